This is an optimization exercise on Yosys and OpenROAD, whose aim is a short achievable clock period and few clock cycles, not a production implementation. In this exercise RTL edits were held to simulation tests only and were not proved equivalent to the original. Runs are listed by start time; runs that overlapped did not see each other's results, and the first one shown may already differ from the original design. The series may have gaps, and a smaller design here may also do less where the tests do not look. Power is estimated from default activity; no workload was simulated.

## flow/config.mk

```make
export PLATFORM = sky130hd
export DESIGN_NAME = rv32i_core
export DESIGN_NICKNAME = rv32i_core
export VERILOG_FILES = /design/flow/design.v
export SDC_FILE = /design/flow/constraint.sdc
export NUM_CORES = 8
export LEC_CHECK = 0
export CAP_MARGIN = 20
export CORE_MARGIN = 2
export CORE_UTILIZATION = 40
export PLACE_DENSITY = 0.6
export SLEW_MARGIN = 20
```

## flow/constraint.sdc

```tcl
create_clock -name core_clock -period 13.0 [get_ports {clock}]
set_input_delay 2.6000 -clock core_clock [delete_from_list [all_inputs] [get_ports {clock}]]
set_output_delay 2.6000 -clock core_clock [all_outputs]
set_load 0.01 [all_outputs]
```

## flow/design.v

```verilog
package rv_pkg;
   typedef logic [31:0] word_t;
   typedef logic [31:0] addr_t;
   typedef logic [4:0]  reg_index_t;
   typedef logic [6:0]  opcode_t;
   typedef struct packed {
      logic branch;
      logic jalr;
      logic jal;
      logic lui;
      logic auipc;
      logic reg_imm;
      logic reg_reg;
      logic load;
      logic store;
      logic fence;
   } op_class_t;
   typedef struct packed {
      op_class_t  op_class;
      reg_index_t rd;
      reg_index_t rs1;
      reg_index_t rs2;
      logic [2:0] funct3;
      logic       alt;
      word_t      imm;
      logic       legal;
   } decoded_t;
   typedef struct packed {
      addr_t      pc;
      reg_index_t rd;
      word_t      rd_value;
      logic       rd_write;
   } retire_t;
   typedef enum logic [1:0] {
      SEQ_FETCH,
      SEQ_DECODE,
      SEQ_EXECUTE,
      SEQ_HALT
   } seq_state_t;
endpackage
`timescale 1ns/1ns
module rv32i_core (
   input  logic        clock,
   input  logic        rst_n,
   output logic        wb_cyc,
   output logic        wb_stb,
   output logic [31:0] wb_adr,
   input  logic [31:0] wb_dat,
   input  logic        wb_ack,
   output logic        retire_valid,
   output logic [31:0] retire_pc,
   output logic [4:0]  retire_rd,
   output logic [31:0] retire_rd_value,
   output logic        retire_rd_write,
   output logic        halted
);
   localparam int BTB_BITS = 4;
   localparam int BTB_N    = 1 << BTB_BITS;
   localparam int TAG_W    = 32 - 2 - BTB_BITS + 1;    
   logic [31:0] fpc;         
   logic        fcyc;        
   logic        fdisc;       
   logic [31:0] fsaved;      
   logic        hpend;       
   logic        halt_q;
   logic               btb_v   [0:BTB_N-1];
   logic [TAG_W-1:0]   btb_tag [0:BTB_N-1];
   logic [31:0]        btb_tgt [0:BTB_N-1];
   logic [1:0]         btb_ctr [0:BTB_N-1];
   logic        d_valid;
   logic [31:0] d_ir;
   logic [31:0] d_pc;
   logic        d_hit;
   logic [1:0]  d_ctr;
   logic        d_pred;
   logic [31:0] rf   [1:31];
   logic        rf_v [1:31];
   logic        x_valid;
   logic [31:0] x_pc;
   logic [4:0]  x_rd;
   logic        x_wr;        
   logic        x_ill;       
   logic        x_br;
   logic        x_jalr;
   logic        x_pred;      
   logic [31:0] x_alt;       
   logic [31:0] x_tgt;       
   logic        x_hit;
   logic [1:0]  x_ctr;
   logic [31:0] x_a;
   logic [31:0] x_b;
   logic [31:0] x_pre;       
   logic        x_sub;
   logic        x_s_add, x_s_sll, x_s_slt, x_s_sltu, x_s_xor, x_s_sr, x_s_or, x_s_and, x_s_pre;
   logic        x_sra;
   logic        x_c_eq, x_c_lt, x_c_ltu, x_c_inv;
   logic        r_valid;
   logic [31:0] r_pc;
   logic [4:0]  r_rd;
   logic [31:0] r_val;
   logic        r_wr;
   logic [31:0] add_b;
   logic [31:0] add_out;
   logic [31:0] sll_out, srl_out, sra_out;
   logic        eq, lt, ltu;
   logic [31:0] x_result;
   logic        taken;
   logic        x_redirect;
   logic [31:0] x_target;
   logic        x_halt;
   assign add_b   = x_sub ? ~x_b : x_b;
   assign add_out = x_a + add_b + {31'd0, x_sub};
   assign sll_out = x_a << x_b[4:0];
   assign srl_out = x_a >> x_b[4:0];
   assign sra_out = 32'($signed(x_a) >>> x_b[4:0]);
   assign eq      = (x_a == x_b);
   assign lt      = ($signed(x_a) < $signed(x_b));
   assign ltu     = (x_a < x_b);
   assign x_result = ({32{x_s_add}}  & add_out)
                   | ({32{x_s_sll}}  & sll_out)
                   | ({32{x_s_slt}}  & {31'd0, lt})
                   | ({32{x_s_sltu}} & {31'd0, ltu})
                   | ({32{x_s_xor}}  & (x_a ^ x_b))
                   | ({32{x_s_sr}}   & (x_sra ? sra_out : srl_out))
                   | ({32{x_s_or}}   & (x_a | x_b))
                   | ({32{x_s_and}}  & (x_a & x_b))
                   | ({32{x_s_pre}}  & x_pre);
   assign taken      = ((x_c_eq & eq) | (x_c_lt & lt) | (x_c_ltu & ltu)) ^ x_c_inv;
   assign x_redirect = x_valid & (x_jalr | (x_br & (taken ^ x_pred)));
   assign x_target   = x_jalr ? {add_out[31:1], 1'b0} : x_alt;
   assign x_halt     = x_valid & x_ill;
   logic [6:0]  op;
   logic [2:0]  f3;
   logic [4:0]  rs1, rs2, rd;
   logic        alt;
   logic        is_lui, is_auipc, is_jal, is_jalr, is_br, is_opi, is_op, is_fence, legal;
   logic [31:0] imm_i, imm_b, imm_j, imm_u, imm_t;
   logic [31:0] tgt, pc4;
   logic [31:0] rv1, rv2, opa, opb;
   logic        dr_jal, dr_bt, dr_bad;
   logic        d_redirect;
   logic [31:0] d_target;
   logic        d_take;
   logic        kill;        
   assign op  = d_ir[6:0];
   assign rd  = d_ir[11:7];
   assign f3  = d_ir[14:12];
   assign rs1 = d_ir[19:15];
   assign rs2 = d_ir[24:20];
   assign alt = (d_ir[31:25] == 7'b0100000);
   assign is_lui   = (op == 7'h37);
   assign is_auipc = (op == 7'h17);
   assign is_jal   = (op == 7'h6f);
   assign is_jalr  = (op == 7'h67);
   assign is_br    = (op == 7'h63);
   assign is_opi   = (op == 7'h13);
   assign is_op    = (op == 7'h33);
   assign is_fence = (op == 7'h0f);
   assign legal    = is_lui | is_auipc | is_jal | is_jalr | is_br | is_opi | is_op | is_fence;
   assign imm_i = {{20{d_ir[31]}}, d_ir[31:20]};
   assign imm_b = {{19{d_ir[31]}}, d_ir[31], d_ir[7], d_ir[30:25], d_ir[11:8], 1'b0};
   assign imm_j = {{11{d_ir[31]}}, d_ir[31], d_ir[19:12], d_ir[20], d_ir[30:21], 1'b0};
   assign imm_u = {d_ir[31:12], 12'd0};
   assign imm_t = is_jal ? imm_j : is_br ? imm_b : imm_u;
   assign tgt   = d_pc + imm_t;
   assign pc4   = d_pc + 32'd4;
   assign rv1 = (x_valid && x_wr && x_rd == rs1) ? x_result :
                (rs1 != 5'd0 && rf_v[rs1]) ? rf[rs1] : 32'd0;
   assign rv2 = (x_valid && x_wr && x_rd == rs2) ? x_result :
                (rs2 != 5'd0 && rf_v[rs2]) ? rf[rs2] : 32'd0;
   assign opa = rv1;
   assign opb = (is_opi || is_jalr) ? imm_i : rv2;
   assign kill = x_halt | hpend | halt_q;
   assign dr_jal = is_jal;
   assign dr_bt  = is_br & ~d_hit & d_ir[31];
   assign dr_bad = d_pred & ~is_br;
   assign d_redirect = d_valid & (dr_jal | dr_bt | dr_bad) & ~x_redirect & ~kill;
   assign d_target   = (dr_jal | dr_bt) ? tgt : pc4;
   assign d_take     = is_br & (d_pred | dr_bt);
   logic [BTB_BITS-1:0] f_idx;
   logic                f_hit;
   logic                f_pred;
   logic [31:0]         f_next;
   logic                ack;
   assign f_idx  = fpc[2 +: BTB_BITS];
   assign f_hit  = btb_v[f_idx] && (btb_tag[f_idx] == {fpc[31:2+BTB_BITS], fpc[1]});
   assign f_pred = f_hit && btb_ctr[f_idx][1];
   assign f_next = f_pred ? btb_tgt[f_idx] : fpc + 32'd4;
   assign ack    = fcyc & wb_ack;
   assign wb_cyc = fcyc;
   assign wb_stb = fcyc;
   assign wb_adr = fpc;
   always_ff @(posedge clock or negedge rst_n) begin
      if (!rst_n) begin
         fpc     <= 32'd0;
         fcyc    <= 1'b1;
         fdisc   <= 1'b0;
         hpend   <= 1'b0;
         halt_q  <= 1'b0;
         d_valid <= 1'b0;
         x_valid <= 1'b0;
         r_valid <= 1'b0;
      end else begin
         if (ack) begin
            if (x_redirect)      fpc <= x_target;
            else if (d_redirect) fpc <= d_target;
            else if (fdisc)      fpc <= fsaved;
            else                 fpc <= f_next;
            fdisc <= 1'b0;
         end else if (x_redirect || d_redirect) begin
            fdisc <= 1'b1;
         end
         if ((x_halt || hpend) && !halt_q) begin
            if (ack || !fcyc) begin
               fcyc   <= 1'b0;
               halt_q <= 1'b1;
               hpend  <= 1'b0;
            end else begin
               hpend  <= 1'b1;
            end
         end
         d_valid <= ack & ~fdisc & ~x_redirect & ~d_redirect & ~kill;
         x_valid <= d_valid & ~x_redirect & ~kill;
         r_valid <= x_valid & ~x_ill;
      end
   end
   always_ff @(posedge clock) begin
      if (!ack) begin
         if (x_redirect)      fsaved <= x_target;
         else if (d_redirect) fsaved <= d_target;
      end
   end
   always_ff @(posedge clock) begin
      d_ir   <= wb_dat;
      d_pc   <= fpc;
      d_hit  <= f_hit;
      d_ctr  <= btb_ctr[f_idx];
      d_pred <= f_pred;
   end
   always_ff @(posedge clock) begin
      x_pc     <= d_pc;
      x_rd     <= rd;
      x_wr     <= (is_lui | is_auipc | is_jal | is_jalr | is_opi | is_op) & (rd != 5'd0);
      x_ill    <= ~legal;
      x_br     <= is_br;
      x_jalr   <= is_jalr;
      x_pred   <= d_take;
      x_alt    <= d_take ? pc4 : tgt;
      x_tgt    <= tgt;
      x_hit    <= d_hit;
      x_ctr    <= d_ctr;
      x_a      <= opa;
      x_b      <= opb;
      x_pre    <= is_lui ? imm_u : is_auipc ? tgt : pc4;
      x_sub    <= is_op & alt & (f3 == 3'b000);
      x_sra    <= alt;
      x_s_add  <= (is_op | is_opi) & (f3 == 3'b000);
      x_s_sll  <= (is_op | is_opi) & (f3 == 3'b001);
      x_s_slt  <= (is_op | is_opi) & (f3 == 3'b010);
      x_s_sltu <= (is_op | is_opi) & (f3 == 3'b011);
      x_s_xor  <= (is_op | is_opi) & (f3 == 3'b100);
      x_s_sr   <= (is_op | is_opi) & (f3 == 3'b101);
      x_s_or   <= (is_op | is_opi) & (f3 == 3'b110);
      x_s_and  <= (is_op | is_opi) & (f3 == 3'b111);
      x_s_pre  <= is_lui | is_auipc | is_jal | is_jalr;
      x_c_eq   <= (f3[2:1] == 2'b00);
      x_c_lt   <= (f3[2:1] == 2'b10);
      x_c_ltu  <= (f3[2:1] == 2'b11);
      x_c_inv  <= f3[0] & (f3[2:1] != 2'b01);
   end
   always_ff @(posedge clock) begin
      for (int i = 1; i < 32; i++) begin
         if (x_valid && x_wr && x_rd == 5'(i)) rf[i] <= x_result;
      end
   end
   always_ff @(posedge clock or negedge rst_n) begin
      if (!rst_n) begin
         for (int i = 1; i < 32; i++) rf_v[i] <= 1'b0;
      end else begin
         for (int i = 1; i < 32; i++) begin
            if (x_valid && x_wr && x_rd == 5'(i)) rf_v[i] <= 1'b1;
         end
      end
   end
   always_ff @(posedge clock or negedge rst_n) begin
      if (!rst_n) begin
         for (int i = 0; i < BTB_N; i++) btb_v[i] <= 1'b0;
      end else if (x_valid && x_br && (taken || x_hit)) begin
         btb_v[x_pc[2 +: BTB_BITS]] <= 1'b1;
      end
   end
   always_ff @(posedge clock) begin
      if (x_valid && x_br && (taken || x_hit)) begin
         btb_tag[x_pc[2 +: BTB_BITS]] <= {x_pc[31:2+BTB_BITS], x_pc[1]};
         btb_tgt[x_pc[2 +: BTB_BITS]] <= x_tgt;
         if (!x_hit)
            btb_ctr[x_pc[2 +: BTB_BITS]] <= 2'b10;
         else if (taken)
            btb_ctr[x_pc[2 +: BTB_BITS]] <= (x_ctr == 2'b11) ? 2'b11 : x_ctr + 2'b01;
         else
            btb_ctr[x_pc[2 +: BTB_BITS]] <= (x_ctr == 2'b00) ? 2'b00 : x_ctr - 2'b01;
      end
   end
   always_ff @(posedge clock) begin
      r_pc  <= x_pc;
      r_rd  <= x_rd;
      r_val <= x_result;
      r_wr  <= x_wr;
   end
   assign retire_valid    = r_valid;
   assign retire_pc       = r_pc;
   assign retire_rd       = r_rd;
   assign retire_rd_value = r_val;
   assign retire_rd_write = r_wr;
   assign halted          = halt_q;
endmodule
```

## flow/run.sh

```bash
#!/bin/bash
# synth_recipe.tcl (not shown) runs the flow's synth.tcl, then flattens the netlist and writes it again
# the make line also repeats each setting of config.mk as NAME=value (left out here)
make -C /OpenROAD-flow-scripts/flow DESIGN_CONFIG=/design/flow/config.mk WORK_HOME=/design/flow/orfs CLKGATE_MAP_FILE= SYNTH_SCRIPT=/design/flow/synth_recipe.tcl finish
```

==> results of run 1 <==
==> synth_stat cells, drive strengths merged (20+ instances only) <==
cell and number:
a211oi 46, xor2 96, and2 34, a22oi 596, mux4 280, and3 33, nand4 138, or2 62
nor2b 47, a21o 60, buf 125, edfxtp 2000, a31oi 26, dfrtp 85, a21oi 257, nor2 354
nand2b 37, or4 56, o211ai 46, nand3 181, a221oi 189, o2111ai 65, ha 162, mux2i 202
inv 157, mux2 22, nand2 337, nor4 20, clkbuf 358, nor3 45, xnor2 86, a222oi 69
dfxtp 356, o21ai 248, a22o 168
==> final cells by class <==
type	count	area, um2	share of cell area (%)
diodes	49	123	0.101
clock buffers	378	7820	6.43
clock inverters	108	1240	1.02
inverters	158	596	0.490
multi-input cells	4219	34400	28.3
flip-flops and latches	2442	69400	57.0
well taps	3515	4400	3.62
repair buffers	418	3620	2.98
==> layer usage <==
metal | global-route usage, % | wire length [um] | vias to the layer above
met5 | 0.249 | 324 | -
met4 | 21.0 | 37100 | 31
met3 | 11.0 | 64700 | 2105
met2 | 46.1 | 186000 | 7579
met1 | 41.9 | 160000 | 39000
li1 | - | - | 29900
==> report_power, final <==
group	total (mW)	switching [mW]	internal (mW)
clock network	7.89	3.20	4.69
registers	8.44	0.0469	8.39
logic	0.548	0.381	0.168
total	16.9	3.62	13.3
==> kinds of logic after synthesis <==
| logic type | after synthesis | share of synthesized area [%] |
|---|---|---|
| simple gates | 1400 | 6.55 |
| xor+xnor | 183 | 1.53 |
| buf+inv | 641 | 2.47 |
| compound gates | 1968 | 13.6 |
| flops | 2442 | 65.7 |
| mux | 504 | 8.14 |
| fa+ha+maj | 164 | 1.96 |
==> worst max-delay path: stages, from the launching register on <==
cell and delay [ps]:
dfxtp_1 700, inv_1 110, ha_1 360, nor4_1 860, nand4b_1 530, a21oi_1 260
nor4_1 140, o221ai_1 520, and2_1 260, xnor2_1 430, nor2_1 360, nor3b_2 490
nor2b_4 610, buf_4 860
==> final timing paths <==
check / start / end / cells past startpoint
max reg2reg: x_a[13] / btb_tgt[14][11] / 13
max in group asynchronous: rst_n / rf_v[20] / 2
min: d_ctr[0] / x_ctr[0] / 0
min reg2reg: d_ctr[0] / x_ctr[0] / 0
max: x_a[13] / btb_tgt[14][11] / 13
min in group asynchronous: rst_n / x_valid / 1
==> stage by stage <==
step | cell area [um2] | cells | setup slack (ps) | util, % | hold WS (ps)
final | 122000 | 11300 | 6050 | 46.4 | 326
after global routing | 122000 | 11300 | 5980 | 46.3 | 335
after CTS | 121000 | 11200 | 6280 | 46.2 | 325
after detailed placement | 112000 | 10700 | 6270 | 42.8 | 315
after global placement | 112000 | 10700 | 6380 | 42.8 | 314
after floorplan | 106000 | 7302 | 3330 | - | 310
==> impl_metrics.xml, run 1 <==
<?xml version="1.0" encoding="UTF-8"?>
<metrics>
  <group name="logic_synthesis">
    <metric name="post_synth_instance_area" unit="um2">106000</metric>
    <metric name="synthArstFlopShare" unit="%">3.52</metric>
    <metric name="ys_top_cells_by_area" unit="">edfxtp_1 (57%), dfxtp_1 (6.8%), mux4_2 (5.9%)</metric>
    <metric name="synth-seq-cells" unit="">2442</metric>
    <metric name="synth_top_area_share" unit="%">56.9</metric>
    <metric name="synth_top_area_cell" unit="">edfxtp_1</metric>
    <metric name="ys_types" unit="">96</metric>
    <metric name="synth-warning-count" unit="">37</metric>
    <metric name="ys_seq_area_share" unit="%">65.7</metric>
    <metric name="synth_enable_flop_cells" unit="">2000</metric>
    <metric name="syn_area_per_cell" unit="um2">14.4</metric>
    <metric name="synthCells" unit="">7302</metric>
    <metric name="ys.flop_type" unit="">edfxtp_1</metric>
  </group>
  <group name="route">
    <metric name="drt_drc_violations_left" unit="">0</metric>
    <metric name="drt_antenna_net_count" unit="">0</metric>
    <metric name="route.vias.total" unit="">78600</metric>
    <metric name="detail_route.vias_per_cell" unit="">6.96</metric>
    <metric name="detailedRoute.firstPassIterationCount" unit="">13</metric>
    <metric name="drt_iter0_markers" unit="">16500</metric>
    <metric name="wl_per_cell" unit="um">39.7</metric>
    <metric name="drt_wl_total" unit="um">448000</metric>
  </group>
  <group name="pwr">
    <metric name="peak_supply_drop" unit="V">0.000154</metric>
    <metric name="power_density" unit="nW/um2">139</metric>
    <metric name="p_total" unit="mW">16.9</metric>
    <metric name="power.static_leakage" unit="nW">40.7</metric>
  </group>
  <group name="clocking">
    <metric name="numCtsBuffers" unit="">279</metric>
    <metric name="cts_tree" unit="">built</metric>
    <metric name="hold_buf_cts" unit="">0</metric>
    <metric name="cts-root-buf" unit="">clkbuf_16</metric>
    <metric name="cts_max_level" unit="">5</metric>
    <metric name="clock_insertion_delay_worst_skew" unit="ps">970</metric>
    <metric name="clock_slew_at_reported_path_ffs" unit="ps">60</metric>
    <metric name="cts_buffer_depth" unit="">4</metric>
    <metric name="cts-resized-gates" unit="">0</metric>
    <metric name="cts_post_setup_buffers_inserted" unit="">0</metric>
    <metric name="clkSinkCount" unit="">2442</metric>
  </group>
  <group name="timing">
    <metric name="max_freq" unit="MHz">144</metric>
    <metric name="rsz0062_at_grt" unit="">false</metric>
    <metric name="timing.clock.skew" unit="ps">108</metric>
    <metric name="min_period" unit="ps">6950</metric>
    <metric name="finalSetupViolations" unit="">0</metric>
    <metric name="timing.slew.headroom" unit="%">-27.5</metric>
    <metric name="timing.final.crit_share" unit="%">53.4</metric>
    <metric name="timing.final.max_slew_violations" unit="">8</metric>
    <metric name="transition_time_of_the_tightest_slew_check_pin" unit="ps">1900</metric>
    <metric name="timing_hold_violations_final" unit="">0</metric>
    <metric name="tns" unit="ps">0</metric>
  </group>
  <group name="placed_design">
    <metric name="gp_congestion" unit="">0.977</metric>
    <metric name="buffer_ports.inserted" unit="">140</metric>
    <metric name="dp.final_hpwl" unit="um">262000</metric>
  </group>
  <group name="setup_path">
    <metric name="r2r_slack" unit="ps">6050</metric>
    <metric name="worstSetupPathType" unit="">flop to flop</metric>
    <metric name="worst-endpoint-required" unit="ps">13550</metric>
    <metric name="critical_path_arrival" unit="ps">7490</metric>
    <metric name="cp_max_fo" unit="">44</metric>
    <metric name="worstSetupStartpointType" unit="">flop</metric>
    <metric name="end_kind" unit="">flop</metric>
  </group>
  <group name="status">
    <metric name="failed_checks" unit="">capacitance limit, slew limit</metric>
    <metric name="run_status" unit="">failed layout checks</metric>
  </group>
  <group name="flow_run">
    <metric name="drv.max_cap_violation_count" unit="">1</metric>
  </group>
  <group name="grt">
    <metric name="residual_overflow_from_global_routing" unit="">0</metric>
    <metric name="largest_net_degree_at_the_start_of_global_routing" unit="">93</metric>
    <metric name="global_route.usage.total" unit="%">32.3</metric>
    <metric name="grt_pass1_wl" unit="um">608000</metric>
    <metric name="grt_antenna_before_repair" unit="">51</metric>
    <metric name="grt_pass1_vias" unit="">73400</metric>
  </group>
  <group name="floorplanning">
    <metric name="pin_count" unit="">141</metric>
    <metric name="design.core.area" unit="um2">262000</metric>
    <metric name="die_height" unit="um">518</metric>
    <metric name="initial_core_util" unit="%">40.2</metric>
    <metric name="die_area" unit="um2">268000</metric>
    <metric name="die-width" unit="um">518</metric>
    <metric name="rows" unit="">188</metric>
  </group>
  <group name="final_layout">
    <metric name="final_cell_mix" unit="">edfxtp_1 (2000), a22oi_1 (595), dfxtp_1 (349), nand2_1 (337), clkbuf_16 (286)</metric>
    <metric name="area_delta_synth_final" unit="%">15.3</metric>
    <metric name="layout.cells.most_common" unit="">edfxtp_1</metric>
    <metric name="registers.top_by_ff_count" unit="">rf</metric>
    <metric name="layout.nets" unit="">7717</metric>
    <metric name="final.fill_count" unit="">22700</metric>
    <metric name="largest_register_ff_count" unit="">992</metric>
    <metric name="post_route_cells_drive_above_1_share" unit="%">15.7</metric>
  </group>
  <group name="worst_hold_path">
    <metric name="timing.hold.worst.class" unit="">flop to flop</metric>
  </group>
</metrics>
Testbench counts, summed over its fixed seeds: cycles 90,610.
==> run 2, diff against run 1 <==
==> flow/design.v (replaced) <==
package rv_pkg;
   typedef logic [31:0] word_t;
   typedef logic [31:0] addr_t;
   typedef logic [4:0]  reg_index_t;
   typedef logic [6:0]  opcode_t;
   typedef struct packed {
      logic branch;
      logic jalr;
      logic jal;
      logic lui;
      logic auipc;
      logic reg_imm;
      logic reg_reg;
      logic load;
      logic store;
      logic fence;
   } op_class_t;
   typedef struct packed {
      op_class_t  op_class;
      reg_index_t rd;
      reg_index_t rs1;
      reg_index_t rs2;
      logic [2:0] funct3;
      logic       alt;
      word_t      imm;
      logic       legal;
   } decoded_t;
   typedef struct packed {
      addr_t      pc;
      reg_index_t rd;
      word_t      rd_value;
      logic       rd_write;
   } retire_t;
   typedef enum logic [1:0] {
      SEQ_FETCH,
      SEQ_DECODE,
      SEQ_EXECUTE,
      SEQ_HALT
   } seq_state_t;
endpackage
`timescale 1ns/1ns
module rv32i_core (
   input  logic        clock,
   input  logic        rst_n,
   output logic        wb_cyc,
   output logic        wb_stb,
   output logic [31:0] wb_adr,
   input  logic [31:0] wb_dat,
   input  logic        wb_ack,
   output logic        retire_valid,
   output logic [31:0] retire_pc,
   output logic [4:0]  retire_rd,
   output logic [31:0] retire_rd_value,
   output logic        retire_rd_write,
   output logic        halted
);
   localparam int BP_BITS = 6;
   localparam int BP_N    = 1 << BP_BITS;
   logic [31:0] fpc;         
   logic        fcyc;        
   logic        fdisc;       
   logic [31:0] fsaved;      
   logic        hpend;       
   logic        halt_q;
   logic [31:0] fpc_o;       
   logic        fcyc_o;
   logic        halt_o;
   logic [31:0] fpc_d;       
   logic        fcyc_d;
   logic        halt_d;
   logic        bp_v   [0:BP_N-1];
   logic [1:0]  bp_ctr [0:BP_N-1];
   logic        u_en;        
   logic [BP_BITS-1:0] u_idx;
   logic [1:0]  u_ctr;
   logic [31:0] rf   [1:31];
   logic [31:1] rf_v;
   logic        x_valid;
   logic [31:0] x_pc;
   logic [4:0]  x_rd;
   logic [31:1] x_rdoh;      
   logic        x_wr;        
   logic        x_ill;       
   logic        x_br;
   logic        x_jalr;
   logic [31:0] x_alt;       
   logic        x_hit;
   logic [1:0]  x_ctr;
   logic [31:0] x_a;
   logic [31:0] x_b;
   logic [31:0] x_bs;        
   logic [31:0] x_sa;        
   logic [4:0]  x_shl;
   logic [4:0]  x_shr;
   logic        x_sub;
   logic        x_s_add, x_s_sll, x_s_slt, x_s_sltu, x_s_xor, x_s_sr, x_s_or, x_s_and;
   logic        x_s_pre;
   logic [31:0] x_pre;       
   logic        x_sra;
   logic        x_c_eq, x_c_lt, x_c_ltu, x_c_inv;
   logic        x_flip;      
   logic        r_valid;
   logic [31:0] r_pc;
   logic [4:0]  r_rd;
   logic [31:0] r_val;
   logic        r_wr;
   logic [31:0] x_result;
   logic [31:0] jalr_tgt;
   logic        taken;
   logic        mis;
   logic        x_redirect;
   logic [31:0] x_target;
   logic        x_halt;
   logic [31:1] x_wroh;      
   rv_alu i_alu (
      .a       (x_a),
      .b       (x_b),
      .bs      (x_bs),
      .sa      (x_sa),
      .shl     (x_shl),
      .shr     (x_shr),
      .pre     (x_pre),
      .sub     (x_sub),
      .s_add   (x_s_add),
      .s_sll   (x_s_sll),
      .s_slt   (x_s_slt),
      .s_sltu  (x_s_sltu),
      .s_xor   (x_s_xor),
      .s_sr    (x_s_sr),
      .s_or    (x_s_or),
      .s_and   (x_s_and),
      .s_pre   (x_s_pre),
      .sra     (x_sra),
      .result  (x_result)
   );
   rv_cmp i_cmp (
      .a     (x_a),
      .b     (x_b),
      .c_eq  (x_c_eq),
      .c_lt  (x_c_lt),
      .c_ltu (x_c_ltu),
      .c_inv (x_c_inv),
      .flip  (x_flip),
      .taken (taken),
      .mis   (mis)
   );
   rv_jt i_jt (.a(x_a), .b(x_b), .tgt(jalr_tgt));
   assign x_redirect = x_valid & (x_jalr | (x_br & mis));
   assign x_target   = x_jalr ? jalr_tgt : x_alt;
   assign x_halt     = x_valid & x_ill;
   assign x_wroh     = {31{x_valid}} & x_rdoh;
   logic        ack;
   logic [31:0] ir;
   logic [6:0]  op;
   logic [2:0]  f3;
   logic [4:0]  rs1, rs2, rd;
   logic        alt;
   logic        is_lui, is_auipc, is_jal, is_jalr, is_br, is_opi, is_op, is_fence, legal;
   logic        is_alu, writes;
   logic [31:0] imm_i, imm_b, imm_j, imm_u;
   logic [31:0] fpc4;
   logic [18:0] hi13_p1, hi13_m1;    
   logic [10:0] hi21_p1, hi21_m1;    
   logic [31:0] tgt_b, tgt_j, tgt_u;
   logic [32*31-1:0] rf_flat;
   logic [31:1] rd_v;
   logic        byp_en, b_imm, is_shift, sub_d;
   logic [31:0] imm_b_op;
   logic [31:0] a_d, b_d, bs_d, sa_d;
   logic [4:0]  shl_d, shr_d;
   logic [BP_BITS-1:0] f_idx;
   logic        f_hit;
   logic [1:0]  f_ctr;
   logic        f_dir;
   logic        f_take;
   logic [31:0] f_next;
   logic        kill;        
   assign ack = fcyc & wb_ack;
   assign ir  = wb_dat;
   assign op  = ir[6:0];
   assign rd  = ir[11:7];
   assign f3  = ir[14:12];
   assign rs1 = ir[19:15];
   assign rs2 = ir[24:20];
   assign alt = (ir[31:25] == 7'b0100000);
   assign is_lui   = (op == 7'h37);
   assign is_auipc = (op == 7'h17);
   assign is_jal   = (op == 7'h6f);
   assign is_jalr  = (op == 7'h67);
   assign is_br    = (op == 7'h63);
   assign is_opi   = (op == 7'h13);
   assign is_op    = (op == 7'h33);
   assign is_fence = (op == 7'h0f);
   assign legal    = is_lui | is_auipc | is_jal | is_jalr | is_br | is_opi | is_op | is_fence;
   assign is_alu   = is_op | is_opi;
   assign writes   = is_lui | is_auipc | is_jal | is_jalr | is_alu;
   assign imm_i = {{20{ir[31]}}, ir[31:20]};
   assign imm_b = {{19{ir[31]}}, ir[31], ir[7], ir[30:25], ir[11:8], 1'b0};
   assign imm_j = {{11{ir[31]}}, ir[31], ir[19:12], ir[20], ir[30:21], 1'b0};
   assign imm_u = {ir[31:12], 12'd0};
   always_comb begin
      for (int i = 1; i < 32; i++) rf_flat[32*(i-1) +: 32] = rf[i];
   end
   assign rd_v     = rf_v & ~x_wroh;
   assign byp_en   = x_valid & x_wr;
   assign b_imm    = is_opi | is_jalr;
   assign imm_b_op = imm_i;
   assign is_shift = is_alu & (f3[1:0] == 2'b01);
   assign sub_d    = (is_op & alt & (f3 == 3'b000)) | (is_alu & (f3[2:1] == 2'b01));
   rv_rdport #(.W(32)) i_rd_a (.rs(rs1), .v(rd_v), .rf_flat(rf_flat), .rd_en(1'b1),
      .byp_en(byp_en), .byp_rd(x_rd), .byp_val(x_result), .imm_en(1'b0), .imm(32'd0),
      .inv(1'b0), .val(a_d));
   rv_rdport #(.W(32)) i_rd_b (.rs(rs2), .v(rd_v), .rf_flat(rf_flat), .rd_en(~b_imm),
      .byp_en(byp_en), .byp_rd(x_rd), .byp_val(x_result), .imm_en(b_imm), .imm(imm_b_op),
      .inv(1'b0), .val(b_d));
   rv_rdport #(.W(32)) i_rd_bs (.rs(rs2), .v(rd_v), .rf_flat(rf_flat), .rd_en(~b_imm),
      .byp_en(byp_en), .byp_rd(x_rd), .byp_val(x_result), .imm_en(b_imm), .imm(imm_b_op),
      .inv(sub_d), .val(bs_d));
   rv_rdport #(.W(32)) i_rd_sa (.rs(rs1), .v(rd_v), .rf_flat(rf_flat), .rd_en(is_shift),
      .byp_en(byp_en), .byp_rd(x_rd), .byp_val(x_result), .imm_en(1'b0), .imm(32'd0),
      .inv(1'b0), .val(sa_d));
   rv_rdport #(.W(5)) i_rd_shl (.rs(rs2), .v(rd_v), .rf_flat(rf_flat),
      .rd_en(is_op & (f3 == 3'b001)), .byp_en(byp_en), .byp_rd(x_rd), .byp_val(x_result[4:0]),
      .imm_en(is_opi & (f3 == 3'b001)), .imm(imm_i[4:0]), .inv(1'b0), .val(shl_d));
   rv_rdport #(.W(5)) i_rd_shr (.rs(rs2), .v(rd_v), .rf_flat(rf_flat),
      .rd_en(is_op & (f3 == 3'b101)), .byp_en(byp_en), .byp_rd(x_rd), .byp_val(x_result[4:0]),
      .imm_en(is_opi & (f3 == 3'b101)), .imm(imm_i[4:0]), .inv(1'b0), .val(shr_d));
   assign fpc4    = fpc + 32'd4;
   assign hi13_p1 = fpc[31:13] + 19'd1;
   assign hi13_m1 = fpc[31:13] - 19'd1;
   assign hi21_p1 = fpc[31:21] + 11'd1;
   assign hi21_m1 = fpc[31:21] - 11'd1;
   rv_tgt #(.LW(13), .L(4)) i_tgt_b (
      .pc_lo  (fpc[12:0]),
      .imm_lo (imm_b[12:0]),
      .neg    (ir[31]),
      .hi     (fpc[31:13]),
      .hi_p1  (hi13_p1),
      .hi_m1  (hi13_m1),
      .tgt    (tgt_b)
   );
   rv_tgt #(.LW(21), .L(5)) i_tgt_j (
      .pc_lo  (fpc[20:0]),
      .imm_lo (imm_j[20:0]),
      .neg    (ir[31]),
      .hi     (fpc[31:21]),
      .hi_p1  (hi21_p1),
      .hi_m1  (hi21_m1),
      .tgt    (tgt_j)
   );
   rv_addhi i_tgt_u (.a(fpc[31:12]), .b(ir[31:12]), .sum(tgt_u[31:12]));
   assign tgt_u[11:0] = fpc[11:0];
   assign f_idx  = fpc[2 +: BP_BITS];
   assign f_hit  = bp_v[f_idx];
   assign f_ctr  = bp_ctr[f_idx];
   assign f_dir  = f_hit ? f_ctr[1] : ir[31];
   assign f_take = is_jal | (is_br & f_dir);
   assign f_next = !f_take ? fpc4 : is_jal ? tgt_j : tgt_b;
   assign kill = x_halt | hpend | halt_q;
   assign wb_cyc = fcyc_o;
   assign wb_stb = fcyc_o;
   assign wb_adr = fpc_o;
   logic sel_f, sel_j, sel_b, sel_4, sel_x, sel_s, sel_h;
   logic [31:0] fpc_od;      
   assign sel_f = ack & ~x_redirect & ~fdisc;
   assign sel_j = sel_f & is_jal;
   assign sel_b = sel_f & is_br & f_dir;
   assign sel_4 = sel_f & ~f_take;
   assign sel_x = ack & x_redirect;
   assign sel_s = ack & ~x_redirect & fdisc;
   assign sel_h = ~ack;
   rv_fnext i_fnext (
      .sel   ({sel_j, sel_b, sel_4, sel_x, sel_s, sel_h}),
      .en    (1'b1),
      .tgt_j (tgt_j),
      .tgt_b (tgt_b),
      .fpc4  (fpc4),
      .x_tgt (x_target),
      .saved (fsaved),
      .fpc   (fpc),
      .nxt   (fpc_d)
   );
   rv_fnext i_fnext_o (
      .sel   ({sel_j, sel_b, sel_4, sel_x, sel_s, sel_h}),
      .en    (rst_n),
      .tgt_j (tgt_j),
      .tgt_b (tgt_b),
      .fpc4  (fpc4),
      .x_tgt (x_target),
      .saved (fsaved),
      .fpc   (fpc),
      .nxt   (fpc_od)
   );
   always_comb begin
      fcyc_d = fcyc;
      halt_d = halt_q;
      if ((x_halt || hpend) && !halt_q && (ack || !fcyc)) begin
         fcyc_d = 1'b0;
         halt_d = 1'b1;
      end
   end
   always_ff @(posedge clock or negedge rst_n) begin
      if (!rst_n) begin
         fpc     <= 32'd0;
         fcyc    <= 1'b1;
         fdisc   <= 1'b0;
         hpend   <= 1'b0;
         halt_q  <= 1'b0;
         x_valid <= 1'b0;
      end else begin
         fpc    <= fpc_d;
         fcyc   <= fcyc_d;
         halt_q <= halt_d;
         if (ack)             fdisc <= 1'b0;
         else if (x_redirect) fdisc <= 1'b1;
         hpend   <= (x_halt || hpend) && !halt_d;
         x_valid <= ack & ~fdisc & ~x_redirect & ~kill;
      end
   end
   always_ff @(posedge clock) begin
      fpc_o   <= fpc_od;
      fcyc_o  <= rst_n ? fcyc_d : 1'b1;
      halt_o  <= rst_n & halt_d;
      r_valid <= rst_n & x_valid & ~x_ill;
   end
   always_ff @(posedge clock) begin
      if (!fdisc) fsaved <= x_target;
   end
   always_ff @(posedge clock) begin
      for (int i = 1; i < 32; i++) begin
         x_rdoh[i] <= (rd == 5'(i)) & writes;
      end
      x_pc      <= fpc;
      x_rd      <= rd;
      x_wr      <= writes & (rd != 5'd0);
      x_ill     <= ~legal;
      x_br      <= is_br;
      x_jalr    <= is_jalr;
      x_alt     <= f_dir ? fpc4 : tgt_b;
      x_hit     <= f_hit;
      x_ctr     <= f_ctr;
      x_a       <= a_d;
      x_b       <= b_d;
      x_bs      <= bs_d;
      x_sa      <= sa_d;
      x_shl     <= shl_d;
      x_shr     <= shr_d;
      x_sub     <= sub_d;
      x_sra     <= alt;
      x_s_add   <= is_alu & (f3 == 3'b000);
      x_s_sll   <= is_alu & (f3 == 3'b001);
      x_s_slt   <= is_alu & (f3 == 3'b010);
      x_s_sltu  <= is_alu & (f3 == 3'b011);
      x_s_xor   <= is_alu & (f3 == 3'b100);
      x_s_sr    <= is_alu & (f3 == 3'b101);
      x_s_or    <= is_alu & (f3 == 3'b110);
      x_s_and   <= is_alu & (f3 == 3'b111);
      x_s_pre   <= is_lui | is_auipc | is_jal | is_jalr;
      x_pre     <= is_lui ? imm_u : is_auipc ? tgt_u : fpc4;
      x_c_eq    <= (f3[2:1] == 2'b00);
      x_c_lt    <= (f3[2:1] == 2'b10);
      x_c_ltu   <= (f3[2:1] == 2'b11);
      x_c_inv   <= f3[0] & (f3[2:1] != 2'b01);
      x_flip    <= (f3[0] & (f3[2:1] != 2'b01)) ^ (is_br & f_dir);
   end
   always_ff @(posedge clock) begin
      for (int i = 1; i < 32; i++) begin
         if (x_wroh[i]) rf[i] <= x_result;
      end
   end
   always_ff @(posedge clock or negedge rst_n) begin
      if (!rst_n) rf_v <= '0;
      else        rf_v <= rf_v | x_wroh;
   end
   always_ff @(posedge clock or negedge rst_n) begin
      if (!rst_n) begin
         u_en <= 1'b0;
         for (int i = 0; i < BP_N; i++) bp_v[i] <= 1'b0;
      end else begin
         u_en <= x_valid & x_br & (taken | x_hit);
         if (u_en) bp_v[u_idx] <= 1'b1;
      end
   end
   always_ff @(posedge clock) begin
      u_idx <= x_pc[2 +: BP_BITS];
      if (!x_hit)
         u_ctr <= 2'b10;
      else if (taken)
         u_ctr <= (x_ctr == 2'b11) ? 2'b11 : x_ctr + 2'b01;
      else
         u_ctr <= (x_ctr == 2'b00) ? 2'b00 : x_ctr - 2'b01;
      if (u_en) bp_ctr[u_idx] <= u_ctr;
   end
   always_ff @(posedge clock) begin
      r_pc  <= x_pc;
      r_rd  <= x_rd;
      r_val <= x_result;
      r_wr  <= x_wr;
   end
   assign retire_valid    = r_valid;
   assign retire_pc       = r_pc;
   assign retire_rd       = r_rd;
   assign retire_rd_value = r_val;
   assign retire_rd_write = r_wr;
   assign halted          = halt_o;
endmodule
module rv_rdport #(
   parameter int W = 32
) (
   input  logic [4:0]        rs,
   input  logic [31:1]       v,
   input  logic [32*31-1:0]  rf_flat,
   input  logic              rd_en,
   input  logic              byp_en,
   input  logic [4:0]        byp_rd,
   input  logic [W-1:0]      byp_val,
   input  logic              imm_en,
   input  logic [W-1:0]      imm,
   input  logic              inv,
   output logic [W-1:0]      val
);
   logic [W-1:0] rd;
   logic         byp;
   always_comb begin
      rd = {W{1'b0}};
      for (int i = 1; i < 32; i++) begin
         rd = rd | ({W{(rs == 5'(i)) & v[i]}} & rf_flat[32*(i-1) +: W]);
      end
   end
   assign byp = byp_en & (rs == byp_rd);
   assign val = (({W{rd_en}} & (rd | ({W{byp}} & byp_val))) | ({W{imm_en}} & imm)) ^ {W{inv}};
endmodule
module rv_alu (
   input  logic [31:0] a,
   input  logic [31:0] b,
   input  logic [31:0] bs,
   input  logic [31:0] sa,
   input  logic [4:0]  shl,
   input  logic [4:0]  shr,
   input  logic [31:0] pre,
   input  logic        sub,
   input  logic        s_add, s_sll, s_slt, s_sltu, s_xor, s_sr, s_or, s_and,
   input  logic        s_pre,
   input  logic        sra,
   output logic [31:0] result
);
   logic [31:0] add_b, add_out, sll_out, sr_out, other;
   logic        cout, lt, ltu;
   logic [32:0] sr_wide;
   assign add_b = bs;
   logic [31:0] g [0:5];
   logic [31:0] p [0:5];
   logic [32:0] c;
   assign g[0] = a & add_b;
   assign p[0] = a ^ add_b;
   for (genvar l = 0; l < 5; l++) begin : g_lvl
      for (genvar i = 0; i < 32; i++) begin : g_bit
         if (i >= (1 << l)) begin : g_op
            assign g[l+1][i] = g[l][i] | (p[l][i] & g[l][i - (1 << l)]);
            assign p[l+1][i] = p[l][i] & p[l][i - (1 << l)];
         end else begin : g_pass
            assign g[l+1][i] = g[l][i];
            assign p[l+1][i] = p[l][i];
         end
      end
   end
   assign c[0] = sub;
   for (genvar i = 0; i < 32; i++) begin : g_carry
      assign c[i+1] = g[5][i] | (p[5][i] & sub);
   end
   assign add_out = p[0] ^ c[31:0];
   assign cout    = c[32];
   assign ltu = ~cout;
   assign lt  = (a[31] ^ b[31]) ? a[31] : ~cout;
   assign sll_out = sa << shl;
   assign sr_wide = $signed({sra & sa[31], sa}) >>> shr;
   assign sr_out  = sr_wide[31:0];
   assign other  = ({32{s_sll}}   & sll_out)
                 | ({32{s_slt}}   & {31'd0, lt})
                 | ({32{s_sltu}}  & {31'd0, ltu})
                 | ({32{s_xor}}   & (a ^ b))
                 | ({32{s_sr}}    & sr_out)
                 | ({32{s_or}}    & (a | b))
                 | ({32{s_and}}   & (a & b))
                 | ({32{s_pre}}   & pre);
   assign result = ({32{s_add}} & add_out) | other;
endmodule
module rv_cmp (
   input  logic [31:0] a,
   input  logic [31:0] b,
   input  logic        c_eq, c_lt, c_ltu, c_inv,
   input  logic        flip,
   output logic        taken,
   output logic        mis
);
   logic        eq, lt, ltu, cond;
   logic [30:0] gl [0:5];    
   logic [30:0] el [0:5];    
   assign gl[0] = ~a[30:0] & b[30:0];
   assign el[0] = ~(a[30:0] ^ b[30:0]);
   for (genvar l = 0; l < 5; l++) begin : g_lvl
      for (genvar i = 0; i < 31; i++) begin : g_bit
         if (i >= (1 << l)) begin : g_op
            assign gl[l+1][i] = gl[l][i] | (el[l][i] & gl[l][i - (1 << l)]);
            assign el[l+1][i] = el[l][i] & el[l][i - (1 << l)];
         end else begin : g_pass
            assign gl[l+1][i] = gl[l][i];
            assign el[l+1][i] = el[l][i];
         end
      end
   end
   assign eq   = el[5][30] & (a[31] == b[31]);
   assign ltu  = (~a[31] & b[31]) | ((a[31] == b[31]) & gl[5][30]);
   assign lt   = (a[31] & ~b[31]) | ((a[31] == b[31]) & gl[5][30]);
   assign cond = (c_eq & eq) | (c_lt & lt) | (c_ltu & ltu);
   assign taken = cond ^ c_inv;
   assign mis   = cond ^ flip;
endmodule
module rv_addhi (
   input  logic [19:0] a,
   input  logic [19:0] b,
   output logic [19:0] sum
);
   logic [19:0] g [0:5];
   logic [19:0] p [0:5];
   assign g[0] = a & b;
   assign p[0] = a ^ b;
   for (genvar l = 0; l < 5; l++) begin : g_lvl
      for (genvar i = 0; i < 20; i++) begin : g_bit
         if (i >= (1 << l)) begin : g_op
            assign g[l+1][i] = g[l][i] | (p[l][i] & g[l][i - (1 << l)]);
            assign p[l+1][i] = p[l][i] & p[l][i - (1 << l)];
         end else begin : g_pass
            assign g[l+1][i] = g[l][i];
            assign p[l+1][i] = p[l][i];
         end
      end
   end
   assign sum = p[0] ^ {g[5][18:0], 1'b0};
endmodule
module rv_jt (
   input  logic [31:0] a,
   input  logic [31:0] b,
   output logic [31:0] tgt
);
   logic [31:0] g [0:5];
   logic [31:0] p [0:5];
   assign g[0] = a & b;
   assign p[0] = a ^ b;
   for (genvar l = 0; l < 5; l++) begin : g_lvl
      for (genvar i = 0; i < 32; i++) begin : g_bit
         if (i >= (1 << l)) begin : g_op
            assign g[l+1][i] = g[l][i] | (p[l][i] & g[l][i - (1 << l)]);
            assign p[l+1][i] = p[l][i] & p[l][i - (1 << l)];
         end else begin : g_pass
            assign g[l+1][i] = g[l][i];
            assign p[l+1][i] = p[l][i];
         end
      end
   end
   assign tgt = {p[0][31:1] ^ g[5][30:0], 1'b0};
endmodule
module rv_fnext (
   input  logic [5:0]  sel,
   input  logic        en,
   input  logic [31:0] tgt_j,
   input  logic [31:0] tgt_b,
   input  logic [31:0] fpc4,
   input  logic [31:0] x_tgt,
   input  logic [31:0] saved,
   input  logic [31:0] fpc,
   output logic [31:0] nxt
);
   logic [5:0] s;
   assign s   = sel & {6{en}};
   assign nxt = ({32{s[5]}} & tgt_j) | ({32{s[4]}} & tgt_b) | ({32{s[3]}} & fpc4)
              | ({32{s[2]}} & x_tgt) | ({32{s[1]}} & saved) | ({32{s[0]}} & fpc);
endmodule
module rv_tgt #(
   parameter int LW = 13,
   parameter int L  = 4     
) (
   input  logic [LW-1:0]    pc_lo,
   input  logic [LW-1:0]    imm_lo,
   input  logic             neg,
   input  logic [31-LW:0]   hi,
   input  logic [31-LW:0]   hi_p1,
   input  logic [31-LW:0]   hi_m1,
   output logic [31:0]      tgt
);
   logic [LW-1:0] g [0:L];
   logic [LW-1:0] p [0:L];
   logic [LW:0]   c;
   assign g[0] = pc_lo & imm_lo;
   assign p[0] = pc_lo ^ imm_lo;
   for (genvar l = 0; l < L; l++) begin : g_lvl
      for (genvar i = 0; i < LW; i++) begin : g_bit
         if (i >= (1 << l)) begin : g_op
            assign g[l+1][i] = g[l][i] | (p[l][i] & g[l][i - (1 << l)]);
            assign p[l+1][i] = p[l][i] & p[l][i - (1 << l)];
         end else begin : g_pass
            assign g[l+1][i] = g[l][i];
            assign p[l+1][i] = p[l][i];
         end
      end
   end
   assign c[0] = 1'b0;
   for (genvar i = 0; i < LW; i++) begin : g_carry
      assign c[i+1] = g[L][i];
   end
   assign tgt[LW-1:0] = p[0] ^ c[LW-1:0];
   assign tgt[31:LW]  = (neg == c[LW]) ? hi : c[LW] ? hi_p1 : hi_m1;
endmodule
==> flow/flow/run.sh (new file) <==
#!/bin/bash
# Layout with the standard flow (standard.sh), with these changes:
# - the resizer aims for far more setup slack than the 13 ns clock needs, so
#   that it works on every path (SETUP_SLACK_MARGIN), and may resize cells to
#   other footprints (MATCH_CELL_FOOTPRINT=0);
# - synthesis and the resizer also avoid the slow complex cells listed in
#   dont_use.txt (the platform's own don't-use cells are in that list too).
# Each tool's full output stays in orfs/logs; make's output goes to
# standard.log in the work folder.
set -euo pipefail
here=$(cd "$(dirname "$0")" && pwd)
bash standard.sh SETUP_SLACK_MARGIN=9.3 MATCH_CELL_FOOTPRINT=0 \
   "DONT_USE_CELLS=$(cat "$here/dont_use.txt")" finish > standard.log 2>&1
==> flow/flow/dont_use.txt (new file) <==
sky130_fd_sc_hd__probe_p_8 sky130_fd_sc_hd__probec_p_8 sky130_fd_sc_hd__lpflow_bleeder_1 sky130_fd_sc_hd__lpflow_clkbufkapwr_1 sky130_fd_sc_hd__lpflow_clkbufkapwr_16 sky130_fd_sc_hd__lpflow_clkbufkapwr_2 sky130_fd_sc_hd__lpflow_clkbufkapwr_4 sky130_fd_sc_hd__lpflow_clkbufkapwr_8 sky130_fd_sc_hd__lpflow_clkinvkapwr_1 sky130_fd_sc_hd__lpflow_clkinvkapwr_16 sky130_fd_sc_hd__lpflow_clkinvkapwr_2 sky130_fd_sc_hd__lpflow_clkinvkapwr_4 sky130_fd_sc_hd__lpflow_clkinvkapwr_8 sky130_fd_sc_hd__lpflow_decapkapwr_12 sky130_fd_sc_hd__lpflow_decapkapwr_3 sky130_fd_sc_hd__lpflow_decapkapwr_4 sky130_fd_sc_hd__lpflow_decapkapwr_6 sky130_fd_sc_hd__lpflow_decapkapwr_8 sky130_fd_sc_hd__lpflow_inputiso0n_1 sky130_fd_sc_hd__lpflow_inputiso0p_1 sky130_fd_sc_hd__lpflow_inputiso1n_1 sky130_fd_sc_hd__lpflow_inputiso1p_1 sky130_fd_sc_hd__lpflow_inputisolatch_1 sky130_fd_sc_hd__lpflow_isobufsrc_1 sky130_fd_sc_hd__lpflow_isobufsrc_16 sky130_fd_sc_hd__lpflow_isobufsrc_2 sky130_fd_sc_hd__lpflow_isobufsrc_4 sky130_fd_sc_hd__lpflow_isobufsrc_8 sky130_fd_sc_hd__lpflow_isobufsrckapwr_16 sky130_fd_sc_hd__lpflow_lsbuf_lh_hl_isowell_tap_1 sky130_fd_sc_hd__lpflow_lsbuf_lh_hl_isowell_tap_2 sky130_fd_sc_hd__lpflow_lsbuf_lh_hl_isowell_tap_4 sky130_fd_sc_hd__lpflow_lsbuf_lh_isowell_4 sky130_fd_sc_hd__lpflow_lsbuf_lh_isowell_tap_1 sky130_fd_sc_hd__lpflow_lsbuf_lh_isowell_tap_2 sky130_fd_sc_hd__lpflow_lsbuf_lh_isowell_tap_4 sky130_fd_sc_hd__a2111o_1 sky130_fd_sc_hd__a2111o_2 sky130_fd_sc_hd__a2111o_4 sky130_fd_sc_hd__a2111oi_0 sky130_fd_sc_hd__a2111oi_1 sky130_fd_sc_hd__a2111oi_2 sky130_fd_sc_hd__a2111oi_4 sky130_fd_sc_hd__o2111a_1 sky130_fd_sc_hd__o2111a_2 sky130_fd_sc_hd__o2111a_4 sky130_fd_sc_hd__o2111ai_1 sky130_fd_sc_hd__o2111ai_2 sky130_fd_sc_hd__o2111ai_4 sky130_fd_sc_hd__a41o_1 sky130_fd_sc_hd__a41o_2 sky130_fd_sc_hd__a41o_4 sky130_fd_sc_hd__a41oi_1 sky130_fd_sc_hd__a41oi_2 sky130_fd_sc_hd__a41oi_4 sky130_fd_sc_hd__o41a_1 sky130_fd_sc_hd__o41a_2 sky130_fd_sc_hd__o41a_4 sky130_fd_sc_hd__o41ai_1 sky130_fd_sc_hd__o41ai_2 sky130_fd_sc_hd__o41ai_4 sky130_fd_sc_hd__nor4_1 sky130_fd_sc_hd__nor4_2 sky130_fd_sc_hd__nor4_4 sky130_fd_sc_hd__nor4b_1 sky130_fd_sc_hd__nor4b_2 sky130_fd_sc_hd__nor4b_4 sky130_fd_sc_hd__nor4bb_1 sky130_fd_sc_hd__nor4bb_2 sky130_fd_sc_hd__nor4bb_4 sky130_fd_sc_hd__or4_1 sky130_fd_sc_hd__or4_2 sky130_fd_sc_hd__or4_4 sky130_fd_sc_hd__or4b_1 sky130_fd_sc_hd__or4b_2 sky130_fd_sc_hd__or4b_4 sky130_fd_sc_hd__or4bb_1 sky130_fd_sc_hd__or4bb_2 sky130_fd_sc_hd__or4bb_4 sky130_fd_sc_hd__a222oi_1 sky130_fd_sc_hd__a311oi_1 sky130_fd_sc_hd__a311oi_2 sky130_fd_sc_hd__a311oi_4 sky130_fd_sc_hd__o311ai_0 sky130_fd_sc_hd__o311ai_1 sky130_fd_sc_hd__o311ai_2 sky130_fd_sc_hd__o311ai_4 sky130_fd_sc_hd__a21boi_0 sky130_fd_sc_hd__and2_0 sky130_fd_sc_hd__o21ai_0 sky130_fd_sc_hd__or2_0 sky130_fd_sc_hd__einvn_0 sky130_fd_sc_hd__xor3_1 sky130_fd_sc_hd__xor3_2 sky130_fd_sc_hd__xor3_4 sky130_fd_sc_hd__xnor3_1 sky130_fd_sc_hd__xnor3_2 sky130_fd_sc_hd__xnor3_4 sky130_fd_sc_hd__mux4_1 sky130_fd_sc_hd__mux4_2 sky130_fd_sc_hd__mux4_4
==> flow/standard.sh (new file) <==
#!/bin/bash
# synth_recipe.tcl (not shown) runs the flow's synth.tcl, then flattens the netlist and writes it again
# the make line also repeats each setting of config.mk as NAME=value (left out here)
make -C /OpenROAD-flow-scripts/flow DESIGN_CONFIG=/design/flow/config.mk WORK_HOME=/design/flow/orfs CLKGATE_MAP_FILE= SYNTH_SCRIPT=/design/flow/synth_recipe.tcl "${@:-finish}"
--- a/flow/config.mk
+++ b/flow/config.mk
@@ -9,4 +9,5 @@
 export CORE_MARGIN = 2
-export CORE_UTILIZATION = 40
-export PLACE_DENSITY = 0.6
+export CORE_UTILIZATION = 55
+export PLACE_DENSITY = 0.7
 export SLEW_MARGIN = 20
+export SYNTH_HIERARCHICAL = 1
removed: flow/run.sh
==> impl_metrics.xml, run 2 <==
<?xml version="1.0" encoding="UTF-8"?>
<metrics>
  <group name="floorplanning">
    <metric name="rows" unit="">163</metric>
    <metric name="die-width" unit="um">449</metric>
    <metric name="initial_core_util" unit="%">55.3</metric>
    <metric name="pin_count" unit="">141</metric>
    <metric name="die_height" unit="um">449</metric>
  </group>
  <group name="placed_design">
    <metric name="gp_congestion" unit="">1.33</metric>
    <metric name="dp.final_hpwl" unit="um">500000</metric>
    <metric name="buffer_ports.inserted" unit="">140</metric>
  </group>
  <group name="logic_synthesis">
    <metric name="synth-warning-count" unit="">29</metric>
    <metric name="post_synth_instance_area" unit="um2">109000</metric>
    <metric name="synth-seq-cells" unit="">1685</metric>
    <metric name="synthTopCellsByCount" unit="">a22oi_1 (1769), edfxtp_1 (1152), nand3_1 (630)</metric>
    <metric name="synth_enable_flop_cells" unit="">1152</metric>
    <metric name="ys.flop_type" unit="">edfxtp_1</metric>
    <metric name="library_cell_with_the_highest_instance_count_after_synthesis" unit="">a22oi_1</metric>
    <metric name="ys_seq_area_share" unit="%">42.1</metric>
    <metric name="synth_top_area_cell" unit="">edfxtp_1</metric>
    <metric name="synth_top_area_share" unit="%">31.7</metric>
    <metric name="ys_top_cells_by_area" unit="">edfxtp_1 (32%), a22oi_1 (12%), dfxtp_1 (7.3%)</metric>
    <metric name="ys_types" unit="">110</metric>
    <metric name="synthCells" unit="">10900</metric>
    <metric name="synthArstFlopShare" unit="%">7.89</metric>
    <metric name="syn_area_per_cell" unit="um2">10.0</metric>
  </group>
  <group name="clocking">
    <metric name="cts-root-buf" unit="">clkbuf_16</metric>
    <metric name="numCtsBuffers" unit="">181</metric>
    <metric name="cts_max_level" unit="">4</metric>
    <metric name="cts_buffer_depth" unit="">3</metric>
    <metric name="hold_buf_cts" unit="">0</metric>
    <metric name="clkSinkCount" unit="">1685</metric>
  </group>
  <group name="status">
    <metric name="run_status" unit="">stopped before the end</metric>
    <metric name="toolErrorMsg" unit="">[ERROR GRT-0116] Global routing finished with congestion. Check the congestion regions in the DRC Viewer.</metric>
    <metric name="failed_stage" unit="">5_1_grt</metric>
  </group>
  <group name="grt">
    <metric name="global_route.usage.total" unit="%">97.7</metric>
    <metric name="grt_pass1_vias" unit="">149000</metric>
    <metric name="largest_net_degree_at_the_start_of_global_routing" unit="">104</metric>
    <metric name="residual_overflow_from_global_routing" unit="">6398</metric>
    <metric name="grt_pass1_wl" unit="um">1400000</metric>
  </group>
</metrics>
[run 2: logic make-up after synthesis]
family / Yosys count / synth area share [%]
flip-flops: 1685 / 42.1
adder cells (fa/ha/maj): 226 / 2.63
AND/OR/NAND/NOR: 3966 / 22.4
XOR/XNOR: 195 / 1.57
multiplexers: 336 / 3.36
AO/OA/AOI/OAI: 3337 / 22.7
other: 3 / 0.0103
buffers and inverters: 1125 / 5.28
[run 2: power by group through the flow]
stage | combinational, mW | clock, mW | sequential, mW
CTS | 1.27 | 5.56 | 5.85
floorplan | 0.644 | 0 | 5.85
global placement | 0.954 | 0 | 5.96
detailed placement | 0.980 | 0 | 5.96
[run 2: layer usage]
layer,overflow,global-route usage [%]
met3,891,93.5
met4,1451,97.3
met5,177,83.3
met1,956,96.3
met2,2923,104
[run 2: timing repair]
item,in CTS
pin swaps,596
endpoints found under the hold margin,0
cloned,210
setup buffers,1079
gates resized for setup,2409
endpoints found under the setup margin,789
[run 2: Yosys stat by module, one instance, submodules excluded, a selection]
| module | times used | cells inside | flops+latches |
|---|---|---|---|
| rv32i_core | 1 | 2835 | 1685 |
| rv_alu | 1 | 975 | 0 |
| rv_jt | 1 | 251 | 0 |
| rv_fnext | 2 | 150 | 0 |
| rv_addhi | 1 | 126 | 0 |
| rv_cmp | 1 | 123 | 0 |
[run 2: stage by stage]
stage / hold WS (ps) / cells / setup WS [ps] / cell area (um2) / power (mW)
2_1_floorplan: 310 / 11000 / 8370 / 113000 / 6.49
3_5_place_dp: 312 / 13100 / 5840 / 114000 / 6.94
3_3_place_gp: 310 / 13100 / 5550 / 114000 / 6.91
4_1_cts: 326 / 14800 / 8740 / 142000 / 12.7
[run 2: worst max-delay path by stage]
| stage | from | to | slack (ps) |
|---|---|---|---|
| CTS | wb_dat[18] | x_sa[3] | 8740 |
| detailed placement | wb_dat[25] | x_bs[18] | 5840 |
| global placement | wb_dat[27] | x_bs[18] | 5550 |
| floorplan | wb_dat[21] | fpc[20] | 8370 |
Testbench counts for the RTL of run 2, summed over its fixed seeds: cycles 85,789.
==> run 3, diff against run 2 <==
--- a/flow/config.mk
+++ b/flow/config.mk
@@ -9,4 +9,4 @@
 export CORE_MARGIN = 2
-export CORE_UTILIZATION = 55
-export PLACE_DENSITY = 0.7
+export CORE_UTILIZATION = 45
+export PLACE_DENSITY = 0.62
 export SLEW_MARGIN = 20
==> impl_metrics.xml, run 3 <==
<?xml version="1.0" encoding="UTF-8"?>
<metrics>
  <group name="logic_synthesis">
    <metric name="synthTopCellsByCount" unit="">a22oi_1 (1769), edfxtp_1 (1152), nand3_1 (630)</metric>
    <metric name="ys_top_cells_by_area" unit="">edfxtp_1 (32%), a22oi_1 (12%), dfxtp_1 (7.3%)</metric>
    <metric name="library_cell_with_the_highest_instance_count_after_synthesis" unit="">a22oi_1</metric>
    <metric name="synthArstFlopShare" unit="%">7.89</metric>
    <metric name="synth-simple-area-share" unit="%">22.4</metric>
    <metric name="synth_top_area_cell" unit="">edfxtp_1</metric>
    <metric name="dominant_combinational_cell_family_by_area_after_synthesis" unit="">compound AO/OA/AOI/OAI gates</metric>
    <metric name="synthAdderAreaFrac" unit="%">2.63</metric>
    <metric name="synth-xor-area-share" unit="%">1.57</metric>
    <metric name="synth_compound_area_share" unit="%">22.7</metric>
    <metric name="post_synth_instance_area" unit="um2">109000</metric>
    <metric name="ys.flop_type" unit="">edfxtp_1</metric>
    <metric name="muxShareOfSynthArea" unit="%">3.36</metric>
    <metric name="synth_enable_flop_cells" unit="">1152</metric>
    <metric name="synth-warning-count" unit="">29</metric>
    <metric name="syn_area_per_cell" unit="um2">10.0</metric>
    <metric name="synthCells" unit="">10900</metric>
    <metric name="ys_seq_area_share" unit="%">42.1</metric>
    <metric name="synth-seq-cells" unit="">1685</metric>
    <metric name="ys_types" unit="">110</metric>
    <metric name="synth_top_area_share" unit="%">31.7</metric>
  </group>
  <group name="floorplanning">
    <metric name="die_height" unit="um">496</metric>
    <metric name="die-width" unit="um">496</metric>
    <metric name="initial_core_util" unit="%">45.3</metric>
    <metric name="rows" unit="">180</metric>
    <metric name="pin_count" unit="">141</metric>
  </group>
  <group name="clocking">
    <metric name="clkSinkCount" unit="">1685</metric>
    <metric name="hold_buf_cts" unit="">0</metric>
    <metric name="numCtsBuffers" unit="">190</metric>
    <metric name="cts_max_level" unit="">4</metric>
    <metric name="cts_buffer_depth" unit="">3</metric>
    <metric name="cts-root-buf" unit="">clkbuf_16</metric>
  </group>
  <group name="placed_design">
    <metric name="placed_cell_area" unit="um2">115000</metric>
    <metric name="buffer_ports.inserted" unit="">140</metric>
    <metric name="detailedPlace.worstSlack" unit="ps">5890</metric>
    <metric name="gp_congestion" unit="">1.21</metric>
    <metric name="dp.final_hpwl" unit="um">545000</metric>
  </group>
  <group name="grt">
    <metric name="largest_net_degree_at_the_start_of_global_routing" unit="">123</metric>
    <metric name="grt_pass1_wl" unit="um">1450000</metric>
    <metric name="global_route.usage.total" unit="%">85.5</metric>
    <metric name="grt_pass1_vias" unit="">143000</metric>
    <metric name="residual_overflow_from_global_routing" unit="">1243</metric>
  </group>
  <group name="status">
    <metric name="failed_stage" unit="">5_1_grt</metric>
    <metric name="run_status" unit="">stopped before the end</metric>
    <metric name="toolErrorMsg" unit="">[ERROR GRT-0116] Global routing finished with congestion. Check the congestion regions in the DRC Viewer.</metric>
  </group>
</metrics>
[run 3: cell counts after synthesis]
No cell type changed its count.
[run 3: how the worst max path moves through the flow]
stage / cells past startpoint / from / endpoint / slack, ps
after floorplan: 9 / wb_dat[21] / fpc[20] / 8370
after global placement: 10 / wb_dat[22] / x_b[1] / 5910
after detailed placement: 10 / wb_dat[22] / x_b[1] / 5890
after CTS: 11 / wb_dat[21] / fpc[20] / 8610
[run 3: what timing repair did]
action                                  in CTS
resized for setup                         2604
endpoints found under the setup margin     820
cloned                                     214
setup buffers                             1157
pin swaps                                  734
[run 3: Yosys stat by module, one instance, submodules excluded, excerpt]
module,area [um2],cells inside
rv_jt,1770,251
rv_alu,7110,975
rv_fnext,1070,150
rv_addhi,957,126
rv32i_core,53300,2835
rv_cmp,895,123
[run 3: cell families after synthesis]
family	Yosys count
compound gates	3337
flops	1685
mux	336
fa+ha+maj	226
xor+xnor	195
simple gates	3966
buf+inv	1125
other cells	3
[run 3: power by group through the flow]
stage | registers [mW] | clock network, mW | logic (mW)
floorplan | 5.85 | 0 | 0.644
global placement | 5.96 | 0 | 0.993
detailed placement | 5.96 | 0 | 1.01
CTS | 5.85 | 5.80 | 1.31
[run 3: layer usage]
layer | overflow | global-route usage, %
met3 | 212 | 79.7
met5 | 25 | 64.1
met2 | 459 | 92.8
met1 | 166 | 88.2
met4 | 381 | 77.1
[run 3: per-stage QoR]
stage	util (%)	instances
floorplan	-	11000
global placement	47.7	13700
detailed placement	47.7	13700
CTS	60.5	15500
==> run 4, diff against run 3 <==
--- a/flow/design.v
+++ b/flow/design.v
@@ -75,2 +75,5 @@
    logic [1:0]  u_ctr;
+   logic        lc_v;
+   logic [4:0]  lc_reg;
+   logic [31:0] lc_val;
    logic [31:0] rf   [1:31];
@@ -85,2 +88,7 @@
    logic        x_jalr;
+   logic        x_jrr;       
+   logic        x_brv;       
+   logic        x_addv;      
+   logic        x_zsum;      
+   logic        x_link;      
    logic [31:0] x_alt;       
@@ -88,8 +96,8 @@
    logic [1:0]  x_ctr;
-   logic [31:0] x_a;
-   logic [31:0] x_b;
-   logic [31:0] x_bs;        
-   logic [31:0] x_sa;        
-   logic [4:0]  x_shl;
-   logic [4:0]  x_shr;
+   logic [31:0] x_a_rf;      
+   logic [31:0] x_b_rf;
+   logic [31:0] x_imm;
+   logic        x_sa_p, x_sa_r;           
+   logic        x_sb_i, x_sb_p, x_sb_r;   
+   logic [31:0] x_prev;      
    logic        x_sub;
@@ -107,2 +115,3 @@
    logic [31:0] x_result;
+   logic [31:0] x_a, x_b;
    logic [31:0] jalr_tgt;
@@ -110,2 +119,3 @@
    logic        mis;
+   logic        cmp_lt, cmp_ltu;
    logic        x_redirect;
@@ -114,2 +124,5 @@
    logic [31:1] x_wroh;      
+   rv_opmux i_opmux (.sa_p(x_sa_p), .sa_r(x_sa_r), .sb_i(x_sb_i), .sb_p(x_sb_p),
+      .sb_r(x_sb_r), .prev(x_prev), .a_rf(x_a_rf), .b_rf(x_b_rf), .imm(x_imm),
+      .a(x_a), .b(x_b));
    rv_alu i_alu (
@@ -117,7 +130,8 @@
       .b       (x_b),
-      .bs      (x_bs),
-      .sa      (x_sa),
-      .shl     (x_shl),
-      .shr     (x_shr),
+      .sa      (x_a),
+      .shl     (x_b[4:0]),
+      .shr     (x_b[4:0]),
       .pre     (x_pre),
+      .lt      (cmp_lt),
+      .ltu     (cmp_ltu),
       .sub     (x_sub),
@@ -143,2 +157,4 @@
       .flip  (x_flip),
+      .lt    (cmp_lt),
+      .ltu   (cmp_ltu),
       .taken (taken),
@@ -147,3 +163,4 @@
    rv_jt i_jt (.a(x_a), .b(x_b), .tgt(jalr_tgt));
-   assign x_redirect = x_valid & (x_jalr | (x_br & mis));
+   rv_zsum i_zsum (.a(x_a), .b(x_b), .z(x_zsum));
+   assign x_redirect = x_jrr | (x_brv & mis);
    assign x_target   = x_jalr ? jalr_tgt : x_alt;
@@ -164,8 +181,8 @@
    logic [31:0] tgt_b, tgt_j, tgt_u;
+   logic        x_wr_rs1, jr_a, jr_b;
+   logic [19:0] xp_p1, xp_m1, lc_p1, lc_m1;
+   logic [31:0] tgt_ja_s, tgt_jb_s, tgt_ja, tgt_jb;
    logic [32*31-1:0] rf_flat;
-   logic [31:1] rd_v;
-   logic        byp_en, b_imm, is_shift, sub_d;
-   logic [31:0] imm_b_op;
-   logic [31:0] a_d, b_d, bs_d, sa_d;
-   logic [4:0]  shl_d, shr_d;
+   logic        byp_en, b_imm, sub_d, byp_a, byp_b;
+   logic [31:0] a_d, b_d;
    logic [BP_BITS-1:0] f_idx;
@@ -174,2 +191,3 @@
    logic        f_dir;
+   logic        br_same, br_zero, br_known;
    logic        f_take;
@@ -177,2 +195,3 @@
    logic        kill;        
+   logic        valid_d;     
    assign ack = fcyc & wb_ack;
@@ -203,26 +222,9 @@
    end
-   assign rd_v     = rf_v & ~x_wroh;
    assign byp_en   = x_valid & x_wr;
    assign b_imm    = is_opi | is_jalr;
-   assign imm_b_op = imm_i;
-   assign is_shift = is_alu & (f3[1:0] == 2'b01);
-   assign sub_d    = (is_op & alt & (f3 == 3'b000)) | (is_alu & (f3[2:1] == 2'b01));
-   rv_rdport #(.W(32)) i_rd_a (.rs(rs1), .v(rd_v), .rf_flat(rf_flat), .rd_en(1'b1),
-      .byp_en(byp_en), .byp_rd(x_rd), .byp_val(x_result), .imm_en(1'b0), .imm(32'd0),
-      .inv(1'b0), .val(a_d));
-   rv_rdport #(.W(32)) i_rd_b (.rs(rs2), .v(rd_v), .rf_flat(rf_flat), .rd_en(~b_imm),
-      .byp_en(byp_en), .byp_rd(x_rd), .byp_val(x_result), .imm_en(b_imm), .imm(imm_b_op),
-      .inv(1'b0), .val(b_d));
-   rv_rdport #(.W(32)) i_rd_bs (.rs(rs2), .v(rd_v), .rf_flat(rf_flat), .rd_en(~b_imm),
-      .byp_en(byp_en), .byp_rd(x_rd), .byp_val(x_result), .imm_en(b_imm), .imm(imm_b_op),
-      .inv(sub_d), .val(bs_d));
-   rv_rdport #(.W(32)) i_rd_sa (.rs(rs1), .v(rd_v), .rf_flat(rf_flat), .rd_en(is_shift),
-      .byp_en(byp_en), .byp_rd(x_rd), .byp_val(x_result), .imm_en(1'b0), .imm(32'd0),
-      .inv(1'b0), .val(sa_d));
-   rv_rdport #(.W(5)) i_rd_shl (.rs(rs2), .v(rd_v), .rf_flat(rf_flat),
-      .rd_en(is_op & (f3 == 3'b001)), .byp_en(byp_en), .byp_rd(x_rd), .byp_val(x_result[4:0]),
-      .imm_en(is_opi & (f3 == 3'b001)), .imm(imm_i[4:0]), .inv(1'b0), .val(shl_d));
-   rv_rdport #(.W(5)) i_rd_shr (.rs(rs2), .v(rd_v), .rf_flat(rf_flat),
-      .rd_en(is_op & (f3 == 3'b101)), .byp_en(byp_en), .byp_rd(x_rd), .byp_val(x_result[4:0]),
-      .imm_en(is_opi & (f3 == 3'b101)), .imm(imm_i[4:0]), .inv(1'b0), .val(shr_d));
+   assign sub_d    = is_op & alt & (f3 == 3'b000);
+   assign byp_a    = byp_en & (x_rd == rs1);
+   assign byp_b    = byp_en & (x_rd == rs2);
+   rv_rdmux #(.W(32)) i_rd_a (.rs(rs1), .v(rf_v), .rf_flat(rf_flat), .rd(a_d));
+   rv_rdmux #(.W(32)) i_rd_b (.rs(rs2), .v(rf_v), .rf_flat(rf_flat), .rd(b_d));
    assign fpc4    = fpc + 32'd4;
@@ -252,2 +254,29 @@
    assign tgt_u[11:0] = fpc[11:0];
+   assign x_wr_rs1 = x_valid & x_wr & (x_rd == rs1);
+   assign jr_a     = x_wr_rs1 & x_s_pre;
+   assign jr_b     = lc_v & (lc_reg == rs1) & ~x_wr_rs1;
+   assign xp_p1    = x_pre[31:12] + 20'd1;
+   assign xp_m1    = x_pre[31:12] - 20'd1;
+   assign lc_p1    = lc_val[31:12] + 20'd1;
+   assign lc_m1    = lc_val[31:12] - 20'd1;
+   rv_tgt #(.LW(12), .L(4)) i_tgt_ja (
+      .pc_lo  (x_pre[11:0]),
+      .imm_lo (imm_i[11:0]),
+      .neg    (ir[31]),
+      .hi     (x_pre[31:12]),
+      .hi_p1  (xp_p1),
+      .hi_m1  (xp_m1),
+      .tgt    (tgt_ja_s)
+   );
+   rv_tgt #(.LW(12), .L(4)) i_tgt_jb (
+      .pc_lo  (lc_val[11:0]),
+      .imm_lo (imm_i[11:0]),
+      .neg    (ir[31]),
+      .hi     (lc_val[31:12]),
+      .hi_p1  (lc_p1),
+      .hi_m1  (lc_m1),
+      .tgt    (tgt_jb_s)
+   );
+   assign tgt_ja = {tgt_ja_s[31:1], 1'b0};
+   assign tgt_jb = {tgt_jb_s[31:1], 1'b0};
    assign f_idx  = fpc[2 +: BP_BITS];
@@ -255,6 +284,12 @@
    assign f_ctr  = bp_ctr[f_idx];
-   assign f_dir  = f_hit ? f_ctr[1] : ir[31];
-   assign f_take = is_jal | (is_br & f_dir);
+   assign br_same = (rs1 == rs2);
+   assign br_zero = (f3[2:1] == 2'b00) & (rs2 == 5'd0) & x_addv & (x_rd == rs1);
+   assign br_known = br_same | br_zero;
+   assign f_dir  = br_same ? ((f3 == 3'b000) | (f3 == 3'b101) | (f3 == 3'b111)) :
+                   br_zero ? (x_zsum ^ f3[0]) :
+                   f_hit ? f_ctr[1] : ir[31];
+   assign f_take = is_jal | (is_br & f_dir) | (is_jalr & (jr_a | jr_b));
    assign f_next = !f_take ? fpc4 : is_jal ? tgt_j : tgt_b;
-   assign kill = x_halt | hpend | halt_q;
+   assign kill    = x_halt | hpend | halt_q;
+   assign valid_d = ack & ~fdisc & ~x_redirect & ~kill;
    assign wb_cyc = fcyc_o;
@@ -262,5 +297,8 @@
    assign wb_adr = fpc_o;
-   logic sel_f, sel_j, sel_b, sel_4, sel_x, sel_s, sel_h;
+   logic sel_f, sel_ja, sel_jb, sel_j, sel_b, sel_4, sel_x, sel_s, sel_h;
    logic [31:0] fpc_od;      
-   assign sel_f = ack & ~x_redirect & ~fdisc;
+   logic [31:0] fpc_f;       
+   assign sel_f = ack & ~fdisc;
+   assign sel_ja = sel_f & is_jalr & jr_a;
+   assign sel_jb = sel_f & is_jalr & jr_b;
    assign sel_j = sel_f & is_jal;
@@ -269,18 +307,8 @@
    assign sel_x = ack & x_redirect;
-   assign sel_s = ack & ~x_redirect & fdisc;
+   assign sel_s = ack & fdisc;
    assign sel_h = ~ack;
    rv_fnext i_fnext (
-      .sel   ({sel_j, sel_b, sel_4, sel_x, sel_s, sel_h}),
-      .en    (1'b1),
-      .tgt_j (tgt_j),
-      .tgt_b (tgt_b),
-      .fpc4  (fpc4),
-      .x_tgt (x_target),
-      .saved (fsaved),
-      .fpc   (fpc),
-      .nxt   (fpc_d)
-   );
-   rv_fnext i_fnext_o (
-      .sel   ({sel_j, sel_b, sel_4, sel_x, sel_s, sel_h}),
-      .en    (rst_n),
+      .sel   ({sel_ja, sel_jb, sel_j, sel_b, sel_4, sel_s, sel_h}),
+      .tgt_ja(tgt_ja),
+      .tgt_jb(tgt_jb),
       .tgt_j (tgt_j),
@@ -288,7 +316,8 @@
       .fpc4  (fpc4),
-      .x_tgt (x_target),
       .saved (fsaved),
       .fpc   (fpc),
-      .nxt   (fpc_od)
+      .nxt   (fpc_f)
    );
+   rv_fmux i_fmux   (.en(1'b1),  .redir(sel_x), .x_tgt(x_target), .f(fpc_f), .nxt(fpc_d));
+   rv_fmux i_fmux_o (.en(rst_n), .redir(sel_x), .x_tgt(x_target), .f(fpc_f), .nxt(fpc_od));
    always_comb begin
@@ -309,2 +338,4 @@
          x_valid <= 1'b0;
+         x_jrr   <= 1'b0;
+         x_brv   <= 1'b0;
       end else begin
@@ -316,3 +347,5 @@
          hpend   <= (x_halt || hpend) && !halt_d;
-         x_valid <= ack & ~fdisc & ~x_redirect & ~kill;
+         x_valid <= valid_d;
+         x_jrr   <= valid_d & is_jalr & ~(jr_a | jr_b);
+         x_brv   <= valid_d & is_br & ~br_known;
       end
@@ -338,2 +371,3 @@
       x_jalr    <= is_jalr;
+      x_link    <= is_jal | is_jalr;
       x_alt     <= f_dir ? fpc4 : tgt_b;
@@ -341,8 +375,10 @@
       x_ctr     <= f_ctr;
-      x_a       <= a_d;
-      x_b       <= b_d;
-      x_bs      <= bs_d;
-      x_sa      <= sa_d;
-      x_shl     <= shl_d;
-      x_shr     <= shr_d;
+      x_a_rf    <= a_d;
+      x_b_rf    <= b_d;
+      x_imm     <= imm_i;
+      x_sa_p    <= byp_a;
+      x_sa_r    <= ~byp_a;
+      x_sb_i    <= b_imm;
+      x_sb_p    <= ~b_imm & byp_b;
+      x_sb_r    <= ~b_imm & ~byp_b;
       x_sub     <= sub_d;
@@ -350,2 +386,3 @@
       x_s_add   <= is_alu & (f3 == 3'b000);
+      x_addv    <= valid_d & writes & (rd != 5'd0) & is_alu & (f3 == 3'b000) & ~sub_d;
       x_s_sll   <= is_alu & (f3 == 3'b001);
@@ -376,2 +413,16 @@
       if (!rst_n) begin
+         lc_v <= 1'b0;
+      end else if (x_valid && x_wr) begin
+         if (x_link)                lc_v <= 1'b1;
+         else if (x_rd == lc_reg)   lc_v <= 1'b0;
+      end
+   end
+   always_ff @(posedge clock) begin
+      if (x_valid && x_wr && x_link) begin
+         lc_reg <= x_rd;
+         lc_val <= x_pre;
+      end
+   end
+   always_ff @(posedge clock or negedge rst_n) begin
+      if (!rst_n) begin
          u_en <= 1'b0;
@@ -394,2 +445,5 @@
    always_ff @(posedge clock) begin
+      x_prev <= x_result & {32{x_valid & x_wr}};
+   end
+   always_ff @(posedge clock) begin
       r_pc  <= x_pc;
@@ -406,3 +460,3 @@
 endmodule
-module rv_rdport #(
+module rv_rdmux #(
    parameter int W = 32
@@ -412,13 +466,4 @@
    input  logic [32*31-1:0]  rf_flat,
-   input  logic              rd_en,
-   input  logic              byp_en,
-   input  logic [4:0]        byp_rd,
-   input  logic [W-1:0]      byp_val,
-   input  logic              imm_en,
-   input  logic [W-1:0]      imm,
-   input  logic              inv,
-   output logic [W-1:0]      val
+   output logic [W-1:0]      rd
 );
-   logic [W-1:0] rd;
-   logic         byp;
    always_comb begin
@@ -429,4 +474,15 @@
    end
-   assign byp = byp_en & (rs == byp_rd);
-   assign val = (({W{rd_en}} & (rd | ({W{byp}} & byp_val))) | ({W{imm_en}} & imm)) ^ {W{inv}};
+endmodule
+module rv_opmux (
+   input  logic        sa_p, sa_r,
+   input  logic        sb_i, sb_p, sb_r,
+   input  logic [31:0] prev,
+   input  logic [31:0] a_rf,
+   input  logic [31:0] b_rf,
+   input  logic [31:0] imm,
+   output logic [31:0] a,
+   output logic [31:0] b
+);
+   assign a = ({32{sa_p}} & prev) | ({32{sa_r}} & a_rf);
+   assign b = ({32{sb_i}} & imm) | ({32{sb_p}} & prev) | ({32{sb_r}} & b_rf);
 endmodule
@@ -435,3 +491,2 @@
    input  logic [31:0] b,
-   input  logic [31:0] bs,
    input  logic [31:0] sa,
@@ -440,2 +495,4 @@
    input  logic [31:0] pre,
+   input  logic        lt,
+   input  logic        ltu,
    input  logic        sub,
@@ -446,30 +503,26 @@
 );
-   logic [31:0] add_b, add_out, sll_out, sr_out, other;
-   logic        cout, lt, ltu;
+   logic [31:0] add_b, add_out, other;
+   logic [32:0] sum33;
+   rv_xor #(.W(32)) i_inv (.a(b), .b({32{sub}}), .y(add_b));
+   rv_ks #(.W(33), .L(6)) i_add (.a({a, sub}), .b({add_b, sub}), .sum(sum33), .cout());
+   assign add_out = sum33[32:1];
+   rv_other i_oth (.a(a), .b(b), .sa(sa), .shl(shl), .shr(shr), .pre(pre),
+      .s_sll(s_sll), .s_xor(s_xor), .s_sr(s_sr), .s_or(s_or), .s_and(s_and),
+      .s_pre(s_pre), .sra(sra), .other(other));
+   rv_resfin i_fin (.add_out(add_out), .s_add(s_add), .lt(lt), .ltu(ltu), .s_slt(s_slt),
+      .s_sltu(s_sltu), .other(other), .result(result));
+endmodule
+module rv_other (
+   input  logic [31:0] a,
+   input  logic [31:0] b,
+   input  logic [31:0] sa,
+   input  logic [4:0]  shl,
+   input  logic [4:0]  shr,
+   input  logic [31:0] pre,
+   input  logic        s_sll, s_xor, s_sr, s_or, s_and, s_pre,
+   input  logic        sra,
+   output logic [31:0] other
+);
+   logic [31:0] sll_out, sr_out;
    logic [32:0] sr_wide;
-   assign add_b = bs;
-   logic [31:0] g [0:5];
-   logic [31:0] p [0:5];
-   logic [32:0] c;
-   assign g[0] = a & add_b;
-   assign p[0] = a ^ add_b;
-   for (genvar l = 0; l < 5; l++) begin : g_lvl
-      for (genvar i = 0; i < 32; i++) begin : g_bit
-         if (i >= (1 << l)) begin : g_op
-            assign g[l+1][i] = g[l][i] | (p[l][i] & g[l][i - (1 << l)]);
-            assign p[l+1][i] = p[l][i] & p[l][i - (1 << l)];
-         end else begin : g_pass
-            assign g[l+1][i] = g[l][i];
-            assign p[l+1][i] = p[l][i];
-         end
-      end
-   end
-   assign c[0] = sub;
-   for (genvar i = 0; i < 32; i++) begin : g_carry
-      assign c[i+1] = g[5][i] | (p[5][i] & sub);
-   end
-   assign add_out = p[0] ^ c[31:0];
-   assign cout    = c[32];
-   assign ltu = ~cout;
-   assign lt  = (a[31] ^ b[31]) ? a[31] : ~cout;
    assign sll_out = sa << shl;
@@ -477,11 +530,20 @@
    assign sr_out  = sr_wide[31:0];
-   assign other  = ({32{s_sll}}   & sll_out)
-                 | ({32{s_slt}}   & {31'd0, lt})
-                 | ({32{s_sltu}}  & {31'd0, ltu})
-                 | ({32{s_xor}}   & (a ^ b))
-                 | ({32{s_sr}}    & sr_out)
-                 | ({32{s_or}}    & (a | b))
-                 | ({32{s_and}}   & (a & b))
-                 | ({32{s_pre}}   & pre);
-   assign result = ({32{s_add}} & add_out) | other;
+   assign other = ({32{s_sll}} & sll_out)
+                | ({32{s_xor}} & (a ^ b))
+                | ({32{s_sr}}  & sr_out)
+                | ({32{s_or}}  & (a | b))
+                | ({32{s_and}} & (a & b))
+                | ({32{s_pre}} & pre);
+endmodule
+module rv_resfin (
+   input  logic [31:0] add_out,
+   input  logic        s_add,
+   input  logic        lt,
+   input  logic        ltu,
+   input  logic        s_slt,
+   input  logic        s_sltu,
+   input  logic [31:0] other,
+   output logic [31:0] result
+);
+   assign result = ({32{s_add}} & add_out) | {31'd0, (s_slt & lt) | (s_sltu & ltu)} | other;
 endmodule
@@ -492,2 +554,4 @@
    input  logic        flip,
+   output logic        lt,
+   output logic        ltu,
    output logic        taken,
@@ -495,21 +559,10 @@
 );
-   logic        eq, lt, ltu, cond;
-   logic [30:0] gl [0:5];    
-   logic [30:0] el [0:5];    
-   assign gl[0] = ~a[30:0] & b[30:0];
-   assign el[0] = ~(a[30:0] ^ b[30:0]);
-   for (genvar l = 0; l < 5; l++) begin : g_lvl
-      for (genvar i = 0; i < 31; i++) begin : g_bit
-         if (i >= (1 << l)) begin : g_op
-            assign gl[l+1][i] = gl[l][i] | (el[l][i] & gl[l][i - (1 << l)]);
-            assign el[l+1][i] = el[l][i] & el[l][i - (1 << l)];
-         end else begin : g_pass
-            assign gl[l+1][i] = gl[l][i];
-            assign el[l+1][i] = el[l][i];
-         end
-      end
-   end
-   assign eq   = el[5][30] & (a[31] == b[31]);
-   assign ltu  = (~a[31] & b[31]) | ((a[31] == b[31]) & gl[5][30]);
-   assign lt   = (a[31] & ~b[31]) | ((a[31] == b[31]) & gl[5][30]);
+   logic        eq, cond;
+   logic [30:0] gb, eb, GL, EL;    
+   rv_andn #(.W(31)) i_lt (.a(a[30:0]), .b(b[30:0]), .y(gb));
+   rv_xnor #(.W(31)) i_eq (.a(a[30:0]), .b(b[30:0]), .y(eb));
+   rv_pfxnet #(.W(31), .L(5)) i_net (.g(gb), .p(eb), .G(GL), .P(EL));
+   assign eq   = EL[30] & (a[31] == b[31]);
+   assign ltu  = (~a[31] & b[31]) | ((a[31] == b[31]) & GL[30]);
+   assign lt   = (a[31] & ~b[31]) | ((a[31] == b[31]) & GL[30]);
    assign cond = (c_eq & eq) | (c_lt & lt) | (c_ltu & ltu);
@@ -523,18 +576,13 @@
 );
-   logic [19:0] g [0:5];
-   logic [19:0] p [0:5];
-   assign g[0] = a & b;
-   assign p[0] = a ^ b;
-   for (genvar l = 0; l < 5; l++) begin : g_lvl
-      for (genvar i = 0; i < 20; i++) begin : g_bit
-         if (i >= (1 << l)) begin : g_op
-            assign g[l+1][i] = g[l][i] | (p[l][i] & g[l][i - (1 << l)]);
-            assign p[l+1][i] = p[l][i] & p[l][i - (1 << l)];
-         end else begin : g_pass
-            assign g[l+1][i] = g[l][i];
-            assign p[l+1][i] = p[l][i];
-         end
-      end
-   end
-   assign sum = p[0] ^ {g[5][18:0], 1'b0};
+   rv_ks #(.W(20), .L(5)) i_add (.a(a), .b(b), .sum(sum), .cout());
+endmodule
+module rv_zsum (
+   input  logic [31:0] a,
+   input  logic [31:0] b,
+   output logic        z
+);
+   logic [31:0] p, k;
+   assign p = a ^ b;
+   assign k = {a[30:0] | b[30:0], 1'b0};
+   assign z = ~|(p ^ k);
 endmodule
@@ -545,22 +593,10 @@
 );
-   logic [31:0] g [0:5];
-   logic [31:0] p [0:5];
-   assign g[0] = a & b;
-   assign p[0] = a ^ b;
-   for (genvar l = 0; l < 5; l++) begin : g_lvl
-      for (genvar i = 0; i < 32; i++) begin : g_bit
-         if (i >= (1 << l)) begin : g_op
-            assign g[l+1][i] = g[l][i] | (p[l][i] & g[l][i - (1 << l)]);
-            assign p[l+1][i] = p[l][i] & p[l][i - (1 << l)];
-         end else begin : g_pass
-            assign g[l+1][i] = g[l][i];
-            assign p[l+1][i] = p[l][i];
-         end
-      end
-   end
-   assign tgt = {p[0][31:1] ^ g[5][30:0], 1'b0};
+   logic [31:0] sum;
+   rv_ks #(.W(32), .L(5)) i_add (.a(a), .b(b), .sum(sum), .cout());
+   assign tgt = {sum[31:1], 1'b0};
 endmodule
 module rv_fnext (
-   input  logic [5:0]  sel,
-   input  logic        en,
+   input  logic [6:0]  sel,
+   input  logic [31:0] tgt_ja,
+   input  logic [31:0] tgt_jb,
    input  logic [31:0] tgt_j,
@@ -568,3 +604,2 @@
    input  logic [31:0] fpc4,
-   input  logic [31:0] x_tgt,
    input  logic [31:0] saved,
@@ -573,6 +608,14 @@
 );
-   logic [5:0] s;
-   assign s   = sel & {6{en}};
-   assign nxt = ({32{s[5]}} & tgt_j) | ({32{s[4]}} & tgt_b) | ({32{s[3]}} & fpc4)
-              | ({32{s[2]}} & x_tgt) | ({32{s[1]}} & saved) | ({32{s[0]}} & fpc);
+   assign nxt = ({32{sel[6]}} & tgt_ja) | ({32{sel[5]}} & tgt_jb)
+              | ({32{sel[4]}} & tgt_j) | ({32{sel[3]}} & tgt_b) | ({32{sel[2]}} & fpc4)
+              | ({32{sel[1]}} & saved) | ({32{sel[0]}} & fpc);
+endmodule
+module rv_fmux (
+   input  logic        en,
+   input  logic        redir,
+   input  logic [31:0] x_tgt,
+   input  logic [31:0] f,
+   output logic [31:0] nxt
+);
+   assign nxt = {32{en}} & (redir ? x_tgt : f);
 endmodule
@@ -590,24 +633,97 @@
 );
-   logic [LW-1:0] g [0:L];
-   logic [LW-1:0] p [0:L];
-   logic [LW:0]   c;
-   assign g[0] = pc_lo & imm_lo;
-   assign p[0] = pc_lo ^ imm_lo;
-   for (genvar l = 0; l < L; l++) begin : g_lvl
-      for (genvar i = 0; i < LW; i++) begin : g_bit
-         if (i >= (1 << l)) begin : g_op
-            assign g[l+1][i] = g[l][i] | (p[l][i] & g[l][i - (1 << l)]);
-            assign p[l+1][i] = p[l][i] & p[l][i - (1 << l)];
-         end else begin : g_pass
-            assign g[l+1][i] = g[l][i];
-            assign p[l+1][i] = p[l][i];
-         end
+   logic [LW-1:0] lo;
+   logic          c;
+   rv_ks #(.W(LW), .L(L)) i_add (.a(pc_lo), .b(imm_lo), .sum(lo), .cout(c));
+   assign tgt[LW-1:0] = lo;
+   assign tgt[31:LW]  = (neg == c) ? hi : c ? hi_p1 : hi_m1;
+endmodule
+module rv_and #(
+   parameter int W = 32
+) (
+   input  logic [W-1:0] a,
+   input  logic [W-1:0] b,
+   output logic [W-1:0] y
+);
+   assign y = a & b;
+endmodule
+module rv_andn #(
+   parameter int W = 32
+) (
+   input  logic [W-1:0] a,
+   input  logic [W-1:0] b,
+   output logic [W-1:0] y
+);
+   assign y = ~a & b;
+endmodule
+module rv_xor #(
+   parameter int W = 32
+) (
+   input  logic [W-1:0] a,
+   input  logic [W-1:0] b,
+   output logic [W-1:0] y
+);
+   assign y = a ^ b;
+endmodule
+module rv_xnor #(
+   parameter int W = 32
+) (
+   input  logic [W-1:0] a,
+   input  logic [W-1:0] b,
+   output logic [W-1:0] y
+);
+   assign y = ~(a ^ b);
+endmodule
+module rv_pfx #(
+   parameter int W = 32,
+   parameter int D = 1
+) (
+   input  logic [W-1:0] gi,
+   input  logic [W-1:0] pi,
+   output logic [W-1:0] go,
+   output logic [W-1:0] po
+);
+   for (genvar i = 0; i < W; i++) begin : g_bit
+      if (i >= D) begin : g_op
+         assign go[i] = gi[i] | (pi[i] & gi[i-D]);
+         assign po[i] = pi[i] & pi[i-D];
+      end else begin : g_pass
+         assign go[i] = gi[i];
+         assign po[i] = pi[i];
       end
    end
-   assign c[0] = 1'b0;
-   for (genvar i = 0; i < LW; i++) begin : g_carry
-      assign c[i+1] = g[L][i];
+endmodule
+module rv_pfxnet #(
+   parameter int W = 32,
+   parameter int L = 5
+) (
+   input  logic [W-1:0] g,
+   input  logic [W-1:0] p,
+   output logic [W-1:0] G,
+   output logic [W-1:0] P
+);
+   logic [W-1:0] gl [0:L];
+   logic [W-1:0] pl [0:L];
+   assign gl[0] = g;
+   assign pl[0] = p;
+   for (genvar l = 0; l < L; l++) begin : g_lvl
+      rv_pfx #(.W(W), .D(1 << l)) i_lvl (.gi(gl[l]), .pi(pl[l]), .go(gl[l+1]), .po(pl[l+1]));
    end
-   assign tgt[LW-1:0] = p[0] ^ c[LW-1:0];
-   assign tgt[31:LW]  = (neg == c[LW]) ? hi : c[LW] ? hi_p1 : hi_m1;
+   assign G = gl[L];
+   assign P = pl[L];
+endmodule
+module rv_ks #(
+   parameter int W = 32,
+   parameter int L = 5      
+) (
+   input  logic [W-1:0] a,
+   input  logic [W-1:0] b,
+   output logic [W-1:0] sum,
+   output logic         cout
+);
+   logic [W-1:0] g, p, G, P;
+   rv_and #(.W(W)) i_g (.a(a), .b(b), .y(g));
+   rv_xor #(.W(W)) i_p (.a(a), .b(b), .y(p));
+   rv_pfxnet #(.W(W), .L(L)) i_net (.g(g), .p(p), .G(G), .P(P));
+   rv_xor #(.W(W)) i_s (.a(p), .b({G[W-2:0], 1'b0}), .y(sum));
+   assign cout = G[W-1];
 endmodule
--- a/flow/config.mk
+++ b/flow/config.mk
@@ -7,3 +7,5 @@
 export LEC_CHECK = 0
-export CAP_MARGIN = 20
+export CAP_MARGIN = 40
+export CELL_PAD_IN_SITES_DETAIL_PLACEMENT = 1
+export CELL_PAD_IN_SITES_GLOBAL_PLACEMENT = 1
 export CORE_MARGIN = 2
@@ -11,3 +13,3 @@
 export PLACE_DENSITY = 0.62
-export SLEW_MARGIN = 20
+export SLEW_MARGIN = 40
 export SYNTH_HIERARCHICAL = 1
==> impl_metrics.xml, run 4 <==
<?xml version="1.0" encoding="UTF-8"?>
<metrics>
  <group name="grt">
    <metric name="largest_net_degree_at_the_start_of_global_routing" unit="">80</metric>
    <metric name="global_route.usage.total" unit="%">46.2</metric>
    <metric name="grt_pass1_wl" unit="um">678000</metric>
    <metric name="grt_pass1_vias" unit="">81800</metric>
    <metric name="residual_overflow_from_global_routing" unit="">0</metric>
    <metric name="grt_antenna_before_repair" unit="">65</metric>
  </group>
  <group name="floorplanning">
    <metric name="rows" unit="">167</metric>
    <metric name="initial_core_util" unit="%">45.3</metric>
    <metric name="design.core.area" unit="um2">207000</metric>
    <metric name="die-width" unit="um">461</metric>
    <metric name="die_area" unit="um2">213000</metric>
    <metric name="pin_count" unit="">141</metric>
    <metric name="die_height" unit="um">461</metric>
  </group>
  <group name="setup_path">
    <metric name="critical_path_arrival" unit="ps">5310</metric>
    <metric name="crit_start" unit="">wb_dat[5]</metric>
    <metric name="worstSetupPathType" unit="">input pin to flop</metric>
    <metric name="end_kind" unit="">flop</metric>
    <metric name="cp_max_fo" unit="">33</metric>
    <metric name="critical-path-slowest-cell" unit="">or2_2</metric>
    <metric name="r2r_slack" unit="ps">8530</metric>
    <metric name="critical_path.cell_chain" unit="">buf_2 -&gt; buf_8 -&gt; nand2_1 -&gt; or2_2 -&gt; nor3_1 -&gt; buf_4 -&gt; nor3b_4 -&gt; nor2_4 -&gt; buf_12 -&gt; clkbuf_16 -&gt; nand2_2 -&gt; nand4_1 -&gt; mux2i_1 -&gt; nor2b_1</metric>
    <metric name="timing.reg2reg.worst_path_depth" unit="">16</metric>
    <metric name="worst-endpoint-required" unit="ps">13740</metric>
    <metric name="worstSetupStartpointType" unit="">input pin</metric>
    <metric name="crit-reg2reg-launch" unit="">fpc[4]</metric>
    <metric name="max_stage_delay" unit="ps">360</metric>
    <metric name="worstReg2RegEnd" unit="">fpc_o[29]</metric>
    <metric name="endpoint" unit="">fpc_o[9]</metric>
  </group>
  <group name="timing">
    <metric name="timing.slew.headroom" unit="%">23.1</metric>
    <metric name="tns" unit="ps">0</metric>
    <metric name="finalSetupViolations" unit="">0</metric>
    <metric name="final.setup.worst_slack" unit="ps">8440</metric>
    <metric name="timing.final.max_slew_violations" unit="">0</metric>
    <metric name="rsz0062_at_grt" unit="">true</metric>
    <metric name="timing.clock.skew" unit="ps">118</metric>
    <metric name="min_period" unit="ps">4560</metric>
    <metric name="timing.final.crit_share" unit="%">35.1</metric>
    <metric name="timing_hold_violations_final" unit="">0</metric>
    <metric name="max_freq" unit="MHz">219</metric>
    <metric name="transition_time_of_the_tightest_slew_check_pin" unit="ps">1150</metric>
  </group>
  <group name="placed_design">
    <metric name="gp_congestion" unit="">0.938</metric>
    <metric name="detailedPlace.worstSlack" unit="ps">6290</metric>
    <metric name="dp.final_hpwl" unit="um">273000</metric>
    <metric name="buffer_ports.inserted" unit="">140</metric>
  </group>
  <group name="pwr">
    <metric name="pwr-share-clk" unit="%">47.4</metric>
    <metric name="p_sw" unit="mW">2.86</metric>
    <metric name="intPower" unit="mW">9.13</metric>
    <metric name="peak_supply_drop" unit="V">0.000142</metric>
    <metric name="power.switching_fraction" unit="%">23.9</metric>
    <metric name="share_comb_of_total_power" unit="%">4.7</metric>
    <metric name="power_density" unit="nW/um2">101</metric>
    <metric name="power.static_leakage" unit="nW">48.3</metric>
    <metric name="share_seq_of_total_power" unit="%">48.0</metric>
  </group>
  <group name="clocking">
    <metric name="cts_buffer_depth" unit="">3</metric>
    <metric name="cts_tree" unit="">built</metric>
    <metric name="clock_insertion_delay_worst_skew" unit="ps">930</metric>
    <metric name="cts_max_level" unit="">4</metric>
    <metric name="numCtsBuffers" unit="">188</metric>
    <metric name="clock_slew_at_reported_path_ffs" unit="ps">60</metric>
    <metric name="clkSinkCount" unit="">1702</metric>
    <metric name="hold_buf_cts" unit="">0</metric>
    <metric name="cts-root-buf" unit="">clkbuf_16</metric>
  </group>
  <group name="route">
    <metric name="drt_iter0_markers" unit="">14500</metric>
    <metric name="detail_route.vias_per_cell" unit="">7.13</metric>
    <metric name="drt_antenna_net_count" unit="">0</metric>
    <metric name="route.vias.total" unit="">85100</metric>
    <metric name="drt_drc_violations_left" unit="">0</metric>
    <metric name="drt_wl_total" unit="um">519000</metric>
    <metric name="detailedRoute.firstPassIterationCount" unit="">9</metric>
    <metric name="wl_per_cell" unit="um">43.5</metric>
  </group>
  <group name="final_layout">
    <metric name="area_delta_synth_final" unit="%">26.4</metric>
    <metric name="post_route_cells_drive_above_1_share" unit="%">28.1</metric>
    <metric name="layout.nets" unit="">9097</metric>
    <metric name="layout.cells.most_common" unit="">edfxtp_1</metric>
    <metric name="largest_register_ff_count" unit="">992</metric>
    <metric name="final.fill_count" unit="">20700</metric>
    <metric name="final_cell_mix" unit="">edfxtp_1 (1189), a22oi_1 (785), a21o_1 (535), and2_1 (518), buf_4 (440)</metric>
    <metric name="registers.top_by_ff_count" unit="">rf</metric>
  </group>
  <group name="status">
    <metric name="run_status" unit="">finished clean</metric>
  </group>
  <group name="logic_synthesis">
    <metric name="post_synth_instance_area" unit="um2">94000</metric>
    <metric name="syn_area_per_cell" unit="um2">11.3</metric>
    <metric name="synth-warning-count" unit="">45</metric>
    <metric name="synthCells" unit="">8330</metric>
  </group>
  <group name="flow_run">
    <metric name="drv.max_cap_violation_count" unit="">0</metric>
  </group>
  <group name="worst_hold_path">
    <metric name="timing.hold.worst.class" unit="">flop to flop</metric>
  </group>
</metrics>
[run 4: worst min-delay path by stage]
stage | start | to | depth (start not counted)
6_report | x_pc[26] | r_pc[26] | 0
5_1_grt | x_pc[26] | r_pc[26] | 0
4_1_cts | x_pc[26] | r_pc[26] | 0
3_5_place_dp | x_pc[11] | r_pc[11] | 0
3_3_place_gp | x_pc[11] | r_pc[11] | 0
2_1_floorplan | x_pc[0] | r_pc[0] | 0
[run 4: through the flow]
stage / hold WS [ps] / instances / instance area, um2 / power (mW) / utilization (%)
6_report: 305 / 11900 / 119000 / 12.0 / 57.3
4_1_cts: 299 / 11700 / 115000 / 11.9 / 55.3
2_1_floorplan: 310 / 8339 / 95500 / 6.09 / -
3_3_place_gp: 310 / 10800 / 96900 / 6.22 / 46.7
3_5_place_dp: 313 / 10800 / 97400 / 6.22 / 47.0
5_1_grt: 310 / 11900 / 119000 / 12.2 / 57.3
[run 4: final cells by class]
cell class / count / area [um2] / share of cell area, %
diodes: 35 / 87.6 / 0.0737
clock buffers: 249 / 5230 / 4.40
clock inverters: 106 / 1250 / 1.05
inverters: 162 / 619 / 0.521
multi-input cells: 5796 / 46800 / 39.4
flip-flops and latches: 1702 / 46900 / 39.5
well taps: 2788 / 3490 / 2.94
repair buffers: 1103 / 14400 / 12.1
[run 4: worst max-delay path: cells and delay by family]
kind	cells	cell delay (ps)
simple gates	8	1460
buf+inv	5	1070
mux	1	160
[run 4: timing repair]
action / 4_1_cts / 5_1_grt
gates cloned: 106 / 26
setup buffers: 471 / 163
endpoints found under the setup margin: 1435 / 1329
resized for setup: 1402 / 424
pin swaps: 301 / 268
[run 4: routing by layer]
layer	track usage, %	part of all wire [%]	up-vias
li1	-	-	32700
met4	32.7	9.4	56
met5	1.72	0.24	-
met2	66.6	41	7176
met3	17.2	14	2525
met1	56.9	36	42700
[run 4: power by group through the flow]
stage | clock, mW | combinational (mW) | sequential (mW)
after global routing | 5.86 | 0.566 | 5.75
after floorplan | 0 | 0.219 | 5.87
after global placement | 0 | 0.341 | 5.87
after CTS | 5.62 | 0.492 | 5.76
after detailed placement | 0 | 0.346 | 5.87
final | 5.68 | 0.561 | 5.76
Testbench counts for the RTL of run 4, summed over its fixed seeds: cycles 83,745.
==> run 5, diff against run 4 <==
--- a/flow/design.v
+++ b/flow/design.v
@@ -62,5 +62,6 @@
    logic [31:0] fsaved;      
+   logic        redir_q;     
+   logic [31:0] tgt_q;       
    logic        hpend;       
    logic        halt_q;
-   logic [31:0] fpc_o;       
    logic        fcyc_o;
@@ -93,2 +94,5 @@
    logic        x_link;      
+   logic        x_pred;      
+   logic [31:0] x_pc4;
+   logic [31:0] x_tgtb;      
    logic [31:0] x_alt;       
@@ -116,2 +120,3 @@
    logic [31:0] x_a, x_b;
+   logic [31:0] x_ac, x_bc, x_aj, x_bj;
    logic [31:0] jalr_tgt;
@@ -127,2 +132,8 @@
       .a(x_a), .b(x_b));
+   rv_opmux i_opmux_c (.sa_p(x_sa_p), .sa_r(x_sa_r), .sb_i(x_sb_i), .sb_p(x_sb_p),
+      .sb_r(x_sb_r), .prev(x_prev), .a_rf(x_a_rf), .b_rf(x_b_rf), .imm(x_imm),
+      .a(x_ac), .b(x_bc));
+   rv_opmux i_opmux_j (.sa_p(x_sa_p), .sa_r(x_sa_r), .sb_i(x_sb_i), .sb_p(x_sb_p),
+      .sb_r(x_sb_r), .prev(x_prev), .a_rf(x_a_rf), .b_rf(x_b_rf), .imm(x_imm),
+      .a(x_aj), .b(x_bj));
    rv_alu i_alu (
@@ -150,4 +161,4 @@
    rv_cmp i_cmp (
-      .a     (x_a),
-      .b     (x_b),
+      .a     (x_ac),
+      .b     (x_bc),
       .c_eq  (x_c_eq),
@@ -162,5 +173,6 @@
    );
-   rv_jt i_jt (.a(x_a), .b(x_b), .tgt(jalr_tgt));
+   rv_jt i_jt (.a(x_aj), .b(x_bj), .tgt(jalr_tgt));
    rv_zsum i_zsum (.a(x_a), .b(x_b), .z(x_zsum));
    assign x_redirect = x_jrr | (x_brv & mis);
+   assign x_alt      = x_pred ? x_pc4 : x_tgtb;
    assign x_target   = x_jalr ? jalr_tgt : x_alt;
@@ -192,4 +204,2 @@
    logic        br_same, br_zero, br_known;
-   logic        f_take;
-   logic [31:0] f_next;
    logic        kill;        
@@ -290,34 +300,28 @@
                    f_hit ? f_ctr[1] : ir[31];
-   assign f_take = is_jal | (is_br & f_dir) | (is_jalr & (jr_a | jr_b));
-   assign f_next = !f_take ? fpc4 : is_jal ? tgt_j : tgt_b;
    assign kill    = x_halt | hpend | halt_q;
-   assign valid_d = ack & ~fdisc & ~x_redirect & ~kill;
+   assign valid_d = ack & ~fdisc & ~x_redirect & ~redir_q & ~kill;
    assign wb_cyc = fcyc_o;
    assign wb_stb = fcyc_o;
-   assign wb_adr = fpc_o;
-   logic sel_f, sel_ja, sel_jb, sel_j, sel_b, sel_4, sel_x, sel_s, sel_h;
-   logic [31:0] fpc_od;      
-   logic [31:0] fpc_f;       
-   assign sel_f = ack & ~fdisc;
-   assign sel_ja = sel_f & is_jalr & jr_a;
-   assign sel_jb = sel_f & is_jalr & jr_b;
-   assign sel_j = sel_f & is_jal;
-   assign sel_b = sel_f & is_br & f_dir;
-   assign sel_4 = sel_f & ~f_take;
-   assign sel_x = ack & x_redirect;
-   assign sel_s = ack & fdisc;
-   assign sel_h = ~ack;
-   rv_fnext i_fnext (
-      .sel   ({sel_ja, sel_jb, sel_j, sel_b, sel_4, sel_s, sel_h}),
-      .tgt_ja(tgt_ja),
-      .tgt_jb(tgt_jb),
-      .tgt_j (tgt_j),
-      .tgt_b (tgt_b),
-      .fpc4  (fpc4),
-      .saved (fsaved),
-      .fpc   (fpc),
-      .nxt   (fpc_f)
-   );
-   rv_fmux i_fmux   (.en(1'b1),  .redir(sel_x), .x_tgt(x_target), .f(fpc_f), .nxt(fpc_d));
-   rv_fmux i_fmux_o (.en(rst_n), .redir(sel_x), .x_tgt(x_target), .f(fpc_f), .nxt(fpc_od));
+   assign wb_adr = fpc;
+   logic q_j, q_jr, q_br;
+   logic k_h, k_x, k_s, k_f;
+   logic [7:0] fsel;         
+   assign q_j  = ir[6] & ir[3];
+   assign q_jr = ir[6] & ~ir[3] & ir[2];
+   assign q_br = ir[6] & ~ir[2];
+   assign k_h = ~ack;
+   assign k_x = ack & redir_q;
+   assign k_s = ack & ~redir_q & fdisc;
+   assign k_f = ack & ~redir_q & ~fdisc;
+   assign fsel[7] = k_h;
+   assign fsel[6] = k_x;
+   assign fsel[5] = k_s;
+   assign fsel[4] = k_f & q_br & f_dir;
+   assign fsel[3] = k_f & ((q_br & ~f_dir) | ~ir[6] | (q_jr & ~jr_a & ~jr_b));
+   assign fsel[2] = k_f & q_jr & jr_a;
+   assign fsel[1] = k_f & q_jr & jr_b;
+   assign fsel[0] = k_f & q_j;
+   rv_fsel i_fsel (.sel(fsel & {8{rst_n}}), .fpc(fpc), .tgt_q(tgt_q), .saved(fsaved),
+      .tgt_b(tgt_b), .fpc4(fpc4), .tgt_ja(tgt_ja), .tgt_jb(tgt_jb), .tgt_j(tgt_j),
+      .nxt(fpc_d));
    always_comb begin
@@ -332,5 +336,5 @@
       if (!rst_n) begin
-         fpc     <= 32'd0;
          fcyc    <= 1'b1;
          fdisc   <= 1'b0;
+         redir_q <= 1'b0;
          hpend   <= 1'b0;
@@ -341,7 +345,7 @@
       end else begin
-         fpc    <= fpc_d;
          fcyc   <= fcyc_d;
          halt_q <= halt_d;
-         if (ack)             fdisc <= 1'b0;
-         else if (x_redirect) fdisc <= 1'b1;
+         if (ack)          fdisc <= 1'b0;
+         else if (redir_q) fdisc <= 1'b1;
+         redir_q <= x_redirect;
          hpend   <= (x_halt || hpend) && !halt_d;
@@ -353,3 +357,3 @@
    always_ff @(posedge clock) begin
-      fpc_o   <= fpc_od;
+      fpc     <= fpc_d;
       fcyc_o  <= rst_n ? fcyc_d : 1'b1;
@@ -359,3 +363,4 @@
    always_ff @(posedge clock) begin
-      if (!fdisc) fsaved <= x_target;
+      tgt_q <= x_target;
+      if (!fdisc) fsaved <= tgt_q;
    end
@@ -372,3 +377,5 @@
       x_link    <= is_jal | is_jalr;
-      x_alt     <= f_dir ? fpc4 : tgt_b;
+      x_pred    <= f_dir;
+      x_pc4     <= fpc4;
+      x_tgtb    <= tgt_b;
       x_hit     <= f_hit;
@@ -597,4 +604,9 @@
 endmodule
-module rv_fnext (
-   input  logic [6:0]  sel,
+module rv_fsel (
+   input  logic [7:0]  sel,
+   input  logic [31:0] fpc,
+   input  logic [31:0] tgt_q,
+   input  logic [31:0] saved,
+   input  logic [31:0] tgt_b,
+   input  logic [31:0] fpc4,
    input  logic [31:0] tgt_ja,
@@ -602,20 +614,7 @@
    input  logic [31:0] tgt_j,
-   input  logic [31:0] tgt_b,
-   input  logic [31:0] fpc4,
-   input  logic [31:0] saved,
-   input  logic [31:0] fpc,
-   output logic [31:0] nxt
-);
-   assign nxt = ({32{sel[6]}} & tgt_ja) | ({32{sel[5]}} & tgt_jb)
-              | ({32{sel[4]}} & tgt_j) | ({32{sel[3]}} & tgt_b) | ({32{sel[2]}} & fpc4)
-              | ({32{sel[1]}} & saved) | ({32{sel[0]}} & fpc);
-endmodule
-module rv_fmux (
-   input  logic        en,
-   input  logic        redir,
-   input  logic [31:0] x_tgt,
-   input  logic [31:0] f,
    output logic [31:0] nxt
 );
-   assign nxt = {32{en}} & (redir ? x_tgt : f);
+   assign nxt = ({32{sel[7]}} & fpc) | ({32{sel[6]}} & tgt_q) | ({32{sel[5]}} & saved)
+              | ({32{sel[4]}} & tgt_b) | ({32{sel[3]}} & fpc4) | ({32{sel[2]}} & tgt_ja)
+              | ({32{sel[1]}} & tgt_jb) | ({32{sel[0]}} & tgt_j);
 endmodule
==> impl_metrics.xml, run 5 <==
<?xml version="1.0" encoding="UTF-8"?>
<metrics>
  <group name="worst_hold_path">
    <metric name="min-delay-start" unit="">x_pc[17]</metric>
    <metric name="timing.hold.worst.class" unit="">flop to flop</metric>
    <metric name="hold_path_end" unit="">r_pc[17]</metric>
    <metric name="min_path_cells" unit="">0</metric>
  </group>
  <group name="setup_path">
    <metric name="critical_path_arrival" unit="ps">5200</metric>
    <metric name="worstSetupStartpointType" unit="">input pin</metric>
    <metric name="worstReg2RegEnd" unit="">fpc[0]</metric>
    <metric name="crit-reg2reg-launch" unit="">x_a_rf[17]</metric>
    <metric name="worstSetupPathType" unit="">input pin to flop</metric>
    <metric name="timing.reg2reg.worst_path_depth" unit="">16</metric>
    <metric name="r2r_slack" unit="ps">8870</metric>
    <metric name="worst-endpoint-required" unit="ps">13790</metric>
    <metric name="cp_max_fo" unit="">4</metric>
    <metric name="end_kind" unit="">flop</metric>
  </group>
  <group name="placed_design">
    <metric name="gp_congestion" unit="">0.971</metric>
    <metric name="dp.final_hpwl" unit="um">287000</metric>
    <metric name="cell_count_post_placement" unit="">11000</metric>
    <metric name="buffer_ports.inserted" unit="">140</metric>
    <metric name="detailedPlace.worstSlack" unit="ps">6550</metric>
  </group>
  <group name="route">
    <metric name="wl_per_cell" unit="um">45.0</metric>
    <metric name="drt_wl_total" unit="um">543000</metric>
    <metric name="drt_drc_violations_left" unit="">0</metric>
    <metric name="drt_antenna_net_count" unit="">0</metric>
    <metric name="dr_wl_met2" unit="um">228000</metric>
    <metric name="drt_iter0_markers" unit="">14000</metric>
    <metric name="detail_route.vias_per_cell" unit="">7.26</metric>
    <metric name="detailedRoute.firstPassIterationCount" unit="">8</metric>
    <metric name="sum_of_met3_wire_segment_lengths_after_detailed_routing" unit="um">73400</metric>
    <metric name="routed.top_layer" unit="">met5</metric>
    <metric name="route.vias.total" unit="">87800</metric>
    <metric name="m1WireLength" unit="um">185000</metric>
  </group>
  <group name="grt">
    <metric name="grt_antenna_before_repair" unit="">52</metric>
    <metric name="global_route.usage.total" unit="%">48.5</metric>
    <metric name="largest_net_degree_at_the_start_of_global_routing" unit="">68</metric>
    <metric name="grt_pass1_vias" unit="">85100</metric>
    <metric name="grt_pass1_wl" unit="um">720000</metric>
    <metric name="residual_overflow_from_global_routing" unit="">0</metric>
  </group>
  <group name="clocking">
    <metric name="cts_buffer_depth" unit="">3</metric>
    <metric name="numCtsBuffers" unit="">191</metric>
    <metric name="clock_insertion_delay_worst_skew" unit="ps">930</metric>
    <metric name="clock_slew_at_reported_path_ffs" unit="ps">60</metric>
    <metric name="cts_tree" unit="">built</metric>
    <metric name="hold_buf_cts" unit="">0</metric>
    <metric name="cts-root-buf" unit="">clkbuf_16</metric>
    <metric name="cts_max_level" unit="">4</metric>
    <metric name="clkSinkCount" unit="">1734</metric>
  </group>
  <group name="logic_synthesis">
    <metric name="synthCells" unit="">8549</metric>
    <metric name="synth-warning-count" unit="">45</metric>
    <metric name="post_synth_instance_area" unit="um2">95200</metric>
    <metric name="syn_area_per_cell" unit="um2">11.1</metric>
  </group>
  <group name="floorplanning">
    <metric name="die_area" unit="um2">215000</metric>
    <metric name="die-width" unit="um">464</metric>
    <metric name="pin_count" unit="">141</metric>
    <metric name="rows" unit="">168</metric>
    <metric name="design.core.area" unit="um2">210000</metric>
    <metric name="initial_core_util" unit="%">45.3</metric>
    <metric name="die_height" unit="um">464</metric>
  </group>
  <group name="pwr">
    <metric name="peak_supply_drop" unit="V">0.000152</metric>
    <metric name="power.static_leakage" unit="nW">48.6</metric>
    <metric name="power_density" unit="nW/um2">102</metric>
  </group>
  <group name="timing">
    <metric name="timing.final.crit_share" unit="%">33.9</metric>
    <metric name="tns" unit="ps">0</metric>
    <metric name="min_period" unit="ps">4410</metric>
    <metric name="finalSetupViolations" unit="">0</metric>
    <metric name="timing.final.max_slew_violations" unit="">0</metric>
    <metric name="timing.clock.skew" unit="ps">75.6</metric>
    <metric name="timing_hold_violations_final" unit="">0</metric>
    <metric name="rsz0062_at_grt" unit="">true</metric>
    <metric name="transition_time_of_the_tightest_slew_check_pin" unit="ps">1040</metric>
    <metric name="max_freq" unit="MHz">227</metric>
    <metric name="final.setup.worst_slack" unit="ps">8590</metric>
    <metric name="timing.slew.headroom" unit="%">30.9</metric>
  </group>
  <group name="final_layout">
    <metric name="post_route_cells_drive_above_1_share" unit="%">26.5</metric>
    <metric name="layout.nets" unit="">9210</metric>
    <metric name="util_after_layout" unit="%">56.9</metric>
    <metric name="registers.top_by_ff_count" unit="">rf</metric>
    <metric name="area_delta_synth_final" unit="%">25.5</metric>
    <metric name="final_cell_mix" unit="">edfxtp_1 (1189), a22oi_1 (846), a21o_1 (543), and2_1 (507), nand2_1 (465)</metric>
    <metric name="finalNonFillerCells" unit="">12100</metric>
    <metric name="layout.cells.most_common" unit="">edfxtp_1</metric>
    <metric name="largest_register_ff_count" unit="">992</metric>
    <metric name="final.fill_count" unit="">20900</metric>
  </group>
  <group name="flow_run">
    <metric name="drv.max_cap_violation_count" unit="">0</metric>
  </group>
  <group name="status">
    <metric name="run_status" unit="">finished clean</metric>
  </group>
</metrics>
==> run 5: worst max-delay path by stage <==
stage | slack [ps] | startpoint | to
2_1_floorplan | 8580 | wb_dat[30] | fpc[22]
3_3_place_gp | 6530 | wb_dat[14] | fpc[28]
3_5_place_dp | 6550 | wb_dat[22] | fpc[25]
4_1_cts | 8840 | fpc[2] | wb_adr[2]
5_1_grt | 8710 | wb_dat[24] | x_b_rf[4]
6_report | 8590 | wb_dat[21] | x_b_rf[4]
==> run 5: final cells by class <==
class,count,area [um2],share of cell area (%)
Timing Repair Buffer,1031,13700,11.5
Antenna cell,47,118,0.0985
Tap cell,2805,3510,2.94
Clock buffer,262,5430,4.55
Multi-Input combinational cell,5935,47500,39.8
Clock inverter,97,1120,0.940
Sequential cell,1734,47300,39.7
Inverter,173,653,0.547
==> run 5: per-layer routing <==
layer  up-vias  global-route usage (%)
met5         -                    2.79
met4        38                    39.3
met3      2822                    19.8
met2      7671                    70.9
met1     43900                    55.5
li1      33400                       -
==> run 5: what timing repair did <==
| action | CTS | global route |
|---|---|---|
| endpoints found under the setup margin | 1381 | 1207 |
| resized for setup | 1458 | 342 |
| setup buffers | 469 | 105 |
| cloned | 111 | 11 |
| pin swaps | 283 | 211 |
==> run 5: power by group <==
group / total, mW / switching, mW / internal (mW)
sequential: 5.86 / 0.0219 / 5.84
combinational: 0.552 / 0.331 / 0.222
clock: 5.76 / 2.53 / 3.23
==> run 5: worst max-delay path, stage by stage <==
cell and delay [ps]:
buf_16 130, buf_12 160, buf_6 120, buf_6 100, nor3b_4 160, buf_6 120, buf_12 120, and3_4 220
a221oi_2 300, nand4_1 540, or3_4 580
==> run 5: per-stage QoR <==
step	total power, mW	hold slack, ps	area, um2
after floorplan	6.19	310	96700
after global placement	6.31	310	98100
after detailed placement	6.32	313	98500
after CTS	12.1	327	116000
after global routing	12.4	324	119000
final	12.2	322	119000
Testbench counts for the RTL of run 5, summed over its fixed seeds: cycles 84,258.
==> run 6, diff against run 5 <==
--- a/flow/flow/run.sh
+++ b/flow/flow/run.sh
@@ -5,2 +5,4 @@
 #   other footprints (MATCH_CELL_FOOTPRINT=0);
+# - global routing keeps more room free on met1 and met2 (fastroute.tcl),
+#   which eases detailed routing;
 # - synthesis and the resizer also avoid the slow complex cells listed in
@@ -11,3 +13,3 @@
 here=$(cd "$(dirname "$0")" && pwd)
-bash standard.sh SETUP_SLACK_MARGIN=9.3 MATCH_CELL_FOOTPRINT=0 \
+bash standard.sh SETUP_SLACK_MARGIN=9.3 MATCH_CELL_FOOTPRINT=0 FASTROUTE_TCL="$here/fastroute.tcl" \
    "DONT_USE_CELLS=$(cat "$here/dont_use.txt")" finish > standard.log 2>&1
==> flow/flow/fastroute.tcl (new file) <==
set_global_routing_layer_adjustment met1 0.45
set_global_routing_layer_adjustment met2 0.3
set_global_routing_layer_adjustment met3 0.15
set_global_routing_layer_adjustment met4 0.15
set_global_routing_layer_adjustment met5 0.15

set_routing_layers -clock $::env(MIN_CLK_ROUTING_LAYER)-$::env(MAX_ROUTING_LAYER)
set_routing_layers -signal $::env(MIN_ROUTING_LAYER)-$::env(MAX_ROUTING_LAYER)
==> impl_metrics.xml, run 6 <==
<?xml version="1.0" encoding="UTF-8"?>
<metrics>
  <group name="status">
    <metric name="run_status" unit="">finished clean</metric>
  </group>
  <group name="timing">
    <metric name="finalSetupViolations" unit="">0</metric>
    <metric name="timing.hold.ws" unit="ps">294</metric>
    <metric name="timing.final.max_slew_violations" unit="">0</metric>
    <metric name="timing.clock.skew" unit="ps">97.9</metric>
    <metric name="timing_hold_violations_final" unit="">0</metric>
    <metric name="transition_time_of_the_tightest_slew_check_pin" unit="ps">1160</metric>
    <metric name="rsz0062_at_grt" unit="">true</metric>
    <metric name="tns" unit="ps">0</metric>
    <metric name="min_period" unit="ps">4280</metric>
    <metric name="timing.final.crit_share" unit="%">32.9</metric>
    <metric name="max_freq" unit="MHz">234</metric>
    <metric name="timing.slew.headroom" unit="%">22.7</metric>
  </group>
  <group name="setup_path">
    <metric name="worstSetupPathType" unit="">flop to primary output</metric>
    <metric name="critical-path-slowest-cell" unit="">dfxtp_4</metric>
    <metric name="worstReg2RegEnd" unit="">fpc[14]</metric>
    <metric name="critical_path_arrival" unit="ps">1680</metric>
    <metric name="worst-endpoint-required" unit="ps">10400</metric>
    <metric name="end_kind" unit="">primary output</metric>
    <metric name="cp_max_fo" unit="">2</metric>
    <metric name="crit-reg2reg-launch" unit="">x_a_rf[12]</metric>
    <metric name="r2r_slack" unit="ps">8910</metric>
    <metric name="timing.reg2reg.worst_path_depth" unit="">16</metric>
    <metric name="max_stage_delay" unit="ps">370</metric>
    <metric name="worstSetupStartpointType" unit="">flop</metric>
    <metric name="critical_path.cell_chain" unit="">buf_12 -&gt; buf_16 -&gt; buf_6</metric>
  </group>
  <group name="grt">
    <metric name="global_route.usage.total" unit="%">55.4</metric>
    <metric name="grt_pass1_wl" unit="um">715000</metric>
    <metric name="grt_antenna_before_repair" unit="">76</metric>
    <metric name="grt_pass1_vias" unit="">88500</metric>
    <metric name="residual_overflow_from_global_routing" unit="">0</metric>
    <metric name="largest_net_degree_at_the_start_of_global_routing" unit="">65</metric>
  </group>
  <group name="route">
    <metric name="wl_per_cell" unit="um">45.7</metric>
    <metric name="drt_wl_total" unit="um">560000</metric>
    <metric name="drt_antenna_net_count" unit="">0</metric>
    <metric name="detail_route.vias_per_cell" unit="">7.17</metric>
    <metric name="drt_drc_violations_left" unit="">0</metric>
    <metric name="route.vias.total" unit="">87900</metric>
    <metric name="detailedRoute.firstPassIterationCount" unit="">9</metric>
    <metric name="drt_iter0_markers" unit="">9064</metric>
  </group>
  <group name="clocking">
    <metric name="clock_slew_at_reported_path_ffs" unit="ps">70</metric>
    <metric name="cts_max_level" unit="">4</metric>
    <metric name="numCtsBuffers" unit="">192</metric>
    <metric name="cts_buffer_depth" unit="">3</metric>
    <metric name="cts-root-buf" unit="">clkbuf_16</metric>
    <metric name="clkSinkCount" unit="">1734</metric>
    <metric name="hold_buf_cts" unit="">0</metric>
    <metric name="cts_tree" unit="">built</metric>
    <metric name="clock_insertion_delay_worst_skew" unit="ps">970</metric>
  </group>
  <group name="final_layout">
    <metric name="area_delta_synth_final" unit="%">27.6</metric>
    <metric name="registers.top_by_ff_count" unit="">rf</metric>
    <metric name="final.fill_count" unit="">20800</metric>
    <metric name="post_route_cells_drive_above_1_share" unit="%">27.7</metric>
    <metric name="layout.area.seq" unit="um2">47400</metric>
    <metric name="final_area" unit="um2">121000</metric>
    <metric name="layout.nets" unit="">9312</metric>
    <metric name="largest_register_ff_count" unit="">992</metric>
    <metric name="combined_area_of_the_multi_input_logic_cells" unit="um2">47900</metric>
    <metric name="layout.cells.most_common" unit="">edfxtp_1</metric>
    <metric name="final_cell_mix" unit="">edfxtp_1 (1189), a22oi_1 (868), a21o_1 (544), and2_1 (500), buf_4 (470)</metric>
  </group>
  <group name="placed_design">
    <metric name="placed_cell_area" unit="um2">98500</metric>
    <metric name="gp_congestion" unit="">1.00</metric>
    <metric name="buffer_ports.inserted" unit="">140</metric>
    <metric name="dp.final_hpwl" unit="um">286000</metric>
  </group>
  <group name="flow_run">
    <metric name="drv.max_cap_violation_count" unit="">0</metric>
  </group>
  <group name="worst_hold_path">
    <metric name="timing.hold.worst.class" unit="">flop to flop</metric>
    <metric name="min-delay-start" unit="">x_pc[4]</metric>
    <metric name="min_path_cells" unit="">0</metric>
    <metric name="hold_path_end" unit="">u_idx[2]</metric>
  </group>
  <group name="pwr">
    <metric name="power_density" unit="nW/um2">101</metric>
    <metric name="peak_supply_drop" unit="V">0.000159</metric>
    <metric name="power.static_leakage" unit="nW">49.5</metric>
  </group>
  <group name="floorplanning">
    <metric name="die_height" unit="um">464</metric>
    <metric name="initial_core_util" unit="%">45.3</metric>
    <metric name="design.core.area" unit="um2">210000</metric>
    <metric name="rows" unit="">168</metric>
    <metric name="die_area" unit="um2">215000</metric>
    <metric name="pin_count" unit="">141</metric>
    <metric name="die-width" unit="um">464</metric>
  </group>
  <group name="logic_synthesis">
    <metric name="synth-warning-count" unit="">45</metric>
    <metric name="synthCells" unit="">8549</metric>
    <metric name="post_synth_instance_area" unit="um2">95200</metric>
    <metric name="syn_area_per_cell" unit="um2">11.1</metric>
  </group>
</metrics>
[run 6: critical path, delay by kind of cell (launching register included)]
| kind | cells | cell delay [ps] |
|---|---|---|
| DFF | 1 | 370 |
| buffers and inverters | 3 | 380 |
[run 6: layer usage]
metal  GRT usage, %  up-vias  routed length, um
met3           35.2     3563              94900
met4           45.6      125              69500
met5           6.42        -               3790
met1           67.2    42900             175000
li1               -    33700                  -
met2           74.3     7607             217000
[run 6: what timing repair did]
action | in CTS | in global routing
setup endpoints to repair | 1390 | 1296
pin swaps | 219 | 294
setup buffers | 403 | 217
gates cloned | 129 | 47
resized for setup | 1360 | 503
[run 6: how the worst max path moves through the flow]
stage | slack, ps | endpoint | startpoint
final | 8720 | wb_adr[6] | fpc[6]
after global routing | 8670 | x_a_rf[5] | wb_dat[15]
after CTS | 8710 | wb_adr[6] | fpc[6]
after detailed placement | 6810 | fpc[17] | wb_dat[31]
after global placement | 6650 | fpc[16] | wb_dat[31]
after floorplan | 8580 | fpc[22] | wb_dat[30]
[run 6: layout make-up]
cell class	count	share of cell area, %
inverter	173	0.544
timing repair buffer	1122	12.4
tap	2805	2.89
multi-input combinational	5945	39.5
clock inverter	115	1.17
sequential	1734	39.0
clock buffer	248	4.30
antenna	105	0.216
[run 6: per-stage QoR]
stage | cells | util [%] | setup slack, ps | total power, mW
floorplan | 8554 | - | 8580 | 6.19
global placement | 11000 | 46.7 | 6650 | 6.32
detailed placement | 11000 | 46.9 | 6810 | 6.32
CTS | 11900 | 55.0 | 8710 | 12.2
global route | 12200 | 57.8 | 8670 | 12.5
finish | 12200 | 57.8 | 8720 | 12.3
[run 6: report_power, final]
group | total [mW] | switching (mW) | internal, mW
combinational | 0.570 | 0.332 | 0.238
clock | 5.86 | 2.59 | 3.27
sequential | 5.87 | 0.0250 | 5.84
total | 12.3 | 2.95 | 9.35
==> run 7, diff against run 6 <==
--- a/flow/config.mk
+++ b/flow/config.mk
@@ -11,4 +11,4 @@
 export CORE_MARGIN = 2
-export CORE_UTILIZATION = 45
-export PLACE_DENSITY = 0.62
+export CORE_UTILIZATION = 50
+export PLACE_DENSITY = 0.66
 export SLEW_MARGIN = 40
==> impl_metrics.xml, run 7 <==
<?xml version="1.0" encoding="UTF-8"?>
<metrics>
  <group name="setup_path">
    <metric name="worstSetupPathType" unit="">input pin to flop</metric>
    <metric name="cp_max_fo" unit="">30</metric>
    <metric name="end_kind" unit="">flop</metric>
    <metric name="max_stage_delay" unit="ps">840</metric>
    <metric name="timing.reg2reg.worst_path_depth" unit="">17</metric>
    <metric name="critical_path_arrival" unit="ps">5550</metric>
    <metric name="crit-reg2reg-launch" unit="">x_a_rf[13]</metric>
    <metric name="worstSetupStartpointType" unit="">input pin</metric>
    <metric name="worstReg2RegEnd" unit="">fpc[8]</metric>
    <metric name="critical-path-slowest-cell" unit="">nand4_1</metric>
    <metric name="r2r_slack" unit="ps">8860</metric>
    <metric name="most_numerous_cell_on_the_critical_path" unit="">buf_12</metric>
    <metric name="critical_path.cell_chain" unit="">buf_2 -&gt; buf_12 -&gt; nor3b_4 -&gt; buf_12 -&gt; and3_4 -&gt; a221oi_4 -&gt; nand4_1 -&gt; or3_1</metric>
    <metric name="worst-endpoint-required" unit="ps">13740</metric>
  </group>
  <group name="floorplanning">
    <metric name="die-width" unit="um">440</metric>
    <metric name="pin_count" unit="">141</metric>
    <metric name="die_height" unit="um">440</metric>
    <metric name="initial_core_util" unit="%">50.2</metric>
    <metric name="design.core.area" unit="um2">190000</metric>
    <metric name="rows" unit="">160</metric>
    <metric name="die_area" unit="um2">194000</metric>
  </group>
  <group name="timing">
    <metric name="tns" unit="ps">0</metric>
    <metric name="timing.final.crit_share" unit="%">37.1</metric>
    <metric name="rsz0062_at_grt" unit="">true</metric>
    <metric name="finalSetupViolations" unit="">0</metric>
    <metric name="timing.slew.headroom" unit="%">27.3</metric>
    <metric name="timing_hold_violations_final" unit="">0</metric>
    <metric name="transition_time_of_the_tightest_slew_check_pin" unit="ps">1090</metric>
    <metric name="timing.final.max_slew_violations" unit="">0</metric>
    <metric name="timing.clock.skew" unit="ps">100</metric>
    <metric name="min_period" unit="ps">4820</metric>
    <metric name="max_freq" unit="MHz">208</metric>
  </group>
  <group name="route">
    <metric name="drt_drc_violations_left" unit="">0</metric>
    <metric name="drt_antenna_net_count" unit="">0</metric>
    <metric name="wl_per_cell" unit="um">46.5</metric>
    <metric name="drt_wl_total" unit="um">549000</metric>
    <metric name="route.vias.total" unit="">89600</metric>
    <metric name="drt_iter0_markers" unit="">10400</metric>
    <metric name="detailedRoute.firstPassIterationCount" unit="">14</metric>
    <metric name="detail_route.vias_per_cell" unit="">7.59</metric>
  </group>
  <group name="grt">
    <metric name="grt_pass1_wl" unit="um">714000</metric>
    <metric name="grt_antenna_before_repair" unit="">83</metric>
    <metric name="residual_overflow_from_global_routing" unit="">0</metric>
    <metric name="global_route.usage.total" unit="%">61.7</metric>
    <metric name="largest_net_degree_at_the_start_of_global_routing" unit="">65</metric>
    <metric name="grt_pass1_vias" unit="">90700</metric>
  </group>
  <group name="final_layout">
    <metric name="final.fill_count" unit="">18600</metric>
    <metric name="largest_register_ff_count" unit="">992</metric>
    <metric name="layout.area.seq" unit="um2">47400</metric>
    <metric name="area_delta_synth_final" unit="%">23.7</metric>
    <metric name="combined_area_of_the_multi_input_logic_cells" unit="um2">46900</metric>
    <metric name="final_area" unit="um2">118000</metric>
    <metric name="registers.top_by_ff_count" unit="">rf</metric>
    <metric name="post_route_cells_drive_above_1_share" unit="%">25.1</metric>
    <metric name="layout.cells.most_common" unit="">edfxtp_1</metric>
    <metric name="final_cell_mix" unit="">edfxtp_1 (1189), a22oi_1 (910), a21o_1 (546), and2_1 (509), nand2_1 (461)</metric>
    <metric name="layout.nets" unit="">9154</metric>
  </group>
  <group name="flow_run">
    <metric name="drv.max_cap_violation_count" unit="">0</metric>
  </group>
  <group name="placed_design">
    <metric name="dp.final_hpwl" unit="um">273000</metric>
    <metric name="placed_cell_area" unit="um2">98100</metric>
    <metric name="gp_congestion" unit="">1.01</metric>
    <metric name="buffer_ports.inserted" unit="">140</metric>
  </group>
  <group name="worst_hold_path">
    <metric name="hold_path_end" unit="">r_pc[15]</metric>
    <metric name="timing.hold.worst.class" unit="">flop to flop</metric>
    <metric name="min-delay-start" unit="">x_pc[15]</metric>
    <metric name="min_path_cells" unit="">0</metric>
  </group>
  <group name="pwr">
    <metric name="power.static_leakage" unit="nW">48.2</metric>
    <metric name="peak_supply_drop" unit="V">0.000140</metric>
    <metric name="power_density" unit="nW/um2">102</metric>
  </group>
  <group name="logic_synthesis">
    <metric name="synthCells" unit="">8549</metric>
    <metric name="post_synth_instance_area" unit="um2">95200</metric>
    <metric name="syn_area_per_cell" unit="um2">11.1</metric>
    <metric name="synth-warning-count" unit="">45</metric>
  </group>
  <group name="clocking">
    <metric name="cts-root-buf" unit="">clkbuf_16</metric>
    <metric name="clkSinkCount" unit="">1734</metric>
    <metric name="clock_insertion_delay_worst_skew" unit="ps">950</metric>
    <metric name="numCtsBuffers" unit="">183</metric>
    <metric name="cts_tree" unit="">built</metric>
    <metric name="cts_max_level" unit="">4</metric>
    <metric name="clock_slew_at_reported_path_ffs" unit="ps">60</metric>
    <metric name="hold_buf_cts" unit="">0</metric>
    <metric name="cts_buffer_depth" unit="">3</metric>
  </group>
  <group name="status">
    <metric name="run_status" unit="">finished clean</metric>
  </group>
</metrics>
## run 7: changes by cell type in the layout (fill, tap and decap cells not counted), moves of 13 or more
cell,delta
buf_4,-101
xor2_1,+32
clkbuf_8,+13
a22oi_2,-42
buf_12,-22
xor2_4,-20
clkbuf_16,-37
a22oi_1,+42
diode_2,+19
## run 7: final cells by class
cell class | instances | share of cell area (%)
Antenna cell | 124 | 0.264
Timing Repair Buffer | 978 | 11.1
Tap cell | 2511 | 2.67
Multi-Input combinational cell | 5940 | 39.8
Clock inverter | 88 | 0.888
Clock buffer | 257 | 4.46
Sequential cell | 1734 | 40.2
Inverter | 173 | 0.555
## run 7: metal layers
metal	track usage, %	vias up	wire length (um)
li1	-	33400	-
met1	69.6	43000	163000
met2	78.9	8944	207000
met3	44.6	4188	100000
met4	54.3	130	73800
met5	22.5	-	5750
## run 7: timing repair
| action | 4_1_cts | 5_1_grt |
|---|---|---|
| cloned | 116 | 18 |
| resized for setup | 1315 | 338 |
| hold endpoints to repair | 0 | 0 |
| setup buffers | 375 | 133 |
| endpoints found under the setup margin | 1388 | 1199 |
| pin swaps | 221 | 207 |
## run 7: worst max path at each step
stage,start,to,slack [ps]
2_1_floorplan,wb_dat[30],fpc[22],8580
3_3_place_gp,wb_dat[13],fpc[30],6990
3_5_place_dp,wb_dat[13],fpc[24],6900
4_1_cts,fpc[3],wb_adr[3],8850
5_1_grt,wb_dat[16],x_a_rf[4],8360
6_report,wb_dat[16],x_a_rf[4],8180
## run 7: critical path, delay by kind of cell
kind                   cells  cell delay (ps)
AND/OR/NAND/NOR            4             2070
buffers and inverters      3              460
AO/OA/AOI/OAI              1              310
## run 7: power breakdown
part           leakage [nW]  total (mW)  switching, mW  internal, mW
Combinational          27.4       0.527          0.322         0.205
Clock                  3.07        5.63           2.50          3.12
Sequential             17.7        5.86         0.0222          5.84
Total                  48.2        12.0           2.85          9.17
## run 7: per-stage QoR
stage | util [%] | total power [mW] | setup WS, ps | hold slack, ps | std cells
finish | 62.1 | 12.0 | 8180 | 323 | 11800
global route | 62.0 | 12.2 | 8360 | 321 | 11800
CTS | 60.1 | 11.8 | 8850 | 324 | 11500
detailed placement | 51.7 | 6.32 | 6900 | 313 | 10700
global placement | 51.5 | 6.31 | 6990 | 310 | 10700
floorplan | - | 6.19 | 8580 | 310 | 8554

==> static timing again, ports no longer ideal <==
The results above use ideal ports. As a check the final layouts listed here were re-extracted and re-timed, cells and wires unchanged.
Step 1, drivers: a clkbuf_16 drives clock and a buf_2 each remaining input, both assumed.
Step 2 adds t to the input delays and takes it off the output delays; t is the mean of the earliest and latest rising clock arrival at the registers after step 1. Input paths then give back, and output paths get back, about the clock's delay inside the block.
Slacks: ideal / step 1 / step 2; pairs: ideal / step 1.
run | t, ns | slack for setup (ns) | hold slack, ns | slew at the worst register clock pin (ns)
run 1 | 1.016 | 6.053 / 6.053 / 6.053 | 0.326 / 0.326 / 0.326 | 0.07 / 0.07
run 4 | 0.965 | 8.439 / 8.418 / 7.453 | 0.305 / 0.305 / 0.305 | 0.08 / 0.08
run 5 | 0.993 | 8.594 / 8.588 / 7.595 | 0.322 / 0.322 / 0.322 | 0.08 / 0.08
run 6 | 1.021 | 8.724 / 8.621 / 7.732 | 0.294 / 0.294 / 0.294 | 0.08 / 0.08
run 7 | 1.000 | 8.182 / 8.222 / 7.222 | 0.323 / 0.323 / 0.323 | 0.08 / 0.08
The setup slack of run 5, which loses most, moves by -0.006 ns with the drivers and by -0.999 ns with both steps.
